This is an optimization exercise on Yosys and OpenROAD, whose aim is small area, not a production implementation. At most, simulation tests tie the RTL to the original design; equivalence was not proved. The runs stand in the order in which they began. Some may have run side by side, so a run need not build on the results above it, and the first need not be the original design. Not every run is shown, and edits may drop behaviour that the tests do not exercise. No functional check of the RTL was part of run 1. Power and IR drop assume default switching activity. The flow treats the clock pin as an ideal source, which a real chip does not have.

File: config.mk
export PLATFORM = sky130hd
export DESIGN_NAME = data_memory
export DESIGN_NICKNAME = data_memory
export VERILOG_FILES = /design/flow/design.v
export SDC_FILE = /design/flow/constraint.sdc
export NUM_CORES = 4
export LEC_CHECK = 0
export CAP_MARGIN = 20
export CORE_MARGIN = 2
export CORE_UTILIZATION = 40
export SETUP_SLACK_MARGIN = 0.2
export SLEW_MARGIN = 20
File: constraint.sdc
create_clock -name core_clock -period 7.5 [get_ports {clk}]
set_input_delay 1.5000 -clock core_clock [delete_from_list [all_inputs] [get_ports {clk}]]
set_output_delay 1.5000 -clock core_clock [all_outputs]
set_load 0.01 [all_outputs]
File: design.v
module data_memory #(
  parameter int DEPTH = 64
) (
  input  logic        clk,
  input  logic        rst_n,
  input  logic        mwr,
  input  logic [31:0] addr,
  input  logic [31:0] wd,
  output logic [31:0] rd
);
  localparam int AW = $clog2(DEPTH);
  logic [31:0]   mem [DEPTH];
  logic          in_range;
  logic [AW-1:0] widx;
  logic [31:0]   rdata;
  logic          unused_addr_bits;
  assign in_range         = (addr[31:AW+2] == '0);
  assign widx             = addr[AW+1:2];
  assign unused_addr_bits = ^addr[1:0];
  always_ff @(posedge clk or negedge rst_n) begin
    if (!rst_n) begin
      for (int i = 0; i < DEPTH; i++) begin
        mem[i] <= '0;
      end
    end else if (!mwr && in_range) begin
      mem[widx] <= wd;
    end
  end
  assign rdata = (rst_n && in_range) ? mem[widx] : 32'h0000_0000;
  assign rd = rdata;
endmodule
File: run.sh
#!/bin/bash
# synth_recipe.tcl (not shown) runs the flow's synth.tcl, then flattens the netlist and writes it again
# the make line also repeats each setting of config.mk as NAME=value (left out here)
make -C /OpenROAD-flow-scripts/flow DESIGN_CONFIG=/design/flow/config.mk WORK_HOME=/design/flow/orfs CLKGATE_MAP_FILE= SYNTH_SCRIPT=/design/flow/synth_recipe.tcl finish
==> results of run 1 <==
==> what timing repair did <==
item	in CTS	in global routing
setup buffers	0	0
gates resized for setup	0	1
hold buffers	0	0
endpoints found under the setup margin	0	1
==> synthesized netlist by cell type, types with 50 or more instances <==
cell      count  area share (%)
dfrtp_1    2048              56
mux2_2     1947              24
a22oi_1     633             5.2
clkbuf_1    306             1.3
buf_4       191             1.6
mux2_1      142             1.7
nand4_1     131            0.89
buf_2       128            0.70
and3_1      121            0.83
mux2i_1      89            0.97
nand2_1      81            0.33
a21oi_1      68            0.37
a22o_1       68            0.65
nor4_1       66            0.45
nor2_1       54            0.22
nor3_1       50            0.27
==> through the flow <==
stage               setup slack (ps)  utilization, %  cell area (µm²)  power, W  TNS, ps
floorplan                       2590               -            91700    0.0115        0
global placement                -150            42.9            97600    0.0121     -150
detailed placement               222            42.9            97600    0.0121        0
CTS                              215            46.1           105000    0.0231        0
global route                     309            46.2           105000    0.0237        0
finish                           248            46.2           105000    0.0232        0
==> worst max-delay path, delay by kind of cell <==
| kind | cells | cell delay, ps |
|---|---|---|
| buffers and inverters | 4 | 1950 |
| AO/OA/AOI/OAI | 3 | 740 |
| AND/OR/NAND/NOR | 3 | 1460 |
==> kinds of logic after synthesis <==
family	Yosys count	synth area share [%]
flip-flops	2048	55.9
AND/OR/NAND/NOR	702	5.30
buffers and inverters	676	3.81
multiplexers	2179	26.7
AO/OA/AOI/OAI	1018	8.36
==> per-layer routing <==
metal	part of all wire (%)	global-route usage (%)
met5	0.054	0.551
met4	7.9	23.0
met3	14	14.8
met2	41	50.2
met1	37	46.0
==> worst paths after layout <==
kind | start | to | slack (ps)
setup / recovery | addr[2] | rd[10] | 250
hold reg to reg | mem[4][11] | mem[4][11] | 480
min in group asynchronous | rst_n | mem[59][15] | 580
max in group asynchronous | rst_n | mem[22][10] | 3470
setup reg to reg | mem[27][17] | mem[27][17] | 6680
hold / removal | mem[4][11] | mem[4][11] | 480
==> power by group through the flow <==
stage               clock network [W]  logic, W  registers, W
floorplan                           0  0.000283        0.0113
global placement                    0  0.000865        0.0113
detailed placement                  0  0.000881        0.0113
CTS                            0.0112  0.000883        0.0111
global route                   0.0117  0.000950        0.0110
finish                         0.0112  0.000930        0.0110
==> cell type report <==
class / count / share of cell area [%]
antenna: 23 / 0.0547
tap: 3009 / 3.58
timing repair buffer: 576 / 4.98
sequential: 2048 / 48.7
clock inverter: 56 / 0.778
inverter: 2 / 0.00713
multi-input combinational: 3899 / 35.7
clock buffer: 331 / 6.22
==> run notes, run 1 <==
Yosys
The netlist uses 70 different library cells. The synthesized design contains 2048 register bits. In the synthesized netlist the async set-or-reset flop fraction comes to 100%. For this run, the leading register cell type out of synthesis is dfrtp_1. In this run the mean area of a mapped cell was 13.8 µm². The synthesized design contains 0 enable-type register cells.

The number of warning messages in the yosys log is 2. The post-synthesis instance area is 91700 µm². The sequential area share after synthesis is 55.9%. The post-synth net total is 6690. The synthesized netlist cell count is 6623.

Detailed routing
In this run, the number of DRC markers left after iteration 0 of detailed routing was 9590. The residual antenna-violating net count after detailed routing is 0. The via count is 68100. After detailed routing, the total wire length is 425000 µm. The residual DRC count is 0. The length of the first detailed-routing pass in iterations is 6. The via density per instance is 6.85. After detailed routing, the average wire length per cell comes to 42.7 µm.

STA
For the finished layout, the period the worst path requires is 7250 ps. The final number of max-transition violations is 0. The final setup violation count is 0.

The maximum clock rate is 138 MHz. The number of hold violations in the final report came to 0. In the finished design, the share of the clock period the worst path needs comes to 96.7%.

Setup repair after global routing left no endpoint under its margin. At the pin with the least slew margin, the transition time is 1370 ps. In this run the tightest slew margin relative to its limit is 7.94%. The worst slack on hold paths is 483 ps. On the final layout, the worst clock skew is 0 ps.

Finish
The most frequent standard cell in the layout excluding fill and tap cells is dfrtp_1. Relative to the synthesized area, the layout overhead comes to 14.8%. The filler-free cell count of the finished design is 9944. After the last flow step, the layout net total stands at 6809. The register with the most flip-flops in the layout has 2048 of them.

The number of filler instances in the final layout is 20100. The largest registers in the layout are mem (2048). The total area of multi-input combinational cells is 37600 µm². mem holds more flip-flops than any other register. The sequential cell area is 51200 µm². Of the cells placed in the final design, the portion with a size suffix greater than 1 is 43.1%. Leaving out fill and tap cells, the most frequent cells in the layout are 2048 x dfrtp_1, 1947 x mux2_2, 633 x a22oi_1.

Die
The height of the die is 483 µm. The boundary pin count is 99. The starting utilization of the core area is 40.3%. The area of the die is 233000 µm². In this run the core area contains 175 standard-cell rows.

Measured along the x axis, the die boundary spans 483 µm. The area of the core is 228000 µm².

Worst setup path
STA puts the critical path data required time at 6000 ps. The startpoint-to-endpoint class of the critical path is primary input to output pin. The critical path data arrival time is 5750 ps.

The critical path goes through buf_4 > nand2_2 > buf_4 > nor2_4 > buf_4 > a22oi_1 > nand4_1 > a2111oi_0 > a31oi_1 > clkdlybuf4s50_1. STA classifies the critical path startpoint as a primary input. The depth of the worst register-to-register path is 1. On the worst path, the slowest cell contributes a delay of 910 ps. The peak fanout along the critical path is 28. The endpoint kind of the worst setup timing path is an output pin. Among the stages of the critical path, the cell type that occurs most often is buf_4.

Among all stages on the critical path, the largest delay is contributed by nor2_4.

Outcome
The flow ran to the end and the layout has no timing, DRC or antenna violations.

CTS
Clock tree synthesis selected as its root buffer the cell clkbuf_16. The clock sink count is 2048. Clock-pin slew was measured on the worst setup and hold paths at 60 ps. TritonCTS built the clock tree. Counting along the longest clock path gives a buffer depth of 3. Clock tree synthesis inserted a total of 215 buffers.

The later pin in the worst-skew pair is clocked with a latency of 890 ps. The H-tree was split into 4 levels.

GRT
Global routing used 36.0% of the available tracks across all layers. The first-pass GRT wire length is 571000 µm. The number of antenna violations at the first check in global routing is 46. The largest net degree at the start of global routing is 170. Global routing finished with a remaining overflow of 0. The number of global-route vias before repair is 65800.

Power and ir drop
Power spread over the standard cell area amounts to 220 nW/µm². The internal portion of the total power is 0.0177 W. The switching part of the total power is 23.6%. Of the total power, combinational logic draws 4.0%. Registers are responsible for 47.7% of the overall power. The net switching power is 0.00548 W. The clock share of power is 48.3%. The analysis attributes to cell leakage a power of 51.2 nW. The worst voltage drop across the vdd grid is 274 µV.

Placed design
The post-detailed-placement half-perimeter wirelength is 259000 µm. In this run, placement finished with an instance count of 9528. The congestion estimate from routability-driven global placement came to 0.954. The count of input and output buffers is 96.

Hold path
The min-delay analysis places its worst path in the category flop to flop. Counting instances, the worst hold path has a depth of 1.

Flow run
Max-cap violations in this run came to 0.
==> run 2: changes to the inputs <==
==> design.v (replaced) <==
module data_memory #(
  parameter int DEPTH = 64
) (
  input  logic        clk,
  input  logic        rst_n,
  input  logic        mwr,
  input  logic [31:0] addr,
  input  logic [31:0] wd,
  output logic [31:0] rd
);
  localparam int AW = $clog2(DEPTH);
  logic [DEPTH-1:0][31:0] mem;
  logic [DEPTH-1:0]       valid;
  logic                   in_range;
  logic [AW-1:0]          widx;
  logic [DEPTH-1:0]       dec;
  logic [DEPTH-1:0]       we;
  logic [DEPTH-1:0]       hold;
  logic [DEPTH-1:0]       rsel;
  assign in_range = (addr[31:AW+2] == '0);
  assign widx     = addr[AW+1:2];
  always_comb begin
    for (int i = 0; i < DEPTH; i++) begin
      dec[i]  = (widx == i[AW-1:0]);
      we[i]   = dec[i] && in_range && !mwr;
      hold[i] = !we[i] && valid[i];
      rsel[i] = dec[i] && in_range && valid[i];
    end
  end
  always_ff @(posedge clk or negedge rst_n) begin
    if (!rst_n) begin
      valid <= '0;
    end else begin
      valid <= valid | we;
    end
  end
  always_ff @(posedge clk) begin
    for (int i = 0; i < DEPTH; i++) begin
      mem[i] <= (wd & {32{we[i]}}) | (mem[i] & {32{hold[i]}});
    end
  end
  always_comb begin
    rd = '0;
    for (int i = 0; i < DEPTH; i++) begin
      rd = rd | (mem[i] & {32{rsel[i]}});
    end
  end
endmodule
==> flow/run.sh (new file) <==
#!/bin/bash
# Layout of data_memory with a hand-built gate netlist around the standard
# synthesis's registers: standard synthesis, then flow/gen_netlist.py rewrites
# the logic between the registers (same register names and cell types), then
# the standard layout from floorplan to finish.
set -euo pipefail
R=orfs/results/${FLOW_PLATFORM}/data_memory/base
bash standard.sh synth > standard_synth.log 2>&1
cp "$R/1_2_yosys.v" standard_1_2_yosys.v
python3 flow/gen_netlist.py standard_1_2_yosys.v hand_netlist.v > gen_netlist.log 2>&1
cp hand_netlist.v "$R/1_2_yosys.v"
rm -f "$R/1_synth.odb" "$R/1_synth.sdc"
# Clock tree: no dummy loads, sink clusters of up to 30 on clkbuf_16.
export CTS_ARGS="-sink_clustering_enable -repair_clock_nets -dont_use_dummy_load -buf_list sky130_fd_sc_hd__clkbuf_16 -sink_clustering_size 30 -sink_clustering_max_diameter 80"
bash standard.sh > standard_layout.log 2>&1
==> flow/gen_netlist.py (new file) <==
#!/usr/bin/env python3
"""Writes the gate-level netlist of data_memory (64 x 32) with sky130hd cells.

usage: gen_netlist.py STANDARD_NETLIST OUT_NETLIST

The registers are those of the standard synthesis of rtl/data_memory.sv, with
the same instance names and cell types; the script checks that the standard
netlist holds exactly these and stops otherwise. The logic around them is
built here by hand:
  - in range: nor4 over addr[31:8], combined to two 'out of range' terms;
  - address decode: 8 + 8 predecoded lines (addr[4:2] and addr[7:5] with
    the range and write terms folded in), one nor2 per word for the write
    select and one nor3b per word (with its valid bit) for the read select;
  - each data bit: a22o (write ? wd : hold & q) in front of its flip-flop;
  - each read bit: a222oi over three words at a time, then nand4, nor3, nand2.
"""
import re
import sys

W, B = 64, 32
C = "sky130_fd_sc_hd__"


def main():
    std, out = sys.argv[1], sys.argv[2]
    text = open(std).read()
    regs = {n: t for t, n in re.findall(r"\b" + C + r"(\w+)\s+\\(\S+)\s*\(", text)}
    regs = {n: t for n, t in regs.items() if "DFF" in n or t.startswith(("df", "edf", "sdf"))}
    want = {f"mem[{k}]$_DFF_P_": "dfxtp_1" for k in range(W * B)}
    want.update({f"valid[{i}]$_DFF_PN0_": "dfrtp_1" for i in range(W)})
    if regs != want:
        extra = sorted(set(regs.items()) - set(want.items()))[:5]
        missing = sorted(set(want.items()) - set(regs.items()))[:5]
        sys.exit(f"registers differ from the expected ones: extra {extra} missing {missing}")

    cells = []
    wires = []
    n = [0]

    def cell(typ, pins, name=None):
        n[0] += 1
        inst = name if name else f"g{n[0]}"
        conns = ", ".join(f".{p}({s})" for p, s in pins.items())
        cells.append(f"  {C}{typ} {inst} ({conns});")

    def wire(name):
        wires.append(name)
        return name

    # in range: r[g] = 1 when addr[8+4g +: 4] is all zero; oor0/oor1 = 1 when out of range
    r = []
    for g in range(6):
        s = wire(f"rz{g}")
        cell("nor4_1", dict(A=f"addr[{8+4*g}]", B=f"addr[{9+4*g}]", C=f"addr[{10+4*g}]",
                            D=f"addr[{11+4*g}]", Y=s))
        r.append(s)
    oor0, oor1 = wire("oor0"), wire("oor1")
    cell("nand3_1", dict(A=r[0], B=r[1], C=r[2], Y=oor0))
    cell("nand3_1", dict(A=r[3], B=r[4], C=r[5], Y=oor1))
    # wgo: in range and write; rgo: in range
    wgo, rgo = wire("wgo"), wire("rgo")
    cell("nor3_1", dict(A=oor0, B=oor1, C="mwr", Y=wgo))
    cell("nor2_1", dict(A=oor0, B=oor1, Y=rgo))
    # address bit complements
    an = {}
    for k in range(2, 8):
        an[k] = wire(f"an{k}")
        cell("inv_1", dict(A=f"addr[{k}]", Y=an[k]))

    def lit(k, v):
        return f"addr[{k}]" if v else an[k]

    # low predecode (active low): lon[j] = 0 when addr[4:2] == j
    lon = []
    for j in range(8):
        s = wire(f"lon{j}")
        cell("nand3_1", dict(A=lit(2, j & 1), B=lit(3, j >> 1 & 1), C=lit(4, j >> 2 & 1), Y=s))
        lon.append(s)
    # high predecode (active low), with the write / read terms
    hwn, hrn = [], []
    for j in range(8):
        s = wire(f"hwn{j}")
        cell("nand4_1", dict(A=lit(5, j & 1), B=lit(6, j >> 1 & 1), C=lit(7, j >> 2 & 1), D=wgo, Y=s))
        hwn.append(s)
        s = wire(f"hrn{j}")
        cell("nand4_1", dict(A=lit(5, j & 1), B=lit(6, j >> 1 & 1), C=lit(7, j >> 2 & 1), D=rgo, Y=s))
        hrn.append(s)

    we, hold, rsel, vq = [], [], [], []
    for i in range(W):
        lo, hi = i % 8, i // 8
        q = wire(f"vq{i}")
        d = wire(f"vd{i}")
        cell("dfrtp_1", dict(CLK="clk", D=d, RESET_B="rst_n", Q=q), name=f"\\valid[{i}]$_DFF_PN0_ ")
        w = wire(f"we{i}")
        cell("nor2_1", dict(A=lon[lo], B=hwn[hi], Y=w))
        cell("or2_1", dict(A=q, B=w, X=d))
        h = wire(f"hold{i}")
        cell("o21a_1", dict(A1=lon[lo], A2=hwn[hi], B1=q, X=h))
        rs = wire(f"rsel{i}")
        cell("nor3b_1", dict(A=lon[lo], B=hrn[hi], C_N=q, Y=rs))
        we.append(w); hold.append(h); rsel.append(rs); vq.append(q)

    # data bits
    mq = {}
    for i in range(W):
        for b in range(B):
            k = i * B + b
            q = wire(f"mq{i}_{b}")
            d = wire(f"md{i}_{b}")
            cell("dfxtp_1", dict(CLK="clk", D=d, Q=q), name=f"\\mem[{k}]$_DFF_P_ ")
            cell("a22o_1", dict(A1=we[i], A2=f"wd[{b}]", B1=hold[i], B2=q, X=d))
            mq[i, b] = q

    # read
    for b in range(B):
        low = []
        for g in range(21):
            s = wire(f"rn{b}_{g}")
            i = 3 * g
            cell("a222oi_1", dict(A1=rsel[i], A2=mq[i, b], B1=rsel[i+1], B2=mq[i+1, b],
                                  C1=rsel[i+2], C2=mq[i+2, b], Y=s))
            low.append(s)
        s = wire(f"rn{b}_21")
        cell("nand2_1", dict(A=rsel[63], B=mq[63, b], Y=s))
        low.append(s)
        hi = []
        for g in range(5):
            s = wire(f"ry{b}_{g}")
            cell("nand4_1", dict(A=low[4*g], B=low[4*g+1], C=low[4*g+2], D=low[4*g+3], Y=s))
            hi.append(s)
        s = wire(f"ry{b}_5")
        cell("nand2_1", dict(A=low[20], B=low[21], Y=s))
        hi.append(s)
        z0, z1 = wire(f"rz{b}_0"), wire(f"rz{b}_1")
        cell("nor3_1", dict(A=hi[0], B=hi[1], C=hi[2], Y=z0))
        cell("nor3_1", dict(A=hi[3], B=hi[4], C=hi[5], Y=z1))
        cell("nand2_1", dict(A=z0, B=z1, Y=f"rd[{b}]"))

    with open(out, "w") as f:
        f.write("module data_memory(clk, rst_n, mwr, addr, wd, rd);\n")
        f.write("  input clk;\n  input rst_n;\n  input mwr;\n  input [31:0] addr;\n"
                "  input [31:0] wd;\n  output [31:0] rd;\n")
        for w_ in wires:
            f.write(f"  wire {w_};\n")
        f.write("\n".join(cells) + "\n")
        f.write("endmodule\n")


if __name__ == "__main__":
    main()
==> standard.sh (new file) <==
#!/bin/bash
# synth_recipe.tcl (not shown) runs the flow's synth.tcl, then flattens the netlist and writes it again
# the make line also repeats each setting of config.mk as NAME=value (left out here)
make -C /OpenROAD-flow-scripts/flow DESIGN_CONFIG=/design/flow/config.mk WORK_HOME=/design/flow/orfs CLKGATE_MAP_FILE= SYNTH_SCRIPT=/design/flow/synth_recipe.tcl "${@:-finish}"
--- a/config.mk
+++ b/config.mk
@@ -7,6 +7,6 @@
 export LEC_CHECK = 0
 export CAP_MARGIN = 20
 export CORE_MARGIN = 2
-export CORE_UTILIZATION = 40
+export CORE_UTILIZATION = 55
 export SETUP_SLACK_MARGIN = 0.2
 export SLEW_MARGIN = 20
removed: run.sh
==> run 2 against run 1 <==
  * Largest power group is now sequential cells
  * Clock power fell by 51%
  * Setup slack improved by 150 ps
  * Highest routed layer unchanged
  * Still clean on timing, DRC and antenna
  * Critical path type unchanged
  * Flip-flop and latch count rose by 64
==> run notes, run 2 <==
GRT
The first-pass GRT wire length is 380000 µm (-33%). The total congestion overflow is 0 (unchanged). The largest net degree at the start of global routing came to 65 (-62%). The number of global-route vias before repair was 55800 (-15%). The layer flagged by global routing as most heavily used is met2. The number of antenna violations at the first check in global routing is 8 (-83%). The overall fraction of global-route tracks in use was 38.2% (+2.2 points). The global routing met2 resource utilization is 55.1% (+4.9 points). The fraction of met3 tracks used by global routing is 10.5% (-4.4 points).

The global routing usage on met1 is 52.7% (+6.7 points).

Finish
The cell area after layout is 79200 µm² (-25%). The share of cells above drive strength 1 came to 10.1% (-33 points). The number of flip-flops under the largest register name was 2048 (unchanged).

In the layout the commonest cells are 2048 x a22o_1, 2048 x dfxtp_1, 672 x a222oi_1. The largest registers in the layout are mem (2048), valid (64). Compared with the post-synthesis result, the final layout area differs by 11.9%. The final cell utilization of the core is 62.0% (+16 points). The largest register by flop count is mem.

The number of nets at the end of the flow is 6009 (-12%).

Worst setup path
STA classifies the critical path startpoint as a primary input. The peak fanout along the critical path is 32 (+14%). The slowest cell on the critical path is clkdlybuf4s50_1. The stage delay of the slowest cell on the critical path is 800 ps (-110 ps). The critical path data arrival time is 5600 ps (-150 ps). Walking the worst path, the cells encountered are clkdlybuf4s50_1 > inv_1 > nand4_1 > buf_4 > buf_4 > nor3b_2 > buf_12 > a222oi_1 > nand4_1 > nor3_1 > buf_4 > nand2_1 > buf_4 > clkdlybuf4s50_1. Counting stages on the worst path, the most repeated cell is buf_4.

The depth of the worst register-to-register path came to 3 (+2). The endpoint kind of the worst setup timing path is an output pin. The startpoint-to-endpoint class of the critical path is primary input to output pin.

The register-to-register path setup slack was 5740 ps (-940 ps). The worst endpoint required time was 6000 ps (about the same).

CTS
The TritonCTS clock tree is built. The number of hold buffers added after cts is 0 (unchanged). The clock transition at the register clock pins on the worst setup and hold paths after CTS came to 60 ps (about the same). The TritonCTS buffer count is 87 (-60%). CTS placed an instance of clkbuf_16 at the clock tree root. The H-tree level count is 3 (-1). The maximum number of buffers from clock root to sink is 3 (unchanged). The clock sink count is 2112 (+3.1%). The clock latency on the worst-skew pair was 740 ps (-150 ps).

Yosys
The number of warning messages in the yosys log is 1 (-1). The synthesized netlist cell count is 5448 (-18%). The post-synth net total is 5515 (-18%).

The synthesized area per cell was 13.0 µm² (-6.2%). The post-synthesis instance area is 70800 µm² (-23%).

Power and ir drop
The switching part of the total power is 21.8% (-1.8 points). The worst voltage drop across the vdd grid is 192 µV (-30%). The internal power is 0.0133 W (-25%). The clock share of power was 32.4% (-16 points). The power share of the combinational group is 1.9% (-2.1 points). The final total power is 0.0171 W (-26%).

The sequential fraction of design power is 65.7% (+18 points). The power per cell area is 216 nW/µm² (-2.0%). The net switching power is 0.00373 W (-32%). The leakage power summed over all cells is 29.3 nW (-43%).

Detailed routing
The routed length per instance is 34.4 µm (-20%). The residual DRC count was 0 (unchanged). The length of the first detailed-routing pass in iterations is 13 (+7). The residual antenna-violating net count after detailed routing is 0 (unchanged). The via count is 58500 (-14%). The first-iteration detailed-routing DRC count was 10000 (+4.3%). The via density per instance is 7.70 (+12%). The total wire length is 261000 µm (-38%).

STA
The minimum clock period after layout is 7100 ps (-154 ps). The maximum clock rate is 141 MHz (+2.2%). The number of hold violations in the final report is 0 (unchanged). The setup total negative slack is 0 ps (unchanged). The share of the cycle needed by the critical path after routing is 94.6% (-2.1 points). The final setup violation count is 0 (unchanged).

The worst clock skew is 72.7 ps (+72.7 ps). Setup repair after global routing left no endpoint under its margin. The actual slew at the worst max-slew pin came to 1080 ps (-288 ps). The headroom to the max-slew limit is 27.9% (+20 points). The final number of max-transition violations is 0 (unchanged).

Die
The number of standard-cell rows in the floorplan is 131 (-25%). The area of the die was 132000 µm² (-44%). The height of the die is 363 µm (-25%).

The boundary pin count was 99 (unchanged). The area of the core is 128000 µm² (-44%). The starting utilization of the core area is 55.4% (+15 points). The floorplan die width is 363 µm (-25%).

Outcome
The flow ran to the end and the layout has no timing, DRC or antenna violations.

Hold path
The worst hold path belongs to the class flop to flop. The hold path depth is 1 (unchanged).

Flow run
The reported max-cap violation count is 0 (unchanged).

Placed design
The post-detailed-placement half-perimeter wirelength is 139000 µm (-46%). The routability congestion estimate from global placement came to 0.876 (-8.2%). The count of input and output buffers is 96 (unchanged). The instance area after placement is 76900 µm² (-21%).
[run 2: worst paths after layout]
path / from / end
max: addr[7] / rd[6]
min: mem[1702] / mem[1702]
max reg2reg: valid[9] / mem[304]
min reg2reg: mem[1702] / mem[1702]
max in group asynchronous: rst_n / valid[40]
min in group asynchronous: rst_n / valid[14]
[run 2: power groups by stage]
stage	sequential [W]	combinational, W	clock [W]
global route	0.0112	0.000339	0.00596
floorplan	0.0115	0.0000114	0
CTS	0.0112	0.000319	0.00558
global placement	0.0115	0.000315	0
detailed placement	0.0115	0.000319	0
finish	0.0112	0.000331	0.00553
[run 2: critical path: cells and delay by family]
family                 cells  cell delay [ps]
AOI/OAI and AO/OA          1              470
buffers and inverters      8             2480
and+or+nand+nor            5             1100
[run 2: cell type report]
cell class / instances / area (µm²)
multi-input cells: 3330 / 28700
flip-flops and latches: 2112 / 42600
well taps: 1662 / 2080
fillers: 10200 / 48500
diodes: 2 / 5.00
repair buffers: 405 / 3590
inverters: 6 / 22.5
clock buffers: 87 / 2180
[run 2: timing repair]
item / in CTS / in global routing
resized for setup: 0 / 2
setup buffers: 0 / 4
endpoints found under the setup margin: 0 / 32
[run 2: per-stage QoR]
stage	hold WS [ps]	setup slack [ps]	std cells
global route	484	249	7603
global placement	455	-44.9	7510
finish	476	402	7604
CTS	478	241	7597
floorplan	442	1130	5448
detailed placement	454	245	7510
[run 2: layer usage]
metal	wire, µm	vias up	part of all wire [%]
li1	-	24800	-
met3	32400	503	12
met1	106000	29300	41
met4	14700	10	5.6
met2	108000	3889	41
met5	65	-	0.025
==> run 3: changes to the inputs <==
--- a/flow/run.sh
+++ b/flow/run.sh
@@ -12,4 +12,6 @@
 rm -f "$R/1_synth.odb" "$R/1_synth.sdc"
 # Clock tree: no dummy loads, sink clusters of up to 30 on clkbuf_16.
 export CTS_ARGS="-sink_clustering_enable -repair_clock_nets -dont_use_dummy_load -buf_list sky130_fd_sc_hd__clkbuf_16 -sink_clustering_size 30 -sink_clustering_max_diameter 80"
+# Port buffers: the smallest buffer rather than the flow's default pick.
+export BUFFER_PORTS_ARGS="-buffer_cell sky130_fd_sc_hd__buf_1"
 bash standard.sh > standard_layout.log 2>&1
--- a/config.mk
+++ b/config.mk
@@ -5,8 +5,8 @@
 export SDC_FILE = /design/flow/constraint.sdc
 export NUM_CORES = 4
 export LEC_CHECK = 0
-export CAP_MARGIN = 20
+export CAP_MARGIN = 5
 export CORE_MARGIN = 2
 export CORE_UTILIZATION = 55
 export SETUP_SLACK_MARGIN = 0.2
-export SLEW_MARGIN = 20
+export SLEW_MARGIN = 5
==> run 3 against run 2 <==
  * Final cell count shrank 0.70%
  * Synthesized area is the same
  * First-iteration DRC count grew 2.3%
  * Wire length grew 0.15%
  * Sequential share of layout area grew 0.78 points
  * Still clean on timing, DRC and antenna
  * Maximum frequency grew 1.5%
  * Synthesized cell count is the same
  * Clock power grew 1%
  * Clock-buffer cell count grew 2
  * Clock skew shrank 16 ps
  * Highest routed layer unchanged
  * Power grew 0.35%
  * Setup slack gained 100 ps
==> run notes, run 3 <==
Yosys
The synthesized area per cell is 13.0 µm² (unchanged). The post-synth net total is 5515 (unchanged). The post-synthesis instance area is 70800 µm² (unchanged). The number of warning messages in the yosys log is 1 (unchanged). The synthesized netlist cell count came to 5448 (unchanged).

Worst setup path
The launch instance of the worst register-to-register path is valid[9]. The peak fanout along the critical path is 32 (unchanged). The depth of the worst register-to-register path is 3 (unchanged). The critical path data arrival time came to 5500 ps (-100 ps). The endpoint kind of the worst setup timing path is an output pin. The worst endpoint required time is 6000 ps (about the same). In this run the critical register-to-register path is captured at mem[307]. The worst setup path is launched from a primary input. The startpoint-to-endpoint class of the critical path is primary input to output pin. The register-to-register path setup slack came to 5810 ps (+70 ps).

Detailed routing
The total wire length is 262000 µm (+0.15%). The residual antenna-violating net count after detailed routing was 0 (unchanged). The residual DRC count was 0 (unchanged). The length of the first detailed-routing pass in iterations is 11 (-2). The first-iteration detailed-routing DRC count was 10200 (+2.3%). The via density per instance was 7.79 (+1.2%). The routed length per instance is 34.7 µm (+0.85%).

The via count is 58800 (+0.51%).

Hold path
The class of the tightest hold or removal check is flop to flop. In this run the most critical hold path is launched from mem[1350]. For hold timing, the worst endpoint is mem[1350]. The hold path depth is 1 (unchanged).

CTS
The TritonCTS buffer count is 89 (+2.3%). The clock sink count is 2112 (unchanged). The H-tree level count is 3 (unchanged).

Clock tree synthesis selected as its root buffer the cell clkbuf_16. The buffers inserted during post-CTS setup optimization was 0 (unchanged). The clock latency on the worst-skew pair is 750 ps (about the same).

The post-CTS resize count is 0 (unchanged). The maximum number of buffers from clock root to sink is 3 (unchanged). The number of hold buffers added after cts was 0 (unchanged).

The clock transition at the register clock pins on the worst setup and hold paths after CTS came to 70 ps (about the same). The TritonCTS clock tree is built.

GRT
The number of global-route vias before repair is 55400 (-0.71%). The number of antenna violations at the first check in global routing is 6 (-2). The global routing usage on met1 is 52.8% (+0.12 points). The global routing met2 resource utilization was 54.3% (-0.78 points). The largest net degree at the start of global routing came to 65 (unchanged). In this run the most used layer during global routing was met2. The total congestion overflow was 0 (unchanged). The first-pass GRT wire length came to 378000 µm (-0.42%). The fraction of met3 tracks used by global routing is 10.4% (-0.049 points). The overall fraction of global-route tracks in use was 38.1% (-0.12 points).

Die
The boundary pin count was 99 (unchanged). The starting utilization of the core area is 55.4% (unchanged). The height of the die is 363 µm (unchanged). The area of the die came to 132000 µm² (unchanged).

The number of standard-cell rows in the floorplan is 131 (unchanged). The floorplan die width is 363 µm (unchanged). The area of the core is 128000 µm² (unchanged).

STA
The headroom to the max-slew limit is 24.7% (-3.2 points). The worst slack on hold paths came to 472 ps (-3.33 ps). The final number of max-transition violations is 0 (unchanged).

The maximum clock rate is 143 MHz (+1.5%). The setup total negative slack is 0 ps (unchanged). The worst clock skew was 56.8 ps (-15.9 ps). The share of the cycle needed by the critical path after routing is 93.3% (-1.4 points). The actual slew at the worst max-slew pin is 1120 ps (+42.8 ps). The number of hold violations in the final report came to 0 (unchanged). The minimum clock period after layout was 7000 ps (-102 ps). The final setup violation count is 0 (unchanged).

Setup repair after global routing left no endpoint under its margin.

Placed design
The instance area after placement came to 75800 µm² (-1.5%). The routability congestion estimate from global placement is 0.859 (-1.9%). The post-detailed-placement half-perimeter wirelength is 137000 µm (-1.4%).

The count of input and output buffers is 96 (unchanged).

Finish
Leaving out fill and tap cells, the most frequent cells in the layout are 2048 x a22o_1, 2048 x dfxtp_1, 672 x a222oi_1. The number of filler instances in the final layout was 10200 (+0.27%). The cell area after layout is 78100 µm² (-1.4%). The final cell utilization of the core is 61.1% (-0.89 points). The number of nets at the end of the flow is 5955 (-0.90%). The sequential cell area is 42600 µm² (unchanged). The share of cells above drive strength 1 is 9.17% (-0.88 points). The number of flip-flops under the largest register name came to 2048 (unchanged). The largest registers in the layout are mem (2048), valid (64).

The total area of multi-input combinational cells came to 28700 µm² (about the same). The area added between synthesis and finish is 10.3%. The largest register by flop count is mem.

Flow run
The reported max-cap violation count is 0 (unchanged).

Outcome
The flow ran to the end and the layout has no timing, DRC or antenna violations.

Power and ir drop
The worst voltage drop across the vdd grid is 184 µV (-4.0%). The power per cell area came to 219 nW/µm² (+1.8%). The leakage power summed over all cells is 28.8 nW (-1.7%). The final total power was 0.0171 W (+0.35%).
-- run 3: changes by cell type in the layout (fill, tap and decap cells not counted), moves of 2 or more --
cell             change
clkdlybuf4s50_1     -63
clkbuf_16            +2
o21a_2               -2
buf_1               +63
o21a_1               +2
buf_4               -39
buf_6                -2
buf_12              -28
clkbuf_4            +13
-- run 3: cell type report --
class,count,area share (%)
Tap cell,1662,2.66
Sequential cell,2112,54.6
Antenna cell,3,0.00962
Clock buffer,89,2.85
Inverter,6,0.0289
Multi-Input combinational cell,3330,36.8
Timing Repair Buffer,349,3.10
-- run 3: how the worst max path moves through the flow --
stage	start	end	slack, ps	cells after the start
4_1_cts	addr[7]	rd[25]	770	11
6_report	addr[7]	rd[1]	500	11
2_1_floorplan	addr[12]	rd[0]	1130	9
3_5_place_dp	addr[7]	rd[25]	780	11
5_1_grt	addr[7]	rd[6]	550	11
3_3_place_gp	addr[7]	rd[20]	860	10
-- run 3: worst max-delay path, stage by stage --
cell	delay [ps]
buf_1	480
inv_1	280
nand4_1	660
nor3b_2	130
buf_12	210
a222oi_1	830
nand4_1	430
nor3_1	350
buf_4	250
nand2_1	160
buf_1	170
-- run 3: power by group --
part,internal (W),switching [W]
logic,0.0000239,0.000294
clock network,0.00214,0.00346
registers,0.0112,0.0000000000176
-- run 3: stage by stage --
step / worst slack [ps] / std cells
2_1_floorplan: 1130 / 5448
3_3_place_gp: 855 / 7459
3_5_place_dp: 779 / 7459
4_1_cts: 765 / 7548
5_1_grt: 555 / 7548
6_report: 504 / 7551
-- run 3: routing by layer --
layer	wire, µm	up-vias
met3	33200	504
met4	14100	8
met5	46	-
li1	-	24700
met1	106000	29600
met2	108000	3961
==> run 4: changes to the inputs <==
--- a/flow/gen_netlist.py
+++ b/flow/gen_netlist.py
@@ -8,9 +8,10 @@
 netlist holds exactly these and stops otherwise. The logic around them is
 built here by hand:
   - in range: nor4 over addr[31:8], combined to two 'out of range' terms;
-  - address decode: 8 + 8 predecoded lines (addr[4:2] and addr[7:5] with
-    the range and write terms folded in), one nor2 per word for the write
-    select and one nor3b per word (with its valid bit) for the read select;
+  - address decode: predecoded lines for addr[4:2] and addr[7:5] (the
+    latter with the range and write terms folded in), one and2 per word for
+    the write select and one and3 per word (with its valid bit) for the read
+    select, in drive strength 2 as each drives 32 gates;
   - each data bit: a22o (write ? wd : hold & q) in front of its flip-flop;
   - each read bit: a222oi over three words at a time, then nand4, nor3, nand2.
 """
@@ -76,15 +77,26 @@
         s = wire(f"lon{j}")
         cell("nand3_1", dict(A=lit(2, j & 1), B=lit(3, j >> 1 & 1), C=lit(4, j >> 2 & 1), Y=s))
         lon.append(s)
-    # high predecode (active low), with the write / read terms
-    hwn, hrn = [], []
+    # active-high predecodes
+    lo_h = []
+    for j in range(8):
+        s = wire(f"lo{j}")
+        cell("and3_1", dict(A=lit(2, j & 1), B=lit(3, j >> 1 & 1), C=lit(4, j >> 2 & 1), X=s))
+        lo_h.append(s)
+    hw_h, hr_h = [], []
+    for j in range(8):
+        s = wire(f"hw{j}")
+        cell("and4_1", dict(A=lit(5, j & 1), B=lit(6, j >> 1 & 1), C=lit(7, j >> 2 & 1), D=wgo, X=s))
+        hw_h.append(s)
+        s = wire(f"hr{j}")
+        cell("and4_1", dict(A=lit(5, j & 1), B=lit(6, j >> 1 & 1), C=lit(7, j >> 2 & 1), D=rgo, X=s))
+        hr_h.append(s)
+    # high predecode (active low) of the write term, for the hold terms
+    hwn = []
     for j in range(8):
         s = wire(f"hwn{j}")
         cell("nand4_1", dict(A=lit(5, j & 1), B=lit(6, j >> 1 & 1), C=lit(7, j >> 2 & 1), D=wgo, Y=s))
         hwn.append(s)
-        s = wire(f"hrn{j}")
-        cell("nand4_1", dict(A=lit(5, j & 1), B=lit(6, j >> 1 & 1), C=lit(7, j >> 2 & 1), D=rgo, Y=s))
-        hrn.append(s)
 
     we, hold, rsel, vq = [], [], [], []
     for i in range(W):
@@ -93,12 +105,12 @@
         d = wire(f"vd{i}")
         cell("dfrtp_1", dict(CLK="clk", D=d, RESET_B="rst_n", Q=q), name=f"\\valid[{i}]$_DFF_PN0_ ")
         w = wire(f"we{i}")
-        cell("nor2_1", dict(A=lon[lo], B=hwn[hi], Y=w))
+        cell("and2_2", dict(A=lo_h[lo], B=hw_h[hi], X=w))
         cell("or2_1", dict(A=q, B=w, X=d))
         h = wire(f"hold{i}")
-        cell("o21a_1", dict(A1=lon[lo], A2=hwn[hi], B1=q, X=h))
+        cell("o21a_2", dict(A1=lon[lo], A2=hwn[hi], B1=q, X=h))
         rs = wire(f"rsel{i}")
-        cell("nor3b_1", dict(A=lon[lo], B=hrn[hi], C_N=q, Y=rs))
+        cell("and3_2", dict(A=lo_h[lo], B=hr_h[hi], C=q, X=rs))
         we.append(w); hold.append(h); rsel.append(rs); vq.append(q)
 
     # data bits
==> run 4 against run 3 <==
  * Sequential power about the same
  * Clock power about the same
  * Non-clock buffer count fell by 121
  * Synthesized area up 0.65%
  * Global-route usage grew 0.91 points
  * Critical path depth is 2 lower
  * Synthesized cell count rose by 0.29%
  * Utilization fell by 1.3 points
  * Clock skew is 6.1 ps lower
  * First-iteration DRC count up 9.5%
  * Flip-flop and latch count unchanged
  * Die area rose by 0.64%
  * Critical path type unchanged
  * Largest power group unchanged
==> run notes, run 4 <==
STA
The minimum clock period after layout came to 7290 ps (+295 ps). The setup total negative slack came to 0 ps (unchanged). The actual slew at the worst max-slew pin came to 1180 ps (+59.1 ps).

The final number of max-transition violations is 0 (unchanged). The final setup violation count is 0 (unchanged). The maximum clock rate is 137 MHz (-4.0%). The share of the cycle needed by the critical path after routing is 97.2% (+3.9 points).

Setup repair after global routing left no endpoint under its margin. The headroom to the max-slew limit is 21.1% (-3.6 points). The number of hold violations in the final report came to 0 (unchanged). The worst clock skew is 50.8 ps (-6.06 ps).

Finish
The share of cells above drive strength 1 is 7.75% (-1.4 points). The number of flip-flops under the largest register name was 2048 (unchanged). The area added between synthesis and finish is 8.41%. The cell area after layout was 77200 µm² (-1.1%).

The largest registers in the layout are mem (2048), valid (64). The top cell types in the final layout, fill and taps aside, are 2048 x a22o_1, 2048 x dfxtp_1, 672 x a222oi_1. The filler-free cell count of the finished design is 7528 (-0.30%). The largest register by flop count is mem.

The number of nets at the end of the flow is 5851 (-1.7%). The final cell utilization of the core was 59.9% (-1.3 points).

Placed design
The cell count after placement was 7434 (-0.34%). The count of input and output buffers is 96 (unchanged). The routability congestion estimate from global placement came to 0.918 (+6.8%). The post-detailed-placement half-perimeter wirelength came to 148000 µm (+7.7%). The instance area after placement came to 75000 µm² (-1.1%).

CTS
Clock tree synthesis selected as its root buffer the cell clkbuf_16. The number of hold buffers added after cts is 0 (unchanged). The buffers inserted during post-CTS setup optimization is 0 (unchanged). The clock sink count is 2112 (unchanged). The TritonCTS buffer count was 90 (+1.1%).

The clock transition at the register clock pins on the worst setup and hold paths after CTS was 80 ps (about the same). TritonCTS built the clock tree. The H-tree level count is 3 (unchanged). The maximum number of buffers from clock root to sink is 3 (unchanged).

The clock latency on the worst-skew pair came to 760 ps (about the same). The post-CTS resize count is 0 (unchanged).

Die
The area of the core is 129000 µm² (+1.0%). The boundary pin count was 99 (unchanged). The number of standard-cell rows in the floorplan is 132 (+0.76%).

The area of the die is 132000 µm² (+0.64%). The starting utilization of the core area came to 55.2% (-0.20 points). The floorplan die width is 364 µm (+0.32%).

The height of the die is 364 µm (+0.32%).

Worst setup path
The worst endpoint required time is 6000 ps (about the same). In this design, the critical path's most frequently occurring cell is buf_1. The endpoint kind of the worst setup timing path is an output pin.

The stage delay of the slowest cell on the critical path is 900 ps (+70 ps). The startpoint-to-endpoint class of the critical path is primary input to output pin. For this design, the slowest cell found on the critical path is a222oi_1. The peak fanout along the critical path is 32 (unchanged). The signal on the critical path passes through buf_1 > inv_1 > and4_1 > and3_2 > a222oi_1 > nand4_1 > nor3_1 > nand2_1 > buf_1. The critical path data arrival time is 5790 ps (+290 ps). STA classifies the critical path startpoint as a primary input.

GRT
The most crowded layer after global routing is met2. The first-pass GRT wire length was 387000 µm (+2.2%). The global routing met2 resource utilization came to 56.4% (+2.1 points).

The total congestion overflow is 0 (unchanged). The overall fraction of global-route tracks in use is 39.0% (+0.91 points). The fraction of met3 tracks used by global routing is 9.57% (-0.83 points). The number of global-route vias before repair is 54600 (-1.5%). The largest net degree at the start of global routing came to 65 (unchanged). The number of antenna violations at the first check in global routing is 7 (+1). The global routing usage on met1 was 55.2% (+2.4 points).

Detailed routing
The residual antenna-violating net count after detailed routing is 0 (unchanged). The via density per instance is 7.81 (+0.32%). The routed length per instance is 35.8 µm (+3.2%). The first-iteration detailed-routing DRC count came to 11200 (+9.5%). The length of the first detailed-routing pass in iterations is 14 (+3).

The via count is 58800 (+0.019%). The residual DRC count is 0 (unchanged). The total wire length is 269000 µm (+2.9%).

Flow run
The reported max-cap violation count came to 0 (unchanged).

Yosys
The post-synth net total is 5531 (+0.29%). The synthesized netlist cell count came to 5464 (+0.29%). The number of warning messages in the yosys log was 1 (unchanged). The post-synthesis instance area is 71200 µm² (+0.65%).

The synthesized area per cell is 13.0 µm² (+0.36%).

Power and ir drop
The leakage power summed over all cells came to 28.8 nW (+0.15%). The power per cell area is 222 nW/µm² (+1.2%). The worst voltage drop across the vdd grid is 192 µV (+4.2%).

Outcome
The flow ran to the end and the layout has no timing, DRC or antenna violations.

Hold path
The class of the tightest hold or removal check is flop to flop.
-- run 4: path summary, 6_finish.rpt --
check,start,endpoint,slack (ps),cells after the start
setup / recovery,addr[7],rd[26],210,9
hold / removal,mem[399],mem[399],480,1
setup reg to reg,valid[15],mem[508],5880,2
hold reg to reg,mem[399],mem[399],480,1
max in group asynchronous,rst_n,valid[4],5820,2
min in group asynchronous,rst_n,valid[49],1010,2
-- run 4: area by class of cell --
cell class / count / area, µm²
repair buffers: 228 / 1540
multi-input cells: 3346 / 28600
flip-flops and latches: 2112 / 42600
diodes: 4 / 10.0
fillers: 10400 / 51800
well taps: 1742 / 2180
clock buffers: 90 / 2250
inverters: 6 / 22.5
-- run 4: through the flow --
step | setup slack (ps) | power (W) | hold slack (ps)
after floorplan | 2730 | 0.0115 | 442
after global placement | 586 | 0.0118 | 455
after detailed placement | 590 | 0.0118 | 454
after CTS | 583 | 0.0172 | 479
after global routing | 336 | 0.0176 | 486
final | 209 | 0.0172 | 475
-- run 4: worst max-delay path, delay by kind of cell --
family	cells	cell delay, ps
AOI/OAI and AO/OA	1	900
and+or+nand+nor	5	2560
buffers and inverters	3	810
-- run 4: layer usage --
metal | wire [µm] | part of all wire [%]
met5 | 21 | 0.0078
met4 | 13500 | 5.0
met3 | 33400 | 12
met2 | 113000 | 42
met1 | 109000 | 41
-- run 4: report_power, final --
| group | leakage, nW | total [W] | switching (W) | internal (W) |
|---|---|---|---|---|
| clock network | 1.11 | 0.00563 | 0.00347 | 0.00216 |
| logic | 10.3 | 0.000316 | 0.000295 | 0.0000208 |
| registers | 17.4 | 0.0112 | 0.0000000000175 | 0.0112 |
==> run 5: changes to the inputs <==
--- a/flow/gen_netlist.py
+++ b/flow/gen_netlist.py
@@ -13,7 +13,7 @@
     the write select and one and3 per word (with its valid bit) for the read
     select, in drive strength 2 as each drives 32 gates;
   - each data bit: a22o (write ? wd : hold & q) in front of its flip-flop;
-  - each read bit: a222oi over three words at a time, then nand4, nor3, nand2.
+  - each read bit: a22oi over two words at a time, then nand4, nor4, nand2.
 """
 import re
 import sys
@@ -124,29 +124,24 @@
             cell("a22o_1", dict(A1=we[i], A2=f"wd[{b}]", B1=hold[i], B2=q, X=d))
             mq[i, b] = q
 
-    # read
+    # read: a22oi over two words at a time, then nand4, nor4, nand2. (The
+    # netlist is also simulated with Verilator: a222oi cells, three words at
+    # a time, make its C++ build run for many minutes.)
     for b in range(B):
         low = []
-        for g in range(21):
+        for g in range(32):
             s = wire(f"rn{b}_{g}")
-            i = 3 * g
-            cell("a222oi_1", dict(A1=rsel[i], A2=mq[i, b], B1=rsel[i+1], B2=mq[i+1, b],
-                                  C1=rsel[i+2], C2=mq[i+2, b], Y=s))
+            i = 2 * g
+            cell("a22oi_1", dict(A1=rsel[i], A2=mq[i, b], B1=rsel[i+1], B2=mq[i+1, b], Y=s))
             low.append(s)
-        s = wire(f"rn{b}_21")
-        cell("nand2_1", dict(A=rsel[63], B=mq[63, b], Y=s))
-        low.append(s)
         hi = []
-        for g in range(5):
+        for g in range(8):
             s = wire(f"ry{b}_{g}")
             cell("nand4_1", dict(A=low[4*g], B=low[4*g+1], C=low[4*g+2], D=low[4*g+3], Y=s))
             hi.append(s)
-        s = wire(f"ry{b}_5")
-        cell("nand2_1", dict(A=low[20], B=low[21], Y=s))
-        hi.append(s)
         z0, z1 = wire(f"rz{b}_0"), wire(f"rz{b}_1")
-        cell("nor3_1", dict(A=hi[0], B=hi[1], C=hi[2], Y=z0))
-        cell("nor3_1", dict(A=hi[3], B=hi[4], C=hi[5], Y=z1))
+        cell("nor4_1", dict(A=hi[0], B=hi[1], C=hi[2], D=hi[3], Y=z0))
+        cell("nor4_1", dict(A=hi[4], B=hi[5], C=hi[6], D=hi[7], Y=z1))
         cell("nand2_1", dict(A=z0, B=z1, Y=f"rd[{b}]"))
 
     with open(out, "w") as f:
==> run 5 against run 4 <==
  * Global-route usage decreased by 0.98 points
  * Clock power is essentially flat
  * Still clean
  * Sequential share of layout area decreased by 0.74 points
  * Final cell count grew 4.7%
  * Setup slack improved by 350 ps
  * First-iteration DRC count fell by 35%
  * Power hardly changed
  * Synthesized cell count is 7.0% higher
  * Largest power group unchanged
  * Synthesized area up 2.0%
  * Wire length down 1.1%
==> run notes, run 5 <==
CTS
The H-tree level count is 3 (unchanged). TritonCTS built the clock tree. The clock sink count is 2112 (unchanged).

The clock latency on the worst-skew pair is 760 ps (about the same). The buffers inserted during post-CTS setup optimization was 0 (unchanged). The maximum number of buffers from clock root to sink is 3 (unchanged). Clock tree synthesis selected as its root buffer the cell clkbuf_16. The number of hold buffers added after cts is 0 (unchanged). The TritonCTS buffer count is 89 (-1.1%). The post-CTS resize count is 0 (unchanged). The clock transition at the register clock pins on the worst setup and hold paths after CTS is 70 ps (about the same).

Worst setup path
The stage delay of the slowest cell on the critical path is 1080 ps (+180 ps). The worst endpoint required time is 6000 ps (about the same). The count of buffer and inverter cells on the critical path is 4 (+1). The slowest cell on the critical path is nor4_2. The startpoint identified for the worst register-to-register timing path is valid[35].

The peak fanout along the critical path is 26 (-19%). In this run the critical register-to-register path is captured at mem[1120]. The critical path data arrival time is 5450 ps (-340 ps). The most critical setup path has its endpoint at rd[16].

The logic depth of the worst setup path including buffers came to 13 (+4). The depth of the worst register-to-register path came to 2 (unchanged). The endpoint kind of the worst setup timing path is an output pin.

The startpoint-to-endpoint class of the critical path is primary input to output pin. The critical path startpoint category is a primary input. The register-to-register path setup slack is 5950 ps (+70 ps). The critical path goes through buf_1 > nor4_1 > nand3_1 > nor2_1 > buf_4 > and4_1 > and3_2 > buf_4 > a22oi_1 > nand4_1 > nor4_2 > nand2_1 > buf_1. Among cell families on the critical path, the largest total delay comes from simple AND/OR/NAND/NOR gates. The critical path starts at addr[17].

Hold path
The hold path depth was 1 (unchanged). The min-delay analysis places its worst path in the category flop to flop.

Die
The area of the core was 131000 µm² (+1.8%). The boundary pin count is 99 (unchanged). The height of the die is 367 µm (+0.97%). The area of the die is 135000 µm² (+1.9%). The starting utilization of the core area came to 55.3% (+0.096 points). The number of standard-cell rows in the floorplan is 133 (+0.76%). The floorplan die width is 367 µm (+0.97%).

STA
The final number of max-transition violations is 0 (unchanged). The actual slew at the worst max-slew pin is 1420 ps (+240 ps). The headroom to the max-slew limit came to 4.24% (-17 points).

The worst clock skew was 59.3 ps (+8.52 ps). The share of the cycle needed by the critical path after routing is 92.6% (-4.6 points). The maximum clock rate is 144 MHz (+5.0%).

The number of hold violations in the final report was 0 (unchanged). The minimum clock period after layout was 6950 ps (-345 ps). Setup repair after global routing left no endpoint under its margin. The final setup violation count is 0 (unchanged).

The setup total negative slack is 0 ps (unchanged). The worst slack on hold paths is 478 ps (+2.62 ps).

Placed design
The post-detailed-placement half-perimeter wirelength was 143000 µm (-2.9%). The count of input and output buffers is 96 (unchanged). The routability congestion estimate from global placement is 0.922 (+0.49%). The instance area after placement is 76000 µm² (+1.4%).

Finish
The cell area after layout is 78300 µm² (+1.4%). In the layout the commonest cells are 2048 x a22o_1, 2048 x dfxtp_1, 1024 x a22oi_1. The number of flip-flops under the largest register name is 2048 (unchanged).

The final cell utilization of the core is 59.6% (-0.25 points). The share of cells above drive strength 1 is 6.83% (-0.92 points). Counting flops per register, the top entry is mem. The area added between synthesis and finish is 7.77%.

In the final layout, the registers with the most flip-flops are mem (2048), valid (64). The number of nets at the end of the flow is 6193 (+5.8%).

Yosys
The synthesized area per cell is 12.4 µm² (-4.7%). The synthesized netlist cell count is 5848 (+7.0%). The post-synthesis instance area is 72600 µm² (+2.0%). The number of warning messages in the yosys log is 1 (unchanged). The post-synth net total is 5915 (+6.9%).

GRT
The number of antenna violations at the first check in global routing is 11 (+4). The largest net degree at the start of global routing is 65 (unchanged). The total congestion overflow was 0 (unchanged).

The number of global-route vias before repair came to 56200 (+2.9%). The first-pass GRT wire length came to 387000 µm (+0.18%). The overall fraction of global-route tracks in use was 38.0% (-0.98 points).

Detailed routing
The via density per instance is 7.43 (-4.9%). The first-iteration detailed-routing DRC count is 7324 (-35%). The length of the first detailed-routing pass in iterations is 6 (-8). The routed length per instance is 33.8 µm (-5.5%). The residual antenna-violating net count after detailed routing is 0 (unchanged).

The via count is 58600 (-0.46%). The total wire length is 266000 µm (-1.1%). The residual DRC count is 0 (unchanged).

Power and ir drop
The final total power came to 0.0171 W (about the same). The power per cell area is 219 nW/µm² (-1.4%). The worst voltage drop across the vdd grid came to 201 µV (+4.4%). The leakage power summed over all cells is 28.9 nW (+0.36%).

Outcome
The flow ran to the end and the layout has no timing, DRC or antenna violations.

Flow run
The reported max-cap violation count is 0 (unchanged).
==> run 5: layout make-up <==
type | count | area (µm²)
Fill cell | 10800 | 53000
Clock buffer | 89 | 2230
Multi-Input combinational cell | 3730 | 30100
Timing Repair Buffer | 187 | 1130
Sequential cell | 2112 | 42600
Inverter | 6 | 22.5
Tap cell | 1755 | 2200
Antenna cell | 3 | 7.51
==> run 5: power breakdown <==
part              switching, W  leakage, nW  internal (W)  total, W
combinational         0.000295         10.4     0.0000227  0.000318
sequential     0.0000000000176         17.4        0.0112    0.0112
clock                  0.00347         1.10       0.00214   0.00561
==> run 5: worst register-to-register path, stage by stage (launching register included) <==
cell     delay [ps]
dfrtp_1         380
o21a_2          820
a22o_1          270
==> run 5: worst min-delay path by stage <==
stage / start / endpoint / slack (ps)
floorplan: mem[1000] / mem[1000] / 440
global placement: mem[391] / mem[391] / 460
detailed placement: mem[1394] / mem[1394] / 450
CTS: mem[637] / mem[637] / 480
global route: mem[757] / mem[757] / 480
finish: mem[1466] / mem[1466] / 480
==> run 5: layer usage <==
layer	share of wire [%]	track usage, %
met1	41	51.5
met2	42	54.9
met3	9.8	8.22
met4	7.5	24.6
met5	0.039	0
==> run 5: through the flow <==
stage / instances / setup slack (ps)
floorplan: 5848 / 2740
global placement: 7790 / 839
detailed placement: 7790 / 862
CTS: 7879 / 854
global route: 7880 / 582
finish: 7882 / 555
==> run 6: changes to the inputs <==
--- a/flow/gen_netlist.py
+++ b/flow/gen_netlist.py
@@ -13,7 +13,7 @@
     the write select and one and3 per word (with its valid bit) for the read
     select, in drive strength 2 as each drives 32 gates;
   - each data bit: a22o (write ? wd : hold & q) in front of its flip-flop;
-  - each read bit: a22oi over two words at a time, then nand4, nor4, nand2.
+  - each read bit: a22oi over two words at a time, then nand4, nor2, nand4.
 """
 import re
 import sys
@@ -124,7 +124,7 @@
             cell("a22o_1", dict(A1=we[i], A2=f"wd[{b}]", B1=hold[i], B2=q, X=d))
             mq[i, b] = q
 
-    # read: a22oi over two words at a time, then nand4, nor4, nand2. (The
+    # read: a22oi over two words at a time, then nand4, nor2, nand4. (The
     # netlist is also simulated with Verilator: a222oi cells, three words at
     # a time, make its C++ build run for many minutes.)
     for b in range(B):
@@ -139,10 +139,12 @@
             s = wire(f"ry{b}_{g}")
             cell("nand4_1", dict(A=low[4*g], B=low[4*g+1], C=low[4*g+2], D=low[4*g+3], Y=s))
             hi.append(s)
-        z0, z1 = wire(f"rz{b}_0"), wire(f"rz{b}_1")
-        cell("nor4_1", dict(A=hi[0], B=hi[1], C=hi[2], D=hi[3], Y=z0))
-        cell("nor4_1", dict(A=hi[4], B=hi[5], C=hi[6], D=hi[7], Y=z1))
-        cell("nand2_1", dict(A=z0, B=z1, Y=f"rd[{b}]"))
+        z = []
+        for g in range(4):
+            s = wire(f"rz{b}_{g}")
+            cell("nor2_1", dict(A=hi[2*g], B=hi[2*g+1], Y=s))
+            z.append(s)
+        cell("nand4_1", dict(A=z[0], B=z[1], C=z[2], D=z[3], Y=f"rd[{b}]"))
 
     with open(out, "w") as f:
         f.write("module data_memory(clk, rst_n, mwr, addr, wd, rd);\n")
==> run 6 against run 5 <==
  * Still clean on timing, DRC and antenna
  * Clock skew fell by 2.2 ps
  * Critical path depth did not move
  * Via count rose by 2.3%
  * Global-route usage rose by 0.88 points
  * Final cell count rose by 1.2%
  * First-iteration DRC count rose by 10%
  * Clock-buffer cell count rose by 3
  * Critical endpoint is now rd[4]
==> run notes, run 6 <==
Worst setup path
The critical path startpoint category is a primary input. On the critical path, the stage with the largest delay is an instance of and3_2. The startpoint-to-endpoint class of the critical path is primary input to output pin. The critical path goes through buf_1 > buf_4 > nor4_1 > nand3_1 > nor2_1 > buf_4 > and4_1 > and3_2 > a22oi_1 > nand4_1 > nor2_1 > nand4_1 > buf_1. The stage delay of the slowest cell on the critical path is 860 ps (-220 ps). The critical path data arrival time is 5380 ps (-70 ps). The worst endpoint required time is 6000 ps (about the same). The endpoint kind of the worst setup timing path is an output pin. The peak fanout along the critical path is 32 (+23%).

Die
The area of the die came to 135000 µm² (+0.22%). The height of the die is 368 µm (+0.11%). The area of the core is 131000 µm² (+0.13%). The starting utilization of the core area is 55.4% (about the same).

The number of standard-cell rows in the floorplan came to 133 (unchanged). The boundary pin count came to 99 (unchanged). The floorplan die width is 368 µm (+0.11%).

GRT
The first-pass GRT wire length is 397000 µm (+2.4%). The number of antenna violations at the first check in global routing is 16 (+5). The number of global-route vias before repair came to 57000 (+1.4%). The overall fraction of global-route tracks in use is 38.9% (+0.88 points). The total congestion overflow is 0 (unchanged).

The largest net degree at the start of global routing is 65 (unchanged).

Finish
In the final layout, the registers with the most flip-flops are mem (2048), valid (64). The filler-free cell count of the finished design is 7973 (+1.2%). The largest register by flop count is mem. The share of cells above drive strength 1 is 6.98% (+0.16 points). The sequential cell area was 42600 µm² (unchanged). The total area of multi-input combinational cells is 30200 µm² (+0.30%). Relative to the synthesized area, the layout overhead comes to 7.99%. Leaving out fill and tap cells, the most frequent cells in the layout are 2048 x a22o_1, 2048 x dfxtp_1, 1024 x a22oi_1. The number of filler instances in the final layout was 10700 (-0.48%). The number of nets at the end of the flow is 6285 (+1.5%). The number of flip-flops under the largest register name was 2048 (unchanged).

Yosys
The post-synth net total is 5979 (+1.1%). The post-synthesis instance area is 72800 µm² (+0.22%). The synthesized netlist cell count is 5912 (+1.1%). The number of warning messages in the yosys log is 1 (unchanged). The synthesized area per cell was 12.3 µm² (-0.86%).

STA
The minimum clock period after layout is 6880 ps (-65.5 ps). Setup repair after global routing left no endpoint under its margin. The maximum clock rate came to 145 MHz (+0.95%). The share of the cycle needed by the critical path after routing was 91.7% (-0.87 points). The setup total negative slack is 0 ps (unchanged). The final setup violation count was 0 (unchanged). The worst setup slack after layout is 620 ps (+65.5 ps).

The number of hold violations in the final report is 0 (unchanged). The worst clock skew is 57.1 ps (-2.20 ps). The headroom to the max-slew limit is 15.7% (+11 points). The actual slew at the worst max-slew pin was 1260 ps (-164 ps). The final number of max-transition violations is 0 (unchanged).

Placed design
The count of input and output buffers is 96 (unchanged). The post-detailed-placement half-perimeter wirelength was 148000 µm (+3.4%). The cell count after placement is 7879 (+1.1%). The worst slack at placement is 885 ps (+23.2 ps).

The routability congestion estimate from global placement is 0.875 (-5.1%).

Detailed routing
The routed length per instance was 34.4 µm (+1.7%). The residual DRC count is 0 (unchanged). The via density per instance is 7.51 (+1.1%).

The length of the first detailed-routing pass in iterations is 6 (unchanged). The first-iteration detailed-routing DRC count was 8059 (+10%). The via count is 59900 (+2.3%). The total wire length is 274000 µm (+2.9%). The residual antenna-violating net count after detailed routing was 0 (unchanged).

CTS
The TritonCTS buffer count came to 92 (+3.4%). The buffers inserted during post-CTS setup optimization is 0 (unchanged). The number of hold buffers added after cts is 0 (unchanged). The TritonCTS clock tree is built. The H-tree level count is 3 (unchanged). The root buffer cell chosen for the clock tree is clkbuf_16.

The maximum number of buffers from clock root to sink was 3 (unchanged). The clock transition at the register clock pins on the worst setup and hold paths after CTS is 70 ps (about the same). The post-CTS resize count is 0 (unchanged). The clock latency on the worst-skew pair is 760 ps (about the same).

The clock sink count is 2112 (unchanged).

Flow run
The reported max-cap violation count is 0 (unchanged).

Power and ir drop
The power per cell area is 220 nW/µm² (+0.31%). The leakage power summed over all cells is 29.0 nW (+0.31%). The worst voltage drop across the vdd grid came to 184 µV (-8.2%).

Hold path
The class of the tightest hold or removal check is flop to flop.

Outcome
The flow ran to the end and the layout has no timing, DRC or antenna violations.
run 6: final timing paths:
| check | start | end | slack, ps | cells past startpoint |
|---|---|---|---|---|
| setup / recovery | addr[20] | rd[4] | 620 | 13 |
| hold / removal | mem[1769] | mem[1769] | 470 | 1 |
| setup reg to reg | valid[41] | mem[1320] | 5930 | 2 |
| hold reg to reg | mem[1769] | mem[1769] | 470 | 1 |
| max in group asynchronous | rst_n | valid[42] | 5790 | 1 |
| min in group asynchronous | rst_n | valid[24] | 960 | 1 |
run 6: per-layer routing:
metal	routed length [µm]	GRT usage, %	part of all wire (%)	up-vias
met5	162	0	0.059	-
met4	13200	17.3	4.8	24
met3	31200	9.93	11	538
met2	115000	56.7	42	3489
met1	115000	54.3	42	30400
li1	-	-	-	25400
run 6: critical path, delay by kind of cell:
family / cells / cell delay (ps)
AO/OA/AOI/OAI: 1 / 220
buffers and inverters: 4 / 760
AND/OR/NAND/NOR: 8 / 2850
run 6: area by class of cell:
type                    count  share of cell area (%)
inverters                   6                  0.0287
multi-input cells        3794                    38.4
flip-flops and latches   2112                    54.2
repair buffers            212                    1.66
clock buffers              92                    2.93
diodes                      2                 0.00637
well taps                1755                    2.79
run 6: per-stage QoR:
stage	cell area (µm²)	util, %	hold WS (ps)	total power (W)
finish	78600	59.8	474	0.0173
floorplan	72800	-	443	0.0115
global route	78600	59.8	487	0.0177
global placement	76300	58.0	456	0.0118
detailed placement	76300	58.0	455	0.0118
CTS	78600	59.8	478	0.0173
run 6: power by group:
part	switching [W]	leakage (nW)	internal (W)
sequential	0.0000000000178	17.4	0.0112
combinational	0.000329	10.5	0.0000269
clock	0.00350	1.13	0.00220
==> run 7: changes to the inputs <==
--- a/flow/run.sh
+++ b/flow/run.sh
@@ -11,7 +11,7 @@
 cp hand_netlist.v "$R/1_2_yosys.v"
 rm -f "$R/1_synth.odb" "$R/1_synth.sdc"
 # Clock tree: no dummy loads, sink clusters of up to 30 on clkbuf_16.
-export CTS_ARGS="-sink_clustering_enable -repair_clock_nets -dont_use_dummy_load -buf_list sky130_fd_sc_hd__clkbuf_16 -sink_clustering_size 30 -sink_clustering_max_diameter 80"
+export CTS_ARGS="-sink_clustering_enable -repair_clock_nets -dont_use_dummy_load -buf_list sky130_fd_sc_hd__clkbuf_16 -sink_clustering_size 30 -sink_clustering_max_diameter 100"
 # Port buffers: the smallest buffer rather than the flow's default pick.
 export BUFFER_PORTS_ARGS="-buffer_cell sky130_fd_sc_hd__buf_1"
 bash standard.sh > standard_layout.log 2>&1
--- a/flow/gen_netlist.py
+++ b/flow/gen_netlist.py
@@ -13,7 +13,7 @@
     the write select and one and3 per word (with its valid bit) for the read
     select, in drive strength 2 as each drives 32 gates;
   - each data bit: a22o (write ? wd : hold & q) in front of its flip-flop;
-  - each read bit: a22oi over two words at a time, then nand4, nor2, nand4.
+  - each read bit: a22oi over two words at a time, then nand4, nor4, nand2.
 """
 import re
 import sys
@@ -124,7 +124,7 @@
             cell("a22o_1", dict(A1=we[i], A2=f"wd[{b}]", B1=hold[i], B2=q, X=d))
             mq[i, b] = q
 
-    # read: a22oi over two words at a time, then nand4, nor2, nand4. (The
+    # read: a22oi over two words at a time, then nand4, nor4, nand2. (The
     # netlist is also simulated with Verilator: a222oi cells, three words at
     # a time, make its C++ build run for many minutes.)
     for b in range(B):
@@ -139,12 +139,10 @@
             s = wire(f"ry{b}_{g}")
             cell("nand4_1", dict(A=low[4*g], B=low[4*g+1], C=low[4*g+2], D=low[4*g+3], Y=s))
             hi.append(s)
-        z = []
-        for g in range(4):
-            s = wire(f"rz{b}_{g}")
-            cell("nor2_1", dict(A=hi[2*g], B=hi[2*g+1], Y=s))
-            z.append(s)
-        cell("nand4_1", dict(A=z[0], B=z[1], C=z[2], D=z[3], Y=f"rd[{b}]"))
+        z0, z1 = wire(f"rz{b}_0"), wire(f"rz{b}_1")
+        cell("nor4_1", dict(A=hi[0], B=hi[1], C=hi[2], D=hi[3], Y=z0))
+        cell("nor4_1", dict(A=hi[4], B=hi[5], C=hi[6], D=hi[7], Y=z1))
+        cell("nand2_1", dict(A=z0, B=z1, Y=f"rd[{b}]"))
 
     with open(out, "w") as f:
         f.write("module data_memory(clk, rst_n, mwr, addr, wd, rd);\n")
==> run 7 against run 6 <==
  * Register-to-register slack barely moved
  * Sequential share of layout area rose by 0.39 points
  * Maximum frequency fell by 0.64%
  * Global-route usage fell by 0.88 points
  * Still clean
  * Combinational power fell by 11%
==> run notes, run 7 <==
Outcome
The flow ran to the end and the layout has no timing, DRC or antenna violations.

Placed design
The post-detailed-placement half-perimeter wirelength is 143000 µm (-3.3%). The cell count after placement came to 7790 (-1.1%). The count of input and output buffers came to 96 (unchanged). The instance area after placement is 76000 µm² (-0.35%). The routability congestion estimate from global placement is 0.922 (+5.4%).

Finish
The filler-free cell count of the finished design is 7872 (-1.3%). Counting flops per register, the top entry is mem. The number of filler instances in the final layout came to 10800 (+0.63%).

The cell area after layout was 78000 µm² (-0.72%). The number of flip-flops under the largest register name was 2048 (unchanged). The largest registers in the layout are mem (2048), valid (64). The area added between synthesis and finish is 7.45%. The number of nets at the end of the flow is 6184 (-1.6%). The library cells used most frequently in the layout, excluding fill and tap cells, are 2048 x a22o_1, 2048 x dfxtp_1, 1024 x a22oi_1. The share of cells above drive strength 1 is 6.69% (-0.29 points).

STA
The actual slew at the worst max-slew pin is 1400 ps (+143 ps). The worst slack on hold paths is 476 ps (+2.61 ps). Setup repair after global routing left no endpoint under its margin. The worst clock skew is 60.1 ps (+2.97 ps). The number of hold violations in the final report is 0 (unchanged).

The headroom to the max-slew limit was 5.64% (-10 points). The final number of max-transition violations is 0 (unchanged). The setup total negative slack came to 0 ps (unchanged). The minimum clock period after layout is 6920 ps (+44.3 ps). The maximum clock rate is 144 MHz (-0.64%). The share of the cycle needed by the critical path after routing is 92.3% (+0.59 points). The final setup violation count is 0 (unchanged).

Detailed routing
The residual DRC count is 0 (unchanged). The total wire length is 266000 µm (-2.8%). The sum of met3 wire segment lengths after detailed routing came to 26800 µm (-14%). The via density per instance is 7.47 (-0.56%). The detailed router used layers up to and including met5. The length of the first detailed-routing pass in iterations was 6 (unchanged). The wire length on met2 is 111000 µm (-3.0%). The first-iteration detailed-routing DRC count is 7550 (-6.3%). The residual antenna-violating net count after detailed routing is 0 (unchanged). The routed length per instance is 33.8 µm (-1.5%). The detailed-routing wirelength on met1 is 108000 µm (-5.6%). The via count was 58800 (-1.8%).

Worst setup path
The critical path data arrival time is 5420 ps (+40 ps). STA classifies the critical path endpoint as an output pin. The count of buffer and inverter cells on the critical path is 4 (unchanged). The slowest cell on the critical path is nor4_2.

The peak fanout along the critical path is 26 (-19%). The critical path startpoint category is a primary input. The startpoint-to-endpoint class of the critical path is primary input to output pin. The stage delay of the slowest cell on the critical path is 1050 ps (+190 ps). The worst endpoint required time is 6000 ps (about the same). Broken down by cell family, the worst path's largest delay share belongs to simple AND/OR/NAND/NOR gates. Walking the worst path, the cells encountered are buf_1 > nor4_1 > nand3_1 > nor2_1 > buf_4 > and4_1 > and3_2 > buf_4 > a22oi_1 > nand4_1 > nor4_2 > nand2_1 > buf_1.

CTS
The clock latency on the worst-skew pair was 730 ps (-30 ps). The buffers inserted during post-CTS setup optimization came to 0 (unchanged). TritonCTS built the clock tree. The cell sitting at the root of the clock tree is a clkbuf_16. The number of hold buffers added after cts is 0 (unchanged). The clock transition at the register clock pins on the worst setup and hold paths after CTS is 50 ps (-20 ps). The post-CTS resize count is 0 (unchanged). The clock sink count was 2112 (unchanged). The H-tree level count is 3 (unchanged). The maximum number of buffers from clock root to sink is 3 (unchanged).

The TritonCTS buffer count is 80 (-13%).

Yosys
The synthesized area per cell was 12.4 µm² (+0.87%). The post-synth net total is 5915 (-1.1%). The post-synthesis instance area is 72600 µm² (-0.22%).

The number of warning messages in the yosys log came to 1 (unchanged). The synthesized netlist cell count was 5848 (-1.1%).

Die
The floorplan die width is 367 µm (-0.11%). The height of the die is 367 µm (-0.11%). The boundary pin count is 99 (unchanged). The area of the die was 135000 µm² (-0.22%). The number of standard-cell rows in the floorplan is 133 (unchanged). The starting utilization of the core area came to 55.3% (about the same).

The area of the core is 131000 µm² (-0.13%).

Power and ir drop
The clock share of power is 31.7% (-1.3 points). The leakage power summed over all cells came to 28.8 nW (-0.69%). The power per cell area came to 217 nW/µm² (-1.5%). The switching part of the total power came to 22.0% (-0.14 points). The worst voltage drop across the vdd grid was 193 µV (+4.9%). The final total power was 0.0169 W (-2.2%). The power share of the combinational group is 1.9% (-0.2 points).

The internal power is 0.0132 W (-2.0%). The sequential fraction of design power is 66.4% (+1.5 points). The net switching power came to 0.00372 W (-2.8%).

GRT
The total congestion overflow is 0 (unchanged). The largest net degree at the start of global routing is 65 (unchanged). The first-pass GRT wire length is 387000 µm (-2.4%).

The number of global-route vias before repair is 56200 (-1.4%). The overall fraction of global-route tracks in use is 38.0% (-0.88 points). The number of antenna violations at the first check in global routing is 12 (-4).

Flow run
The reported max-cap violation count is 0 (unchanged).

Hold path
In this run the worst hold path is classified as flop to flop.
run 7: path summary, 6_finish.rpt:
path / startpoint / to / slack (ps) / cells after the start
max: addr[17] / rd[16] / 580 / 13
min: mem[1124] / mem[1124] / 480 / 1
max reg2reg: valid[34] / mem[1092] / 5940 / 2
min reg2reg: mem[1124] / mem[1124] / 480 / 1
max in group asynchronous: rst_n / valid[41] / 5860 / 2
min in group asynchronous: rst_n / valid[31] / 960 / 2
run 7: layout make-up:
type                       count  area, µm²  share of cell area, %
timing repair buffer         187       1130                   1.45
multi-input combinational   3730      30100                   38.6
inverter                       6       22.5                 0.0289
tap                         1755       2200                   2.81
antenna                        2       5.00                0.00641
clock buffer                  80       2000                   2.57
sequential                  2112      42600                   54.6
run 7: power groups by stage:
stage	Clock (W)	Combinational [W]	Sequential, W
3_3_place_gp	0	0.000306	0.0115
6_report	0.00536	0.000318	0.0112
5_1_grt	0.00576	0.000327	0.0112
3_5_place_dp	0	0.000311	0.0115
4_1_cts	0.00541	0.000311	0.0112
2_1_floorplan	0	0.0000110	0.0115
run 7: worst reg2reg max path, stage by stage, from the launching register on:
cell     delay (ps)
dfrtp_1         380
o21a_2          770
a22o_1          280
run 7: stage by stage:
| stage | setup WS, ps | utilization, % |
|---|---|---|
| 2_1_floorplan | 2740 | - |
| 4_1_cts | 854 | 59.4 |
| 3_5_place_dp | 862 | 57.9 |
| 3_3_place_gp | 839 | 57.9 |
| 6_report | 576 | 59.4 |
| 5_1_grt | 432 | 59.4 |
run 7: per-layer routing:
metal	vias to the layer above	global-route usage [%]
met5	-	0
met1	29600	51.3
met2	3346	54.8
met4	16	24.4
met3	571	8.66
li1	25200	-
==> run 8: changes to the inputs <==
--- a/design.v
+++ b/design.v
@@ -10,7 +10,7 @@
 );
   localparam int AW = $clog2(DEPTH);
   logic [DEPTH-1:0][31:0] mem;
-  logic [DEPTH-1:0]       valid;
+  logic                   pend;
   logic                   in_range;
   logic [AW-1:0]          widx;
   logic [DEPTH-1:0]       dec;
@@ -23,15 +23,15 @@
     for (int i = 0; i < DEPTH; i++) begin
       dec[i]  = (widx == i[AW-1:0]);
       we[i]   = dec[i] && in_range && !mwr;
-      hold[i] = !we[i] && valid[i];
-      rsel[i] = dec[i] && in_range && valid[i];
+      hold[i] = !we[i] && !pend;
+      rsel[i] = dec[i] && in_range && !pend;
     end
   end
   always_ff @(posedge clk or negedge rst_n) begin
     if (!rst_n) begin
-      valid <= '0;
+      pend <= 1'b1;
     end else begin
-      valid <= valid | we;
+      pend <= 1'b0;
     end
   end
   always_ff @(posedge clk) begin
--- a/flow/run.sh
+++ b/flow/run.sh
@@ -11,7 +11,7 @@
 cp hand_netlist.v "$R/1_2_yosys.v"
 rm -f "$R/1_synth.odb" "$R/1_synth.sdc"
 # Clock tree: no dummy loads, sink clusters of up to 30 on clkbuf_16.
-export CTS_ARGS="-sink_clustering_enable -repair_clock_nets -dont_use_dummy_load -buf_list sky130_fd_sc_hd__clkbuf_16 -sink_clustering_size 30 -sink_clustering_max_diameter 100"
+export CTS_ARGS="-sink_clustering_enable -repair_clock_nets -dont_use_dummy_load -buf_list sky130_fd_sc_hd__clkbuf_16 -sink_clustering_size 30 -sink_clustering_max_diameter 80"
 # Port buffers: the smallest buffer rather than the flow's default pick.
 export BUFFER_PORTS_ARGS="-buffer_cell sky130_fd_sc_hd__buf_1"
 bash standard.sh > standard_layout.log 2>&1
--- a/flow/gen_netlist.py
+++ b/flow/gen_netlist.py
@@ -8,10 +8,12 @@
 netlist holds exactly these and stops otherwise. The logic around them is
 built here by hand:
   - in range: nor4 over addr[31:8], combined to two 'out of range' terms;
+  - pend: set by the clear, cleared by each clock edge (D tied low);
   - address decode: predecoded lines for addr[4:2] and addr[7:5] (the
-    latter with the range and write terms folded in), one and2 per word for
-    the write select and one and3 per word (with its valid bit) for the read
-    select, in drive strength 2 as each drives 32 gates;
+    latter with the range, write and pend terms folded in), one and2 per
+    word for the write select, one and2 per word for the read select and one
+    o21a per word for the hold term (not written and not pend), in drive
+    strength 2 as each drives 32 gates;
   - each data bit: a22o (write ? wd : hold & q) in front of its flip-flop;
   - each read bit: a22oi over two words at a time, then nand4, nor4, nand2.
 """
@@ -28,7 +30,9 @@
     regs = {n: t for t, n in re.findall(r"\b" + C + r"(\w+)\s+\\(\S+)\s*\(", text)}
     regs = {n: t for n, t in regs.items() if "DFF" in n or t.startswith(("df", "edf", "sdf"))}
     want = {f"mem[{k}]$_DFF_P_": "dfxtp_1" for k in range(W * B)}
-    want.update({f"valid[{i}]$_DFF_PN0_": "dfrtp_1" for i in range(W)})
+    pend_type = regs.get("pend$_DFF_PN1_", "")
+    if pend_type.startswith("dfstp_"):
+        want["pend$_DFF_PN1_"] = pend_type
     if regs != want:
         extra = sorted(set(regs.items()) - set(want.items()))[:5]
         missing = sorted(set(want.items()) - set(regs.items()))[:5]
@@ -58,10 +62,15 @@
     oor0, oor1 = wire("oor0"), wire("oor1")
     cell("nand3_1", dict(A=r[0], B=r[1], C=r[2], Y=oor0))
     cell("nand3_1", dict(A=r[3], B=r[4], C=r[5], Y=oor1))
-    # wgo: in range and write; rgo: in range
+    # pend, and its complement
+    pend, npend, lo0 = wire("pend"), wire("npend"), wire("tie_lo")
+    cell("conb_1", dict(LO=lo0))
+    cell(pend_type, dict(CLK="clk", D=lo0, SET_B="rst_n", Q=pend), name="\\pend$_DFF_PN1_ ")
+    cell("inv_2", dict(A=pend, Y=npend))
+    # wgo: in range and write; rgo: in range and not pend
     wgo, rgo = wire("wgo"), wire("rgo")
     cell("nor3_1", dict(A=oor0, B=oor1, C="mwr", Y=wgo))
-    cell("nor2_1", dict(A=oor0, B=oor1, Y=rgo))
+    cell("nor3_1", dict(A=oor0, B=oor1, C=pend, Y=rgo))
     # address bit complements
     an = {}
     for k in range(2, 8):
@@ -98,20 +107,16 @@
         cell("nand4_1", dict(A=lit(5, j & 1), B=lit(6, j >> 1 & 1), C=lit(7, j >> 2 & 1), D=wgo, Y=s))
         hwn.append(s)
 
-    we, hold, rsel, vq = [], [], [], []
+    we, hold, rsel = [], [], []
     for i in range(W):
         lo, hi = i % 8, i // 8
-        q = wire(f"vq{i}")
-        d = wire(f"vd{i}")
-        cell("dfrtp_1", dict(CLK="clk", D=d, RESET_B="rst_n", Q=q), name=f"\\valid[{i}]$_DFF_PN0_ ")
         w = wire(f"we{i}")
         cell("and2_2", dict(A=lo_h[lo], B=hw_h[hi], X=w))
-        cell("or2_1", dict(A=q, B=w, X=d))
         h = wire(f"hold{i}")
-        cell("o21a_2", dict(A1=lon[lo], A2=hwn[hi], B1=q, X=h))
+        cell("o21a_2", dict(A1=lon[lo], A2=hwn[hi], B1=npend, X=h))
         rs = wire(f"rsel{i}")
-        cell("and3_2", dict(A=lo_h[lo], B=hr_h[hi], C=q, X=rs))
-        we.append(w); hold.append(h); rsel.append(rs); vq.append(q)
+        cell("and2_2", dict(A=lo_h[lo], B=hr_h[hi], X=rs))
+        we.append(w); hold.append(h); rsel.append(rs)
 
     # data bits
     mq = {}
==> run 8 against run 7 <==
  * Final cell count is 2.1% lower
  * Wire length up 1.7%
  * Die area fell by 2.7%
  * Critical endpoint is now rd[28]
  * Worst hold slack about the same
  * Flip-flop and latch count fell by 63
  * Power increased by 0.54%
  * Combinational power up 95%
  * Synthesized cell count is 2.1% lower
  * Critical path depth decreased by 4
  * Still clean on timing, DRC and antenna
  * Cell area fell by 1.9%
  * Setup slack got worse by 130 ps
==> run notes, run 8 <==
Outcome
The flow ran to the end and the layout has no timing, DRC or antenna violations.

Detailed routing
The residual DRC count came to 0 (unchanged). The residual antenna-violating net count after detailed routing is 0 (unchanged). The via count is 58900 (+0.16%).

The first-iteration detailed-routing DRC count is 7653 (+1.4%). The via density per instance was 7.64 (+2.3%). The routed length per instance came to 35.2 µm (+3.9%). The total wire length is 271000 µm (+1.7%).

The length of the first detailed-routing pass in iterations is 6 (unchanged).

STA
The final setup violation count was 0 (unchanged). The maximum clock rate is 142 MHz (-1.8%). The setup total negative slack is 0 ps (unchanged). The worst setup slack after layout is 449 ps (-126 ps). The number of hold violations in the final report is 0 (unchanged). The final number of max-transition violations was 0 (unchanged).

The actual slew at the worst max-slew pin came to 1350 ps (-49.4 ps). The headroom to the max-slew limit is 8.96% (+3.3 points). The minimum clock period after layout is 7050 ps (+126 ps).

The worst clock skew came to 33.6 ps (-26.4 ps). Setup repair after global routing left no endpoint under its margin. The share of the cycle needed by the critical path after routing came to 94.0% (+1.7 points).

Die
The starting utilization of the core area is 55.4% (+0.096 points). The boundary pin count is 99 (unchanged). The floorplan die width was 362 µm (-1.3%). The height of the die is 362 µm (-1.3%). The area of the core is 128000 µm² (-2.9%).

The area of the die was 131000 µm² (-2.7%). The number of standard-cell rows in the floorplan is 131 (-1.5%).

Power and ir drop
The power per cell area was 222 nW/µm² (+2.5%). The leakage power summed over all cells is 27.9 nW (-3.0%). The worst voltage drop across the vdd grid is 193 µV (-0.28%).

GRT
The largest net degree at the start of global routing is 65 (unchanged). The number of antenna violations at the first check in global routing was 17 (+5). The overall fraction of global-route tracks in use was 39.6% (+1.6 points). The first-pass GRT wire length came to 388000 µm (+0.25%). The number of global-route vias before repair is 54900 (-2.2%).

The total congestion overflow was 0 (unchanged).

Yosys
The post-synth net total is 5790 (-2.1%). The post-synthesis instance area is 70700 µm² (-2.7%). The synthesized netlist cell count is 5723 (-2.1%). The number of warning messages in the yosys log was 1 (unchanged). The synthesized area per cell was 12.3 µm² (-0.58%).

CTS
The maximum number of buffers from clock root to sink was 3 (unchanged). The number of hold buffers added after cts is 0 (unchanged). The post-CTS resize count came to 0 (unchanged). The clock transition at the register clock pins on the worst setup and hold paths after CTS is 60 ps (about the same). The clock latency on the worst-skew pair is 730 ps (about the same).

The H-tree level count came to 3 (unchanged). The clock sink count is 2049 (-3.0%). Clock tree synthesis selected as its root buffer the cell clkbuf_16.

The TritonCTS buffer count came to 88 (+10%). TritonCTS built the clock tree. The buffers inserted during post-CTS setup optimization is 0 (unchanged).

Placed design
The count of input and output buffers is 96 (unchanged). The worst slack at placement was 706 ps (-156 ps). The routability congestion estimate from global placement is 0.879 (-4.7%). The instance area after placement is 74300 µm² (-2.3%). The post-detailed-placement half-perimeter wirelength is 150000 µm (+4.4%).

Worst setup path
The worst endpoint required time was 6000 ps (about the same). The critical path data arrival time came to 5550 ps (+130 ps). The peak fanout along the critical path is 32 (+23%).

The register-to-register path setup slack came to 5160 ps (-780 ps). The startpoint-to-endpoint class of the critical path is primary input to output pin. STA classifies the critical path endpoint as an output pin. The worst setup path is launched from a primary input.

Finish
Ranked by flip-flop count, first place goes to mem. The number of flip-flops under the largest register name is 2048 (unchanged). The area growth from synthesis to layout is 8.33%. The largest registers in the layout are mem (2048), pend (1). The share of cells above drive strength 1 is 7.72% (+1.0 points). The number of nets at the end of the flow is 6109 (-1.2%). The cell area after layout is 76500 µm² (-1.9%).

The number of filler instances in the final layout is 10400 (-4.1%). In the layout the commonest cells are 2048 x a22o_1, 2048 x dfxtp_1, 1024 x a22oi_1.

Flow run
The reported max-cap violation count is 0 (unchanged).

Hold path
The worst hold path belongs to the class flop to flop.
[run 8: metrics by stage]
stage | utilization (%) | instances | hold WS, ps | total power [W]
2_1_floorplan | - | 5723 | 443 | 0.0113
3_3_place_gp | 58.3 | 7613 | 456 | 0.0117
3_5_place_dp | 58.3 | 7613 | 455 | 0.0117
4_1_cts | 60.0 | 7701 | 476 | 0.0170
5_1_grt | 60.0 | 7702 | 487 | 0.0174
6_report | 60.0 | 7707 | 477 | 0.0170
[run 8: cell type report]
type                            count  area, µm²  area share, %
Inverter                            7       26.3         0.0343
Timing Repair Buffer              229       1450           1.89
Antenna cell                        5       12.5         0.0163
Multi-Input combinational cell   3667      29800           38.9
Tap cell                         1662       2080           2.72
Sequential cell                  2049      41000           53.6
Clock buffer                       88       2200           2.88
[run 8: worst paths after layout]
kind	cells past startpoint	startpoint	end
max in group asynchronous	1	rst_n	pend
worst max register to register	4	pend	mem[1946]
worst min register to register	1	mem[1316]	mem[1316]
min in group asynchronous	1	rst_n	pend
worst max-delay path	9	addr[2]	rd[28]
worst min-delay path	1	mem[1316]	mem[1316]
[run 8: critical path, stage by stage]
cell and delay, ps:
buf_1 250, inv_1 190, and3_1 570, and2_2 670
a22oi_1 280, nand4_1 420, nor4_2 1190, nand2_1 240
buf_1 200
[run 8: per-layer routing]
layer	vias up	share of wire [%]	GRT usage [%]
li1	24900	-	-
met1	29500	40	53.5
met2	3863	42	57.7
met3	659	12	9.58
met4	20	6.6	23.0
met5	-	0.050	0
[run 8: where the power goes]
part	leakage, nW	total, W	switching, W	internal, W
Combinational	10.4	0.000619	0.000568	0.0000508
Clock	1.08	0.00549	0.00338	0.00211
Sequential	16.5	0.0109	0.000000449	0.0109
Total	27.9	0.0170	0.00395	0.0130
==> run 9: changes to the inputs <==
--- a/flow/run.sh
+++ b/flow/run.sh
@@ -11,7 +11,7 @@
 cp hand_netlist.v "$R/1_2_yosys.v"
 rm -f "$R/1_synth.odb" "$R/1_synth.sdc"
 # Clock tree: no dummy loads, sink clusters of up to 30 on clkbuf_16.
-export CTS_ARGS="-sink_clustering_enable -repair_clock_nets -dont_use_dummy_load -buf_list sky130_fd_sc_hd__clkbuf_16 -sink_clustering_size 30 -sink_clustering_max_diameter 80"
+export CTS_ARGS="-sink_clustering_enable -repair_clock_nets -dont_use_dummy_load -buf_list sky130_fd_sc_hd__clkbuf_16 -sink_clustering_size 30 -sink_clustering_max_diameter 100"
 # Port buffers: the smallest buffer rather than the flow's default pick.
 export BUFFER_PORTS_ARGS="-buffer_cell sky130_fd_sc_hd__buf_1"
 bash standard.sh > standard_layout.log 2>&1
--- a/flow/gen_netlist.py
+++ b/flow/gen_netlist.py
@@ -10,12 +10,13 @@
   - in range: nor4 over addr[31:8], combined to two 'out of range' terms;
   - pend: set by the clear, cleared by each clock edge (D tied low);
   - address decode: predecoded lines for addr[4:2] and addr[7:5] (the
-    latter with the range, write and pend terms folded in), one and2 per
-    word for the write select, one and2 per word for the read select and one
-    o21a per word for the hold term (not written and not pend), in drive
-    strength 2 as each drives 32 gates;
+    latter also with the range and write terms folded in), one and2 per
+    word for the write select, one and2 per word for the read select (the
+    address alone) and one o21a per word for the hold term (not written and
+    not pend), in drive strength 2 as each drives 32 gates;
   - each data bit: a22o (write ? wd : hold & q) in front of its flip-flop;
-  - each read bit: a22oi over two words at a time, then nand4, nor4, nand2.
+  - each read bit: a22oi over two words at a time, then nand4, nor4, and a
+    last a21boi that also applies the range and pend terms.
 """
 import re
 import sys
@@ -67,7 +68,7 @@
     cell("conb_1", dict(LO=lo0))
     cell(pend_type, dict(CLK="clk", D=lo0, SET_B="rst_n", Q=pend), name="\\pend$_DFF_PN1_ ")
     cell("inv_2", dict(A=pend, Y=npend))
-    # wgo: in range and write; rgo: in range and not pend
+    # wgo: in range and write; rgo: in range and not pend (gates rd)
     wgo, rgo = wire("wgo"), wire("rgo")
     cell("nor3_1", dict(A=oor0, B=oor1, C="mwr", Y=wgo))
     cell("nor3_1", dict(A=oor0, B=oor1, C=pend, Y=rgo))
@@ -98,7 +99,7 @@
         cell("and4_1", dict(A=lit(5, j & 1), B=lit(6, j >> 1 & 1), C=lit(7, j >> 2 & 1), D=wgo, X=s))
         hw_h.append(s)
         s = wire(f"hr{j}")
-        cell("and4_1", dict(A=lit(5, j & 1), B=lit(6, j >> 1 & 1), C=lit(7, j >> 2 & 1), D=rgo, X=s))
+        cell("and3_1", dict(A=lit(5, j & 1), B=lit(6, j >> 1 & 1), C=lit(7, j >> 2 & 1), X=s))
         hr_h.append(s)
     # high predecode (active low) of the write term, for the hold terms
     hwn = []
@@ -147,7 +148,7 @@
         z0, z1 = wire(f"rz{b}_0"), wire(f"rz{b}_1")
         cell("nor4_1", dict(A=hi[0], B=hi[1], C=hi[2], D=hi[3], Y=z0))
         cell("nor4_1", dict(A=hi[4], B=hi[5], C=hi[6], D=hi[7], Y=z1))
-        cell("nand2_1", dict(A=z0, B=z1, Y=f"rd[{b}]"))
+        cell("a21boi_0", dict(A1=z0, A2=z1, B1_N=rgo, Y=f"rd[{b}]"))
 
     with open(out, "w") as f:
         f.write("module data_memory(clk, rst_n, mwr, addr, wd, rd);\n")
==> run 9 against run 8 <==
  * Combinational power rose by about 10%
  * Non-clock buffer count down 33
  * Global-route usage up 0.17 points
  * Critical path depth stayed put
  * Via count about the same
  * Flip-flop and latch count is the same
  * Maximum frequency down 3.7%
  * Final cell count is 0.45% lower
  * Clock power shrank 4.9%
  * Sequential share of layout area rose by 0.27 points
==> run notes, run 9 <==
Outcome
The run finished with no timing, DRC or antenna violations.

Finish
The largest registers in the layout are mem (2048), pend (1). The filler-free cell count of the finished design came to 7672 (-0.45%). Compared with the post-synthesis result, the final layout area differs by 7.64%. The number of filler instances in the final layout is 10400 (+0.51%). Leaving out fill and tap cells, the most frequent cells in the layout are 2048 x a22o_1, 2048 x dfxtp_1, 1024 x a22oi_1. The number of nets at the end of the flow was 6066 (-0.70%).

The total area of multi-input combinational cells came to 29900 µm² (+0.46%). The share of cells above drive strength 1 is 7.14% (-0.58 points). The sequential cell area is 41000 µm² (unchanged). The largest register by flop count is mem. The number of flip-flops under the largest register name is 2048 (unchanged).

Power and ir drop
The leakage power summed over all cells is 27.4 nW (-1.8%). The power per cell area came to 220 nW/µm² (-0.70%). The worst voltage drop across the vdd grid is 202 µV (+4.7%).

Placed design
The cell count after placement was 7581 (-0.42%). The count of input and output buffers is 96 (unchanged). The post-detailed-placement half-perimeter wirelength came to 145000 µm (-3.2%). The routability congestion estimate from global placement is 0.868 (-1.3%). The worst slack at placement came to 477 ps (-230 ps).

Detailed routing
The residual antenna-violating net count after detailed routing came to 0 (unchanged). The via density per instance was 7.67 (+0.44%). The via count is 58900 (-0.017%). The first-iteration detailed-routing DRC count is 7949 (+3.9%). The routed length per instance is 35.5 µm (+0.97%). The residual DRC count came to 0 (unchanged). The total wire length is 272000 µm (+0.52%). The length of the first detailed-routing pass in iterations is 8 (+2).

CTS
The clock transition at the register clock pins on the worst setup and hold paths after CTS is 60 ps (about the same). TritonCTS built the clock tree. The root buffer cell chosen for the clock tree is clkbuf_16. The H-tree level count is 3 (unchanged). The TritonCTS buffer count came to 78 (-11%). The post-CTS resize count is 0 (unchanged). The maximum number of buffers from clock root to sink is 3 (unchanged). The clock sink count is 2049 (unchanged). The clock latency on the worst-skew pair was 720 ps (about the same).

The number of hold buffers added after cts came to 0 (unchanged). The buffers inserted during post-CTS setup optimization is 0 (unchanged).

Yosys
The synthesized area per cell was 12.4 µm² (+0.14%). The number of warning messages in the yosys log was 1 (unchanged). The synthesized netlist cell count was 5723 (unchanged). The post-synthesis instance area came to 70800 µm² (+0.14%).

The post-synth net total is 5790 (unchanged).

Die
The floorplan die width is 363 µm (about the same). The area of the die is 132000 µm² (+0.14%). The area of the core is 128000 µm² (+0.13%). The boundary pin count is 99 (unchanged).

The starting utilization of the core area is 55.4% (about the same). The number of standard-cell rows in the floorplan is 131 (unchanged). The height of the die is 363 µm (about the same).

STA
The maximum clock rate is 137 MHz (-3.7%). The setup total negative slack was 0 ps (unchanged). The minimum clock period after layout is 7320 ps (+270 ps).

Setup repair after global routing left no endpoint under its margin. The number of hold violations in the final report came to 0 (unchanged). The share of the cycle needed by the critical path after routing was 97.6% (+3.6 points). The final number of max-transition violations was 0 (unchanged). The final setup violation count is 0 (unchanged). The worst setup slack after layout is 180 ps (-270 ps). The actual slew at the worst max-slew pin is 1400 ps (+45.4 ps).

The headroom to the max-slew limit is 5.91% (-3.0 points). The worst clock skew is 45.9 ps (+12.3 ps).

Worst setup path
The cell that appears most often on the critical path is buf_1. The cell family contributing the most delay on the critical path is simple AND/OR/NAND/NOR gates. The slowest stage of the critical path belongs to the cell nor4_2. The peak fanout along the critical path is 32 (unchanged). Walking the worst path, the cells encountered are buf_1 > inv_1 > and3_1 > and2_2 > a22oi_1 > nand4_1 > nor4_2 > a21boi_0 > buf_1. STA classifies the critical path endpoint as an output pin. The worst setup path is launched from a primary input. The count of buffer and inverter cells on the critical path was 3 (unchanged). The stage delay of the slowest cell on the critical path is 1240 ps (+50 ps).

The worst endpoint required time is 6000 ps (about the same). The critical path data arrival time was 5820 ps (+270 ps). The startpoint-to-endpoint class of the critical path is primary input to output pin.

GRT
The total congestion overflow is 0 (unchanged). The overall fraction of global-route tracks in use is 39.8% (+0.17 points). The number of antenna violations at the first check in global routing is 25 (+8). The largest net degree at the start of global routing is 65 (unchanged).

The fraction of met3 tracks used by global routing was 11.0% (+1.4 points). The most crowded layer after global routing is met2. The first-pass GRT wire length was 390000 µm (+0.42%). The global routing usage on met1 is 52.3% (-1.2 points). The number of global-route vias before repair came to 55400 (+0.88%). The global routing met2 resource utilization is 58.8% (+1.1 points).

Hold path
The class of the tightest hold or removal check is flop to flop.

Flow run
The reported max-cap violation count is 0 (unchanged).
==> run 9: cell type report <==
class,count,share of cell area [%]
Antenna cell,13,0.0427
Clock buffer,78,2.56
Inverter,7,0.0345
Multi-Input combinational cell,3667,39.2
Sequential cell,2049,53.9
Tap cell,1662,2.73
Timing Repair Buffer,196,1.52
==> run 9: worst paths after layout <==
check,start,endpoint,slack [ps],depth (start not counted)
min in group asynchronous,rst_n,pend,680,1
worst max register to register,pend,mem[1433],4780,3
worst max-delay path,addr[3],rd[15],180,9
worst min-delay path,mem[815],mem[815],480,1
worst min register to register,mem[815],mem[815],480,1
max in group asynchronous,rst_n,pend,6800,1
==> run 9: where the power goes <==
part / internal (W) / switching [W] / leakage, nW
clock network: 0.00189 / 0.00333 / 0.961
logic: 0.0000607 / 0.000623 / 9.99
registers: 0.0109 / 0.000000655 / 16.5
total: 0.0128 / 0.00396 / 27.4
==> run 9: per-layer routing <==
| layer | routed length (µm) | vias up | part of all wire [%] |
|---|---|---|---|
| met4 | 17900 | 16 | 6.6 |
| met3 | 31800 | 637 | 12 |
| met2 | 115000 | 3780 | 42 |
| met1 | 108000 | 29600 | 39 |
| met5 | 108 | - | 0.040 |
| li1 | - | 24800 | - |
==> run 9: through the flow <==
step                hold slack (ps)  cell area, µm²  util, %  total power (W)
floorplan                       443           70800        -           0.0113
global placement                456           74200     58.1           0.0118
detailed placement              455           74200     58.1           0.0118
CTS                             478           76100     59.6           0.0168
global route                    492           76100     59.6           0.0172
finish                          478           76200     59.7           0.0168
==> run 10: changes to the inputs <==
--- a/config.mk
+++ b/config.mk
@@ -5,8 +5,8 @@
 export SDC_FILE = /design/flow/constraint.sdc
 export NUM_CORES = 4
 export LEC_CHECK = 0
-export CAP_MARGIN = 5
+export CAP_MARGIN = 20
 export CORE_MARGIN = 2
 export CORE_UTILIZATION = 55
 export SETUP_SLACK_MARGIN = 0.2
-export SLEW_MARGIN = 5
+export SLEW_MARGIN = 20
==> run 10 against run 9 <==
  * Non-clock buffer count up 1
  * Flip-flop and latch count unchanged
  * Clock skew increased by 9.5 ps
  * Via count shrank 0.37%
  * Die area is the same
  * Critical endpoint is now rd[5]
  * Largest cell class unchanged
==> run notes, run 10 <==
Outcome
The run finished with no timing, DRC or antenna violations.

Finish
In the layout the commonest cells are 2048 x a22o_1, 2048 x dfxtp_1, 1024 x a22oi_1. The area added between synthesis and finish is 7.69% (about the same). The number of flip-flops under the largest register name was 2048 (unchanged). The number of nets at the end of the flow was 6067 (+0.016%). More flip-flops sit in one register than any other, and that register is mem. The largest registers in the layout are mem (2048), pend (1). The final cell utilization of the core is 59.7% (about the same).

The share of cells above drive strength 1 was 7.15% (+0.015 points).

STA
The number of hold violations in the final report is 0 (unchanged). The actual slew at the worst max-slew pin is 1310 ps (-86.3 ps). The worst clock skew came to 55.3 ps (+9.45 ps). The final setup violation count is 0 (unchanged). Setup repair after global routing left no endpoint under its margin. The share of the cycle needed by the critical path after routing was 95.7% (-1.9 points). The worst setup slack after layout is 319 ps (+139 ps). The worst slack on hold paths is 474 ps (-3.17 ps). The headroom to the max-slew limit is 11.7% (+5.8 points). The minimum clock period after layout is 7180 ps (-139 ps). The maximum clock rate is 139 MHz (+1.9%). The final number of max-transition violations came to 0 (unchanged). The setup total negative slack was 0 ps (unchanged).

Worst setup path
STA classifies the critical path endpoint as an output pin. The register-to-register path setup slack came to 5150 ps (+370 ps). The worst endpoint required time is 6000 ps (about the same). The startpoint-to-endpoint class of the critical path is primary input to output pin. The critical path data arrival time is 5680 ps (-140 ps). The critical path startpoint category is a primary input. The peak fanout along the critical path is 32 (unchanged).

Placed design
The routability congestion estimate from global placement is 0.868 (unchanged). The worst slack at placement is 547 ps (+70.2 ps). The post-detailed-placement half-perimeter wirelength is 145000 µm (about the same). The count of input and output buffers is 96 (unchanged).

Hold path
The class of the tightest hold or removal check is flop to flop.

Power and ir drop
The power share of the combinational group came to 4.1% (about the same). The sequential fraction of design power is 64.9% (about the same). The final total power was 0.0168 W (about the same).

The power per cell area came to 220 nW/µm² (-0.14%). The switching part of the total power came to 23.5% (-0.065 points). The worst voltage drop across the vdd grid came to 206 µV (+1.9%). The internal power came to 0.0128 W (about the same).

The clock share of power is 31.1% (about the same). The leakage power summed over all cells is 27.5 nW (+0.13%). The net switching power is 0.00394 W (-0.37%).

Detailed routing
The residual DRC count came to 0 (unchanged). The residual antenna-violating net count after detailed routing was 0 (unchanged). The length of the first detailed-routing pass in iterations was 6 (-2).

The via count is 58700 (-0.37%). The via density per instance is 7.65 (-0.30%). The first-iteration detailed-routing DRC count is 7642 (-3.9%). The total wire length is 272000 µm (-0.22%).

The routed length per instance is 35.4 µm (-0.16%).

Yosys
The number of warning messages in the yosys log was 1 (unchanged). The synthesized area per cell came to 12.4 µm² (unchanged). The post-synthesis instance area is 70800 µm² (unchanged). The synthesized netlist cell count was 5723 (unchanged). The post-synth net total is 5790 (unchanged).

CTS
The maximum number of buffers from clock root to sink is 3 (unchanged). The buffers inserted during post-CTS setup optimization is 0 (unchanged). The clock transition at the register clock pins on the worst setup and hold paths after CTS is 50 ps (about the same).

The clock latency on the worst-skew pair came to 740 ps (+20 ps). The H-tree level count came to 3 (unchanged). The post-CTS resize count is 0 (unchanged). TritonCTS built the clock tree.

The clock sink count is 2049 (unchanged). In this run the clock root is driven by a clkbuf_16. The TritonCTS buffer count is 78 (unchanged). The number of hold buffers added after cts is 0 (unchanged).

Flow run
The reported max-cap violation count was 0 (unchanged).

Die
The area of the core is 128000 µm² (unchanged). The floorplan die width was 363 µm (unchanged). The starting utilization of the core area is 55.4% (unchanged).

The number of standard-cell rows in the floorplan is 131 (unchanged). The area of the die is 132000 µm² (unchanged). The height of the die is 363 µm (unchanged). The boundary pin count is 99 (unchanged).

GRT
The total congestion overflow was 0 (unchanged). The number of global-route vias before repair is 55500 (+0.076%). The largest net degree at the start of global routing is 65 (unchanged). The first-pass GRT wire length was 389000 µm (about the same). The overall fraction of global-route tracks in use is 39.8% (about the same). The number of antenna violations at the first check in global routing is 15 (-40%).
run 10: worst max-delay path: stages:
cell and delay, ps:
buf_1 260, inv_1 180, and3_1 570, and2_2 660, a22oi_1 300, nand4_1 460
nor4_2 1210, a21boi_0 300, buf_1 200
run 10: power by group through the flow:
stage	Sequential, W	Combinational (W)	Clock, W
CTS	0.0109	0.000652	0.00525
finish	0.0109	0.000681	0.00521
global placement	0.0111	0.000645	0
detailed placement	0.0111	0.000651	0
global route	0.0109	0.000686	0.00560
floorplan	0.0111	0.000179	0
run 10: path summary, 6_finish.rpt:
kind | endpoint | cells past startpoint | from
max in group asynchronous | pend | 1 | rst_n
min in group asynchronous | pend | 1 | rst_n
hold reg to reg | mem[815] | 1 | mem[815]
hold / removal | mem[815] | 1 | mem[815]
setup reg to reg | mem[1421] | 3 | pend
setup / recovery | rd[5] | 9 | addr[2]
run 10: layer usage:
| layer | vias up | track usage (%) | wire length [µm] |
|---|---|---|---|
| li1 | 24800 | - | - |
| met1 | 29600 | 52.6 | 108000 |
| met2 | 3650 | 58.2 | 115000 |
| met3 | 620 | 10.6 | 30300 |
| met4 | 12 | 23.9 | 18400 |
| met5 | - | 0 | 87 |
run 10: layout make-up:
class	count	area, µm²
Antenna cell	7	17.5
Clock buffer	78	1950
Fill cell	10400	51500
Inverter	7	28.8
Multi-Input combinational cell	3667	29900
Sequential cell	2049	41000
Tap cell	1662	2080
Timing Repair Buffer	197	1180
run 10: through the flow:
| stage | std cells | cell area, µm² |
|---|---|---|
| floorplan | 5723 | 70800 |
| global placement | 7581 | 74200 |
| detailed placement | 7581 | 74200 |
| CTS | 7659 | 76100 |
| global route | 7660 | 76200 |
| finish | 7667 | 76200 |
==> run 11: changes to the inputs <==
--- a/config.mk
+++ b/config.mk
@@ -8,5 +8,6 @@
 export CAP_MARGIN = 20
 export CORE_MARGIN = 2
 export CORE_UTILIZATION = 55
+export PLACE_DENSITY = 0.8
 export SETUP_SLACK_MARGIN = 0.2
 export SLEW_MARGIN = 20
==> run 11 against run 10 <==
  * Still clean
  * Non-clock buffer count shrank 25
  * Sequential share of layout area grew 0.25 points
  * Register-to-register slack lost 360 ps
==> run notes, run 11 <==
Yosys
The number of warning messages in the yosys log is 1 (unchanged). The synthesized netlist cell count is 5723 (unchanged). The synthesized area per cell was 12.4 µm² (unchanged). The post-synth net total is 5790 (unchanged). The post-synthesis instance area is 70800 µm² (unchanged).

GRT
The first-pass GRT wire length was 372000 µm (-4.5%). The number of antenna violations at the first check in global routing is 12 (-3). The total congestion overflow is 0 (unchanged). The overall fraction of global-route tracks in use is 37.0% (-2.8 points).

The largest net degree at the start of global routing came to 65 (unchanged). The number of global-route vias before repair is 57500 (+3.6%).

Detailed routing
The total wire length is 254000 µm (-6.4%). The via count is 59600 (+1.6%). The routed length per instance is 33.3 µm (-6.0%). The residual antenna-violating net count after detailed routing came to 0 (unchanged). The residual DRC count came to 0 (unchanged). The first-iteration detailed-routing DRC count was 8980 (+18%).

The via density per instance is 7.81 (+2.0%). The length of the first detailed-routing pass in iterations is 8 (+2).

Finish
The largest registers in the layout are mem (2048), pend (1). The cell area after layout is 75900 µm² (-0.45%). The number of nets at the end of the flow is 6042 (-0.41%). The share of cells above drive strength 1 was 6.58% (-0.57 points). The filler-free cell count of the finished design was 7637 (-0.39%). In the layout the commonest cells are 2048 x a22o_1, 2048 x dfxtp_1, 1024 x a22oi_1. The number of flip-flops under the largest register name is 2048 (unchanged). Relative to the synthesized area, the layout overhead comes to 7.20%.

Ranked by flip-flop count, first place goes to mem.

STA
The headroom to the max-slew limit is 11.8% (+0.12 points). The minimum clock period after layout is 7030 ps (-156 ps). The maximum clock rate is 142 MHz (+2.2%). The actual slew at the worst max-slew pin is 1320 ps (+9.09 ps). The share of the cycle needed by the critical path after routing was 93.7% (-2.1 points).

The final setup violation count is 0 (unchanged). The setup total negative slack is 0 ps (unchanged). The final number of max-transition violations is 0 (unchanged). The number of hold violations in the final report is 0 (unchanged). Setup repair after global routing left no endpoint under its margin. The worst clock skew is 33.9 ps (-21.4 ps). The worst setup slack after layout was 475 ps (+156 ps).

Hold path
The critical hold path startpoint is mem[1913]. The worst min-delay path endpoint is mem[1913]. The path class of the tightest hold or removal check is flop to flop. The hold path depth is 1 (unchanged).

Worst setup path
The count of buffer and inverter cells on the critical path is 4 (+1). STA classifies the critical path startpoint as a primary input. The signal on the critical path passes through buf_1 > inv_1 > and3_1 > and2_2 > a22oi_1 > nand4_1 > nor4_1 > buf_4 > a21boi_0 > buf_1. The peak fanout along the critical path is 32 (unchanged).

The worst endpoint required time is 6000 ps (about the same). The stage delay of the slowest cell on the critical path is 1080 ps (-130 ps). The depth of the worst register-to-register path is 3 (unchanged). The register-to-register path setup slack is 4790 ps (-360 ps).

The endpoint identified for the worst register-to-register timing path is mem[1661]. The launch instance of the worst register-to-register path is pend. On the critical path the largest part of the delay comes from simple AND/OR/NAND/NOR gates.

The endpoint kind of the worst setup timing path is an output pin. The critical path in this run is classified as primary input to output pin. The most common cell type on the critical path is buf_1. The slowest stage of the critical path belongs to the cell and3_1.

In this run the worst setup path begins at addr[2]. The critical path data arrival time came to 5530 ps (-150 ps).

Die
The boundary pin count is 99 (unchanged). The starting utilization of the core area is 55.4% (unchanged). The height of the die is 363 µm (unchanged). The floorplan die width came to 363 µm (unchanged). The area of the core is 128000 µm² (unchanged).

The number of standard-cell rows in the floorplan is 131 (unchanged). The area of the die is 132000 µm² (unchanged).

CTS
The clock root buffer master is clkbuf_16. The number of hold buffers added after cts is 0 (unchanged). TritonCTS built the clock tree. The maximum number of buffers from clock root to sink is 3 (unchanged). The clock transition at the register clock pins on the worst setup and hold paths after CTS is 60 ps (about the same).

The TritonCTS buffer count is 78 (unchanged). The H-tree level count was 3 (unchanged). The clock sink count is 2049 (unchanged). The buffers inserted during post-CTS setup optimization is 0 (unchanged).

The post-CTS resize count is 0 (unchanged). The clock latency on the worst-skew pair is 730 ps (about the same).

Placed design
The cell count after placement came to 7557 (-0.32%). The post-detailed-placement half-perimeter wirelength was 136000 µm (-6.5%). The routability congestion estimate from global placement is 0.928 (+6.9%).

The worst slack at placement is 1060 ps (+512 ps). The count of input and output buffers is 96 (unchanged). The instance area after placement came to 73900 µm² (-0.36%).

Power and ir drop
The leakage power summed over all cells is 27.3 nW (-0.78%). The final total power is 0.0167 W (-0.45%). The worst voltage drop across the vdd grid is 185 µV (-10%). The power per cell area is 220 nW/µm² (about the same).

Flow run
The reported max-cap violation count is 0 (unchanged).

Outcome
The run finished with no timing, DRC or antenna violations.
==> run 11: final cells by class <==
type | count | area, µm²
fillers | 10200 | 51800
flip-flops and latches | 2049 | 41000
multi-input cells | 3667 | 29800
well taps | 1662 | 2080
clock buffers | 78 | 1950
repair buffers | 172 | 971
inverters | 7 | 27.5
diodes | 2 | 5.00
==> run 11: worst max path at each step <==
stage	endpoint	slack, ps	cells after the start
3_3_place_gp	rd[9]	1080	10
5_1_grt	rd[9]	640	10
6_report	rd[9]	470	10
4_1_cts	rd[9]	1050	10
2_1_floorplan	rd[0]	2530	4
3_5_place_dp	rd[9]	1060	10
==> run 11: report_power, final <==
part / total, W / internal (W) / switching, W
Sequential: 0.0109 / 0.0109 / 0.000000647
Combinational: 0.000657 / 0.0000573 / 0.000600
Clock: 0.00516 / 0.00189 / 0.00327
==> run 11: per-stage QoR <==
stage	hold slack, ps	utilization [%]
3_3_place_gp	456	57.9
3_5_place_dp	455	57.9
2_1_floorplan	443	-
6_report	478	59.4
4_1_cts	480	59.4
5_1_grt	492	59.4
==> run 11: routing by layer <==
metal,track usage [%],wire (µm),vias to the layer above
li1,-,-,24800
met1,47.6,93800,29300
met4,24.6,19900,12
met2,52.5,102000,4639
met3,12.5,38100,887
met5,0,85,-
==> run 12: changes to the inputs <==
--- a/flow/gen_netlist.py
+++ b/flow/gen_netlist.py
@@ -15,8 +15,8 @@
     address alone) and one o21a per word for the hold term (not written and
     not pend), in drive strength 2 as each drives 32 gates;
   - each data bit: a22o (write ? wd : hold & q) in front of its flip-flop;
-  - each read bit: a22oi over two words at a time, then nand4, nor4, and a
-    last a21boi that also applies the range and pend terms.
+  - each read bit: a22oi over two words at a time, then nand4, or4, and a
+    last o21a that also applies the range and pend terms.
 """
 import re
 import sys
@@ -130,7 +130,7 @@
             cell("a22o_1", dict(A1=we[i], A2=f"wd[{b}]", B1=hold[i], B2=q, X=d))
             mq[i, b] = q
 
-    # read: a22oi over two words at a time, then nand4, nor4, nand2. (The
+    # read: a22oi over two words at a time, then nand4, or4, o21a. (The
     # netlist is also simulated with Verilator: a222oi cells, three words at
     # a time, make its C++ build run for many minutes.)
     for b in range(B):
@@ -146,9 +146,9 @@
             cell("nand4_1", dict(A=low[4*g], B=low[4*g+1], C=low[4*g+2], D=low[4*g+3], Y=s))
             hi.append(s)
         z0, z1 = wire(f"rz{b}_0"), wire(f"rz{b}_1")
-        cell("nor4_1", dict(A=hi[0], B=hi[1], C=hi[2], D=hi[3], Y=z0))
-        cell("nor4_1", dict(A=hi[4], B=hi[5], C=hi[6], D=hi[7], Y=z1))
-        cell("a21boi_0", dict(A1=z0, A2=z1, B1_N=rgo, Y=f"rd[{b}]"))
+        cell("or4_1", dict(A=hi[0], B=hi[1], C=hi[2], D=hi[3], X=z0))
+        cell("or4_1", dict(A=hi[4], B=hi[5], C=hi[6], D=hi[7], X=z1))
+        cell("o21a_1", dict(A1=z0, A2=z1, B1=rgo, X=f"rd[{b}]"))
 
     with open(out, "w") as f:
         f.write("module data_memory(clk, rst_n, mwr, addr, wd, rd);\n")
==> run 12 against run 11 <==
  * First-iteration DRC count grew 7.0%
  * Sequential share of layout area grew 0.21 points
  * Worst hold slack gained 4.0 ps
  * Maximum frequency grew 2.2%
  * Critical path depth shrank 1
  * Power grew 0.15%
  * Clock power is essentially flat
  * Synthesized area grew 0.11%
  * Setup slack gained 150 ps
  * Critical path type unchanged
==> run notes, run 12 <==
Power and ir drop
The power per cell area was 221 nW/µm² (+0.54%). The clock share of power came to 31.0% (about the same). The net switching power came to 0.00390 W (+0.74%). The leakage power summed over all cells is 27.4 nW (+0.61%). The power share of the combinational group was 3.9% (about the same).

The sequential fraction of design power was 65.1% (about the same). The switching part of the total power came to 23.3% (+0.14 points). The internal power came to 0.0128 W (about the same). The worst voltage drop across the vdd grid is 200 µV (+8.3%).

Finish
The number of filler instances in the final layout is 10200 (-0.45%). In the layout the commonest cells are 2048 x a22o_1, 2048 x dfxtp_1, 1024 x a22oi_1. The number of flip-flops under the largest register name is 2048 (unchanged). More flip-flops sit in one register than any other, and that register is mem. The number of nets at the end of the flow is 5986 (-0.93%).

The sequential cell area was 41000 µm² (unchanged). In the final layout, the registers with the most flip-flops are mem (2048), pend (1). The area added between synthesis and finish is 6.67%.

The share of cells above drive strength 1 is 5.53% (-1.1 points). The total area of multi-input combinational cells is 29800 µm² (about the same).

CTS
The buffers inserted during post-CTS setup optimization came to 0 (unchanged). The H-tree level count is 3 (unchanged). The clock latency on the worst-skew pair was 730 ps (about the same). The number of hold buffers added after cts is 0 (unchanged).

The maximum number of buffers from clock root to sink is 3 (unchanged). TritonCTS built the clock tree. The clock root buffer master is clkbuf_16. The clock transition at the register clock pins on the worst setup and hold paths after CTS is 90 ps (+30 ps).

The TritonCTS buffer count came to 78 (unchanged). The post-CTS resize count came to 0 (unchanged). The clock sink count is 2049 (unchanged).

Worst setup path
The startpoint-to-endpoint class of the critical path is primary input to output pin. The logic depth of the worst setup path including buffers is 9 (-1). The worst register-to-register path ends at mem[1057]. The stage delay of the slowest cell on the critical path was 950 ps (-130 ps). The most common cell type on the critical path is buf_1.

The critical path startpoint category is a primary input. Walking the worst path, the cells encountered are buf_1 > inv_1 > and3_1 > and2_2 > a22oi_1 > nand4_1 > or4_1 > o21a_1 > buf_1. The count of buffer and inverter cells on the critical path is 3 (-1). The depth of the worst register-to-register path was 3 (unchanged).

The largest delay contributor family on the critical path is simple AND/OR/NAND/NOR gates. The endpoint kind of the worst setup timing path is an output pin. The worst setup path startpoint is addr[4].

The register-to-register path setup slack is 4790 ps (about the same). The worst endpoint required time was 6000 ps (about the same). The peak fanout along the critical path is 32 (unchanged).

The launch instance of the worst register-to-register path is pend. Following the worst setup path forward leads to its endpoint at rd[21]. The slowest cell on the critical path is or4_1. The critical path data arrival time is 5370 ps (-160 ps).

Yosys
The post-synth net total was 5790 (unchanged). The post-synthesis instance area is 70800 µm² (+0.11%). The synthesized area per cell is 12.4 µm² (+0.11%). The number of warning messages in the yosys log is 1 (unchanged). The synthesized netlist cell count came to 5723 (unchanged).

STA
The final number of max-transition violations is 0 (unchanged). The final setup violation count is 0 (unchanged). The worst clock skew is 40.0 ps (+6.12 ps). The worst setup slack after layout was 625 ps (+151 ps). The maximum clock rate was 145 MHz (+2.2%). The share of the cycle needed by the critical path after routing is 91.7% (-2.0 points). The setup total negative slack came to 0 ps (unchanged).

The worst slack on hold paths is 482 ps (+4.00 ps). The headroom to the max-slew limit is 18.0% (+6.1 points). The actual slew at the worst max-slew pin is 1230 ps (-92.0 ps). The number of hold violations in the final report is 0 (unchanged). The minimum clock period after layout is 6870 ps (-151 ps). Setup repair after global routing left no endpoint under its margin.

GRT
The number of global-route vias before repair is 56900 (-1.1%). The number of antenna violations at the first check in global routing is 33 (+21). The first-pass GRT wire length is 375000 µm (+0.92%). The overall fraction of global-route tracks in use is 37.5% (+0.50 points). The largest net degree at the start of global routing was 65 (unchanged). The total congestion overflow was 0 (unchanged).

Placed design
The routability congestion estimate from global placement was 0.915 (-1.4%). The post-detailed-placement half-perimeter wirelength is 136000 µm (+0.26%). The count of input and output buffers came to 96 (unchanged). The worst slack at placement is 888 ps (-171 ps).

Detailed routing
The via count is 60000 (+0.66%). The residual DRC count is 0 (unchanged). The total wire length is 258000 µm (+1.6%).

The residual antenna-violating net count after detailed routing was 0 (unchanged). The routed length per instance is 34.0 µm (+2.0%). The via density per instance is 7.89 (+1.1%). The first-iteration detailed-routing DRC count came to 9607 (+7.0%).

The length of the first detailed-routing pass in iterations is 9 (+1).

Die
The height of the die was 363 µm (about the same). The number of standard-cell rows in the floorplan was 131 (unchanged). The area of the core came to 128000 µm² (unchanged). The floorplan die width was 363 µm (about the same).

The area of the die is 132000 µm² (+0.11%). The starting utilization of the core area is 55.5% (+0.063 points). The boundary pin count is 99 (unchanged).

Flow run
The reported max-cap violation count is 0 (unchanged).

Hold path
In this run the worst hold path is classified as flop to flop.

Outcome
The run finished with no timing, DRC or antenna violations.
-- run 12: cell count changes in the layout (fill, tap and decap cells not counted), moves of 22 or more --
cell      before  now
a21boi_0      32    0
clkbuf_4       0   22
o21a_1         0   32
diode_2        2   25
buf_2         32   10
buf_4         76   19
or4_1          0   64
nor4_1        59    6
-- run 12: cell type report --
class,count,area share (%)
inverter,7,0.0364
multi-input combinational,3667,39.4
sequential,2049,54.3
timing repair buffer,116,0.806
antenna,25,0.0828
tap,1662,2.75
clock buffer,78,2.58
-- run 12: routing by layer --
| metal | vias up | wire, µm | global-route usage [%] |
|---|---|---|---|
| li1 | 24700 | - | - |
| met1 | 29600 | 95000 | 47.3 |
| met2 | 4817 | 106000 | 53.6 |
| met3 | 890 | 38100 | 14.2 |
| met4 | 38 | 19000 | 23.6 |
| met5 | - | 561 | 1.74 |
-- run 12: power groups by stage --
stage / registers, W / clock network, W / logic, W
final: 0.0109 / 0.00519 / 0.000656
after global routing: 0.0109 / 0.00552 / 0.000652
after CTS: 0.0109 / 0.00516 / 0.000613
after detailed placement: 0.0111 / 0 / 0.000612
after global placement: 0.0111 / 0 / 0.000599
after floorplan: 0.0111 / 0 / 0.000179
-- run 12: how the worst min path moves through the flow --
stage	from	endpoint	slack, ps	cells past startpoint
after floorplan	mem[1000]	mem[1000]	440	1
after global placement	mem[995]	mem[995]	460	1
after detailed placement	mem[1781]	mem[1781]	450	1
after CTS	mem[2031]	mem[2031]	480	1
after global routing	mem[1857]	mem[1857]	490	1
final	mem[1521]	mem[1521]	480	1
-- run 12: stage by stage --
| step | power [W] | utilization [%] | std cells | area, µm² |
|---|---|---|---|---|
| final | 0.0167 | 59.2 | 7604 | 75600 |
| after global routing | 0.0171 | 59.1 | 7583 | 75500 |
| after global placement | 0.0117 | 57.6 | 7500 | 73500 |
| after floorplan | 0.0113 | - | 5723 | 70800 |
| after detailed placement | 0.0117 | 57.6 | 7500 | 73500 |
| after CTS | 0.0167 | 59.1 | 7578 | 75500 |
-- run 12: worst reg2reg max path: cells and delay by family, from the launching register on --
family	cells	cell delay (ps)
DFF	1	630
buffers and inverters	1	820
AOI/OAI and AO/OA	2	1150

afterwards: timing with drivers on the ports:
No port has a modelled driver above. Below, the same layouts with a new extraction and two added sets of constraints.
Step 1 sets driving cells, clkbuf_16 on the clock port and buf_2 on the other inputs (assumed; they add their load-dependent delay and slew).
Step 2 moves the port delays by t, midway between the first and last clock arrival at a register: inputs arrive t later, outputs are due t later. That takes back most of the time a late clock gives input paths.
a / b / c = ideal / step 1 / step 2; a / b = the first two.
run	t (ns)	setup slack, ns	worst setup path after step 2	latest minus earliest clock arrival (ns)
run 1	0.971	0.248 / 0.192 / 0.192	input to output	0.060 / 0.060
run 2	0.792	0.402 / 0.377 / 0.377	input to output	0.086 / 0.085
run 3	0.801	0.504 / 0.480 / 0.480	input to output	0.070 / 0.071
run 4	0.815	0.209 / 0.178 / 0.178	input to output	0.052 / 0.053
run 5	0.818	0.555 / 0.493 / 0.493	input to output	0.065 / 0.064
run 6	0.810	0.620 / 0.535 / 0.535	input to output	0.074 / 0.074
run 7	0.787	0.576 / 0.546 / 0.546	input to output	0.068 / 0.068
run 8	0.808	0.449 / 0.316 / 0.316	input to output	0.055 / 0.055
run 9	0.784	0.180 / 0.034 / 0.034	input to output	0.051 / 0.052
run 10	0.796	0.319 / 0.180 / 0.180	input to output	0.059 / 0.058
run 11	0.795	0.475 / 0.371 / 0.371	input to output	0.046 / 0.045
run 12	0.796	0.625 / 0.518 / 0.518	input to output	0.053 / 0.053
After both steps every run listed still meets setup and hold. For run 9, which loses most, drivers alone change the setup slack by -0.146 ns; drivers and shift together by -0.146 ns.
